Background: an optimization exercise with open tools, aiming at small area, a short achievable clock period and few clock cycles per item. Do not read the settings as production practice. In this exercise RTL edits were held to simulation tests only and were not proved equivalent to the original. Order is by start time. A run may have started before the one above it ended, and the first run may already hold edits. Not every run is shown, and edits may drop behaviour that the tests do not exercise. Power figures rest on the tool's default switching activity, not on a simulated workload.

==> flow/run.sh <==
#!/bin/bash
# synth_recipe.tcl (not shown) runs the flow's synth.tcl, then flattens the netlist and writes it again
# the make line also repeats each setting of config.mk as NAME=value (left out here)
make -C /OpenROAD-flow-scripts/flow DESIGN_CONFIG=/design/flow/config.mk WORK_HOME=/design/flow/orfs CLKGATE_MAP_FILE= SYNTH_SCRIPT=/design/flow/synth_recipe.tcl finish
==> flow/config.mk <==
export PLATFORM = sky130hd
export DESIGN_NAME = route_table_move_to_front
export DESIGN_NICKNAME = route_table_move_to_front
export VERILOG_FILES = /design/flow/design.v
export SDC_FILE = /design/flow/constraint.sdc
export NUM_CORES = 4
export LEC_CHECK = 0
export CAP_MARGIN = 20
export CORE_MARGIN = 2
export CORE_UTILIZATION = 40
export SLEW_MARGIN = 20
==> flow/constraint.sdc <==
create_clock -name core_clock -period 8.0 [get_ports {clock}]
set_input_delay 1.6000 -clock core_clock [delete_from_list [all_inputs] [get_ports {clock}]]
set_output_delay 1.6000 -clock core_clock [all_outputs]
set_load 0.01 [all_outputs]
==> flow/design.v <==
`default_nettype none
package rtmf_pkg;
   typedef enum logic [1:0] {
      OP_SET  = 2'd0,
      OP_DEL  = 2'd1,
      OP_LOOK = 2'd2,
      OP_NONE = 2'd3
   } op_type;
   typedef enum logic [1:0] {
      STATUS_OK   = 2'd0,
      STATUS_MISS = 2'd1,
      STATUS_FULL = 2'd2
   } status_type;
   typedef struct packed {
      logic [31:0] net;
      logic [31:0] mask;
      logic [31:0] hop_addr;
      logic [15:0] hop_port;
   } entry_type;
   typedef struct packed {
      op_type      op;
      logic [31:0] dest_addr;
      logic [5:0]  pfx_len;
      logic [31:0] hop_addr;
      logic [15:0] hop_port;
   } req_type;
   typedef struct packed {
      logic        valid;
      status_type  status;
      logic [31:0] hop_addr;
      logic [15:0] hop_port;
   } res_type;
   function automatic logic [31:0] make_mask(input logic [5:0] plen);
      logic [5:0] n;
      begin
         n = (plen > 6'd32) ? 6'd32 : plen;
         make_mask = ~(32'hFFFF_FFFF >> n);
      end
   endfunction
endpackage
`default_nettype wire
`default_nettype none
module rtmf_mem #(
   parameter int ENTRIES = 64,
   localparam int IDX_W = (ENTRIES > 1) ? $clog2(ENTRIES) : 1
) (
   input  wire logic                   clock,
   input  wire logic                   rd_en,
   input  wire logic [IDX_W-1:0]       rd_idx,
   output rtmf_pkg::entry_type         rd_data,
   input  wire logic                   wr_en,
   input  wire logic [IDX_W-1:0]       wr_idx,
   input  wire rtmf_pkg::entry_type    wr_data
);
   logic [111:0] route_mem [0:ENTRIES-1];
   rtmf_pkg::entry_type rd_data_ff;
   always_ff @(posedge clock) begin
      if (wr_en) begin
         route_mem[wr_idx] <= wr_data;
      end
      if (rd_en) begin
         rd_data_ff <= route_mem[rd_idx];
      end
   end
   assign rd_data = rd_data_ff;
endmodule
`default_nettype wire
`default_nettype none
module rtmf_ctrl #(
   parameter int ENTRIES = 64,
   localparam int IDX_W = (ENTRIES > 1) ? $clog2(ENTRIES) : 1,
   localparam int CNT_W = $clog2(ENTRIES + 1)
) (
   input  wire logic                   clock,
   input  wire logic                   reset,
   input  wire logic                   req_valid,
   output logic                        req_ready,
   input  wire rtmf_pkg::req_type      req,
   output rtmf_pkg::res_type           res,
   input  wire logic                   res_ready,
   output logic [CNT_W-1:0]            route_count,
   output logic                        mem_rd_en,
   output logic [IDX_W-1:0]            mem_rd_idx,
   input  wire rtmf_pkg::entry_type    mem_rd_data,
   output logic                        mem_wr_en,
   output logic [IDX_W-1:0]            mem_wr_idx,
   output rtmf_pkg::entry_type         mem_wr_data
);
   typedef enum logic [3:0] {
      S_IDLE,
      S_SCAN,
      S_SET_WR,
      S_DEL_RD,
      S_DEL_WR,
      S_SWAP_RD,
      S_SWAP_HI,
      S_SWAP_LO,
      S_DONE
   } state_type;
   state_type              state_ff, state_in;
   logic [CNT_W-1:0]       count_ff, count_in;
   logic [CNT_W-1:0]       rd_idx_ff, rd_idx_in;
   logic                   chk_vld_ff, chk_vld_in;
   logic [IDX_W-1:0]       chk_idx_ff, chk_idx_in;
   logic [CNT_W-1:0]       slot_ff, slot_in;
   rtmf_pkg::op_type       op_ff, op_in;
   logic [31:0]            addr_ff, addr_in;
   logic [31:0]            net_ff, net_in;
   logic [31:0]            mask_ff, mask_in;
   logic [31:0]            hop_a_ff, hop_a_in;
   logic [15:0]            hop_p_ff, hop_p_in;
   rtmf_pkg::entry_type    hit_ff, hit_in;
   rtmf_pkg::status_type   status_ff, status_in;
   logic [31:0]            res_a_ff, res_a_in;
   logic [15:0]            res_p_ff, res_p_in;
   logic [31:0]            new_mask;
   logic [CNT_W-1:0]       last_idx;
   logic                   match;
   assign new_mask = rtmf_pkg::make_mask(req.pfx_len);
   assign last_idx = count_ff - 1'b1;
   always_comb begin
      if (op_ff == rtmf_pkg::OP_LOOK) begin
         match = chk_vld_ff && (mem_rd_data.net == (addr_ff & mem_rd_data.mask));
      end else begin
         match = chk_vld_ff && (mem_rd_data.net == net_ff)
                 && (mem_rd_data.mask == mask_ff);
      end
   end
   always_comb begin
      state_in    = state_ff;
      count_in    = count_ff;
      rd_idx_in   = rd_idx_ff;
      chk_vld_in  = 1'b0;
      chk_idx_in  = chk_idx_ff;
      slot_in     = slot_ff;
      op_in       = op_ff;
      addr_in     = addr_ff;
      net_in      = net_ff;
      mask_in     = mask_ff;
      hop_a_in    = hop_a_ff;
      hop_p_in    = hop_p_ff;
      hit_in      = hit_ff;
      status_in   = status_ff;
      res_a_in    = res_a_ff;
      res_p_in    = res_p_ff;
      mem_rd_en   = 1'b0;
      mem_rd_idx  = rd_idx_ff[IDX_W-1:0];
      mem_wr_en   = 1'b0;
      mem_wr_idx  = slot_ff[IDX_W-1:0];
      mem_wr_data = {net_ff, mask_ff, hop_a_ff, hop_p_ff};
      case (state_ff)
         S_IDLE: begin
            if (req_valid) begin
               op_in     = req.op;
               addr_in   = req.dest_addr;
               mask_in   = new_mask;
               net_in    = req.dest_addr & new_mask;
               hop_a_in  = req.hop_addr;
               hop_p_in  = req.hop_port;
               status_in = rtmf_pkg::STATUS_MISS;
               res_a_in  = '0;
               res_p_in  = '0;
               rd_idx_in = '0;
               state_in  = (req.op == rtmf_pkg::OP_NONE) ? S_DONE : S_SCAN;
            end
         end
         S_SCAN: begin
            if (match) begin
               slot_in   = CNT_W'(chk_idx_ff);
               hit_in    = mem_rd_data;
               status_in = rtmf_pkg::STATUS_OK;
               case (op_ff)
                  rtmf_pkg::OP_SET: state_in = S_SET_WR;
                  rtmf_pkg::OP_DEL: state_in = S_DEL_RD;
                  rtmf_pkg::OP_LOOK: begin
                     res_a_in = mem_rd_data.hop_addr;
                     res_p_in = mem_rd_data.hop_port;
                     state_in = (chk_idx_ff == '0) ? S_DONE : S_SWAP_RD;
                  end
                  default: state_in = S_DONE;
               endcase
            end else if (rd_idx_ff < count_ff) begin
               mem_rd_en  = 1'b1;
               chk_vld_in = 1'b1;
               chk_idx_in = rd_idx_ff[IDX_W-1:0];
               rd_idx_in  = rd_idx_ff + 1'b1;
            end else if (!chk_vld_ff) begin
               if (op_ff == rtmf_pkg::OP_SET) begin
                  if (count_ff == CNT_W'(ENTRIES)) begin
                     status_in = rtmf_pkg::STATUS_FULL;
                     state_in  = S_DONE;
                  end else begin
                     slot_in   = count_ff;
                     status_in = rtmf_pkg::STATUS_OK;
                     state_in  = S_SET_WR;
                  end
               end else begin
                  state_in = S_DONE;
               end
            end
         end
         S_SET_WR: begin
            mem_wr_en = 1'b1;
            if (slot_ff == count_ff) begin
               count_in = count_ff + 1'b1;
            end
            state_in = S_DONE;
         end
         S_DEL_RD: begin
            mem_rd_en  = 1'b1;
            mem_rd_idx = last_idx[IDX_W-1:0];
            state_in   = S_DEL_WR;
         end
         S_DEL_WR: begin
            mem_wr_en   = 1'b1;
            mem_wr_data = mem_rd_data;
            count_in    = last_idx;
            state_in    = S_DONE;
         end
         S_SWAP_RD: begin
            mem_rd_en  = 1'b1;
            mem_rd_idx = '0;
            state_in   = S_SWAP_HI;
         end
         S_SWAP_HI: begin
            mem_wr_en   = 1'b1;
            mem_wr_data = mem_rd_data;
            state_in    = S_SWAP_LO;
         end
         S_SWAP_LO: begin
            mem_wr_en   = 1'b1;
            mem_wr_idx  = '0;
            mem_wr_data = hit_ff;
            state_in    = S_DONE;
         end
         S_DONE: begin
            if (res_ready) begin
               state_in = S_IDLE;
            end
         end
         default: state_in = S_IDLE;
      endcase
   end
   always_ff @(posedge clock) begin
      if (reset) begin
         state_ff   <= S_IDLE;
         count_ff   <= '0;
         chk_vld_ff <= 1'b0;
      end else begin
         state_ff   <= state_in;
         count_ff   <= count_in;
         chk_vld_ff <= chk_vld_in;
      end
      rd_idx_ff  <= rd_idx_in;
      chk_idx_ff <= chk_idx_in;
      slot_ff    <= slot_in;
      op_ff      <= op_in;
      addr_ff    <= addr_in;
      net_ff     <= net_in;
      mask_ff    <= mask_in;
      hop_a_ff   <= hop_a_in;
      hop_p_ff   <= hop_p_in;
      hit_ff     <= hit_in;
      status_ff  <= status_in;
      res_a_ff   <= res_a_in;
      res_p_ff   <= res_p_in;
   end
   assign req_ready    = (state_ff == S_IDLE);
   assign res.valid    = (state_ff == S_DONE);
   assign res.status   = status_ff;
   assign res.hop_addr = res_a_ff;
   assign res.hop_port = res_p_ff;
   assign route_count  = count_ff;
endmodule
`default_nettype wire
`default_nettype none
module route_table_move_to_front #(
   parameter int ENTRIES = 32
) (
   input  wire logic          clock,
   input  wire logic          reset,
   input  wire logic          req_tvalid,
   output logic               req_tready,
   input  wire logic [87:0]   req_tdata,
   input  wire logic [1:0]    req_tuser,    
   output logic               rsp_tvalid,
   input  wire logic          rsp_tready,
   output logic [47:0]        rsp_tdata,
   output logic [1:0]         rsp_tuser     
);
   localparam int IDX_W = (ENTRIES > 1) ? $clog2(ENTRIES) : 1;
   localparam int CNT_W = $clog2(ENTRIES + 1);
   rtmf_pkg::req_type      req;
   rtmf_pkg::res_type      res;
   logic                   res_ready;
   logic [CNT_W-1:0]       route_count;
   logic                   mem_rd_en;
   logic [IDX_W-1:0]       mem_rd_idx;
   rtmf_pkg::entry_type    mem_rd_data;
   logic                   mem_wr_en;
   logic [IDX_W-1:0]       mem_wr_idx;
   rtmf_pkg::entry_type    mem_wr_data;
   logic                   rsp_vld_ff, rsp_vld_in;
   rtmf_pkg::status_type   rsp_status_ff, rsp_status_in;
   logic [31:0]            rsp_addr_ff, rsp_addr_in;
   logic [15:0]            rsp_port_ff, rsp_port_in;
   assign req.op        = rtmf_pkg::op_type'(req_tuser);
   assign req.dest_addr = req_tdata[31:0];
   assign req.pfx_len   = req_tdata[37:32];
   assign req.hop_addr  = req_tdata[69:38];
   assign req.hop_port  = req_tdata[85:70];
   rtmf_ctrl #(
      .ENTRIES (ENTRIES)
   ) u_ctrl (
      .clock       (clock),
      .reset       (reset),
      .req_valid   (req_tvalid),
      .req_ready   (req_tready),
      .req         (req),
      .res         (res),
      .res_ready   (res_ready),
      .route_count (route_count),
      .mem_rd_en   (mem_rd_en),
      .mem_rd_idx  (mem_rd_idx),
      .mem_rd_data (mem_rd_data),
      .mem_wr_en   (mem_wr_en),
      .mem_wr_idx  (mem_wr_idx),
      .mem_wr_data (mem_wr_data)
   );
   rtmf_mem #(
      .ENTRIES (ENTRIES)
   ) u_mem (
      .clock   (clock),
      .rd_en   (mem_rd_en),
      .rd_idx  (mem_rd_idx),
      .rd_data (mem_rd_data),
      .wr_en   (mem_wr_en),
      .wr_idx  (mem_wr_idx),
      .wr_data (mem_wr_data)
   );
   assign res_ready = !rsp_vld_ff || rsp_tready;
   always_comb begin
      rsp_vld_in    = rsp_vld_ff;
      rsp_status_in = rsp_status_ff;
      rsp_addr_in   = rsp_addr_ff;
      rsp_port_in   = rsp_port_ff;
      if (res_ready) begin
         rsp_vld_in    = res.valid;
         rsp_status_in = res.status;
         rsp_addr_in   = res.hop_addr;
         rsp_port_in   = res.hop_port;
      end
   end
   always_ff @(posedge clock) begin
      if (reset) begin
         rsp_vld_ff <= 1'b0;
      end else begin
         rsp_vld_ff <= rsp_vld_in;
      end
      rsp_status_ff <= rsp_status_in;
      rsp_addr_ff   <= rsp_addr_in;
      rsp_port_ff   <= rsp_port_in;
   end
   assign rsp_tvalid = rsp_vld_ff;
   assign rsp_tuser  = rsp_status_ff;
   assign rsp_tdata  = {rsp_port_ff, rsp_addr_ff};
endmodule
`default_nettype wire
==> flow_metrics.py, run 1 <==
metrics = {
    "setup_path": {
        "r2r_start": "u_ctrl.state_ff[0]",
        "cp-endpoint": "u_mem.rd_data_ff[18]",
        "critPathMaxStageDelay_ns": 0.92,
        "crit_top_cell": "buf_12",
        "reg2reg_to": "u_mem.rd_data_ff[18]",
        "crit_path_start": "u_ctrl.state_ff[0]",
        "critPathArrivalTime_ns": 5.83,
        "crit_type": "reg2reg",
        "reg2regPathDepth": 9,
        "required_ns": 8.64,
        "cp_slowest_cell": "dfxtp_4",
        "rrSetupSlack_ns": 2.82,
        "worstPathMaxFanout": 88,
        "crit_chain": "buf_4 > nor4b_1 > o21ai_1 > nand2_8 > buf_12 > buf_12 > mux4_2 > a21oi_1 > nand4_1",
        "end_kind": "flop",
        "start_kind": "flop",
    },
    "timing": {
        "fin_setup_tns_ns": 0,
        "drv_slew": 0,
        "finalCritPeriodShare_pct": 64.8,
        "tightest_slew_ns": 1.21,
        "rsz0062_at_grt": "no",
        "fin_crit_ns": 5.18,
        "slew_headroom_pct": 19.4,
        "fin_hold_ws_ns": 0.416,
        "final-setup-viol-count": 0,
        "fin_skew_ns": 0.0671,
        "max_freq_mhz": 193,
        "finalHoldViolCount": 0,
    },
    "drt": {
        "first_iter_violations": 9990,
        "wl_mm": 444,
        "via_count": 87600,
        "wl_per_cell_microns": 30.4,
        "firstDrtPassIters": 7,
        "detail-route-antenna-nets": 0,
        "drc": 0,
        "via_per_inst": 5.99,
    },
    "grt": {
        "grt_pass1_vias": 86400,
        "grtUsageTotal_pct": 21.8,
        "antenna_found_initial": 12,
        "grt_max_degree": 156,
        "overflow": 0,
        "grt_pass1_wl_mm": 626,
    },
    "die": {
        "dieArea_sq_um": 397000,
        "initial_utilization_pct": 40.2,
        "rows": 229,
        "die_x_microns": 630,
        "die_h_microns": 630,
        "ios": 146,
        "core_sq_um": 390000,
    },
    "placed_design": {
        "io_buffer_count": 143,
        "place.detailed.hpwl_mm": 218,
        "place_area_sq_um": 166000,
        "globalplace.congestion": 0.883,
    },
    "cts": {
        "cts_max_level": 5,
        "clk_latency_ns": 0.99,
        "cts-root-buf": "clkbuf_16",
        "clk_pin_slew_ns": 0.06,
        "cts.sinks": 4083,
        "clk_path_buf_depth": 4,
        "cts_tree": "built",
        "post_cts_buffers": 0,
        "cts_made_buffers": 405,
        "cts.repair.resized": 0,
        "postCtsHoldBufs": 0,
    },
    "job": {
        "max-cap-violations": 0,
    },
    "power": {
        "p_int_mw": 38.3,
        "vdd_drop_max_v": 0.000266,
        "power_density_nw_per_um2": 291,
        "switchingPower_mw": 13.9,
        "sw_frac_of_total_pct": 26.6,
        "p_comb_share_pct": 15.5,
        "seqPwrFrac_pct": 48.3,
        "p_leak_nw": 56.2,
        "clockPowerShare_pct": 36.2,
    },
    "finish": {
        "layout_commonest_cell": "edfxtp_1",
        "fill_cells": 32600,
        "syn_to_final_growth_pct": 14.5,
        "layout_common_cells": "edfxtp_1, nand2_1, a21oi_1, mux2i_1, clkbuf_16",
        "postLayoutCellArea_sq_um": 180000,
        "nets": 9163,
        "drive_above_1_share_pct": 13.7,
    },
    "logic_synthesis": {
        "ys_warn_count": 3,
        "synth-simple-area-share_pct": 4.59,
        "synthAdderAreaFrac_pct": 0.0718,
        "postSynth.asyncResetShare_pct": 0,
        "ys_types": 63,
        "synthMuxAreaShare_pct": 8.37,
        "synth_fp_nets": 8971,
        "synth-xor-area-share_pct": 0.553,
        "synth_cells": 8868,
        "synth-edff-count": 4071,
        "syn_area_sq_um": 157000,
        "synth_ff_type": "edfxtp_1",
        "synth_comb_area_leader": "multiplexers",
        "synth_compound_area_share_pct": 6.78,
        "ys_seq_area_share_pct": 78.1,
        "ys_ff_latch": 4083,
        "syn_avg_cell_area_sq_um": 17.7,
    },
    "status": {
        "status": "complete, no violations",
    },
    "min_path": {
        "hold_class": "reg2reg",
    },
}
## routing by layer
metal | wire [microns] | GRT usage (%) | vias to the layer above | part of all wire [%]
met3 | 34200 | 2.88 | 885 | 7.7
met4 | 19000 | 8.33 | 0 | 4.3
met2 | 219000 | 36.9 | 4313 | 49
met1 | 172000 | 28.6 | 46000 | 39
met5 | 0 | 0 | - | 0
li1 | - | - | 36300 | -
## worst min path at each step
stage	startpoint	slack, ns	end	cells after the start
2_1_floorplan	u_ctrl.res_a_ff[0]	0.40	rsp_addr_ff[0]	0
3_3_place_gp	u_ctrl.res_p_ff[11]	0.40	rsp_port_ff[11]	0
3_5_place_dp	u_ctrl.res_p_ff[15]	0.40	rsp_port_ff[15]	0
4_1_cts	u_ctrl.res_p_ff[6]	0.42	rsp_port_ff[6]	0
5_1_grt	u_ctrl.res_p_ff[15]	0.43	rsp_port_ff[15]	0
6_report	u_ctrl.res_a_ff[17]	0.42	rsp_addr_ff[17]	0
## layout make-up
cell class,instances,area (sq um),area share [%]
clock buffers,495,10600,5.93
inverters,20,85.1,0.0474
diodes,5,12.5,0.00697
flip-flops and latches,4083,122000,68.2
well taps,5197,6500,3.62
repair buffers,363,3970,2.21
multi-input cells,4187,33200,18.5
clock inverters,256,2560,1.43
## cells in the mapped netlist, types with 8 or more instances
| cell type | n | area share (%) |
|---|---|---|
| xnor2_1 | 40 | 0.22 |
| edfxtp_1 | 4071 | 78 |
| and2_1 | 35 | 0.14 |
| mux4_2 | 336 | 4.8 |
| o22ai_1 | 113 | 0.45 |
| clkbuf_1 | 379 | 0.91 |
| nand2_1 | 855 | 2.0 |
| nand3_1 | 139 | 0.44 |
| or3_1 | 119 | 0.47 |
| nand2b_1 | 31 | 0.12 |
| nor3_1 | 16 | 0.051 |
| buf_2 | 130 | 0.41 |
| xor2_1 | 59 | 0.33 |
| mux2i_1 | 555 | 3.5 |
| a32oi_1 | 225 | 1.3 |
| and3_1 | 56 | 0.22 |
| nand4b_1 | 8 | 0.045 |
| nor4_1 | 24 | 0.096 |
| a21oi_1 | 795 | 2.5 |
| buf_1 | 68 | 0.16 |
| inv_1 | 19 | 0.045 |
| nor2b_1 | 17 | 0.068 |
| dfxtp_1 | 12 | 0.15 |
| ha_1 | 9 | 0.072 |
| nor2_1 | 75 | 0.18 |
| o21ai_0 | 139 | 0.44 |
| nand4_1 | 130 | 0.52 |
| a221oi_1 | 335 | 1.9 |
## sequential cells by signal, summed over array words and instances, names as in the netlist, 32 cells and up
register and count:
rsp_addr_ff 32, u_ctrl.addr_ff 32, u_ctrl.hit_ff 112, u_ctrl.hop_a_ff 32, u_ctrl.mask_ff 32, u_ctrl.net_ff 32, u_ctrl.res_a_ff 32, u_mem.rd_data_ff 112
u_mem.route_mem 3584
## power groups by stage
stage               registers [mW]  clock network (mW)  logic (mW)
floorplan                     25.6                   0        5.09
global placement              25.7                   0        7.79
detailed placement            25.7                   0        7.97
CTS                           25.2                19.2        8.00
global route                  25.3                20.0        8.66
finish                        25.2                18.9        8.09
## worst max-delay path, delay by kind of cell, from the launching register on
kind | cells | cell delay [ns]
DFF | 1 | 0.92
muxes | 1 | 0.39
AOI/OAI and AO/OA | 2 | 0.53
and+or+nand+nor | 3 | 1.23
buffers and inverters | 3 | 1.61
## stage by stage
stage               cells  util [%]  setup WS [ns]  power (mW)
global placement    13800      42.5           3.15        33.5
global route        14600      46.1           2.69        53.9
CTS                 14600      45.9           3.14        52.4
floorplan            8868         -          0.719        30.7
detailed placement  13800      42.5           3.16        33.7
finish              14600      46.1           2.82        52.2
## logic make-up after synthesis
group | Yosys count
buf+inv | 598
compound gates | 1650
simple gates | 1538
fa+ha+maj | 9
mux | 891
flops | 4083
xor+xnor | 99
Testbench counts, summed over its fixed seeds: cycles 133,100, items 5,808.
==> inputs of run 2 (changes only) <==
==> flow/design.v (replaced) <==
`default_nettype none
package rtmf_pkg;
   typedef enum logic [1:0] {
      OP_SET  = 2'd0,
      OP_DEL  = 2'd1,
      OP_LOOK = 2'd2,
      OP_NONE = 2'd3
   } op_type;
   typedef enum logic [1:0] {
      STATUS_OK   = 2'd0,
      STATUS_MISS = 2'd1,
      STATUS_FULL = 2'd2
   } status_type;
   typedef struct packed {
      logic [31:0] net;
      logic [31:0] mask;
      logic [31:0] hop_addr;
      logic [15:0] hop_port;
   } entry_type;
   typedef struct packed {
      op_type      op;
      logic [31:0] dest_addr;
      logic [5:0]  pfx_len;
      logic [31:0] hop_addr;
      logic [15:0] hop_port;
   } req_type;
   typedef struct packed {
      logic        valid;
      status_type  status;
      logic [31:0] hop_addr;
      logic [15:0] hop_port;
   } res_type;
   function automatic logic [31:0] make_mask(input logic [5:0] plen);
      logic [5:0] n;
      begin
         n = (plen > 6'd32) ? 6'd32 : plen;
         make_mask = ~(32'hFFFF_FFFF >> n);
      end
   endfunction
endpackage
`default_nettype wire
`default_nettype none
module route_table_move_to_front #(
   parameter int ENTRIES = 32
) (
   input  wire logic          clock,
   input  wire logic          reset,
   input  wire logic          req_tvalid,
   output logic               req_tready,
   input  wire logic [87:0]   req_tdata,
   input  wire logic [1:0]    req_tuser,    
   output logic               rsp_tvalid,
   input  wire logic          rsp_tready,
   output logic [47:0]        rsp_tdata,
   output logic [1:0]         rsp_tuser     
);
   localparam int N     = ENTRIES;
   localparam int CNT_W = $clog2(ENTRIES + 1);
   localparam int EW    = 86;
   logic               in_v;
   logic [1:0]         in_op;
   logic [31:0]        in_addr;
   logic [5:0]         in_plen;
   logic [47:0]        in_hop;
   logic               out_v, sk_v;
   logic [49:0]        out_d, sk_d;      
   logic               go;
   assign go         = in_v && !(out_v && sk_v);
   assign req_tready = !in_v || !(out_v && sk_v);
   logic [5:0] req_plen_c;
   assign req_plen_c = (req_tdata[37] && (req_tdata[36:32] != 5'd0)) ? 6'd32
                                                                      : req_tdata[37:32];
   always_ff @(posedge clock) begin
      if (reset) begin
         in_v <= 1'b0;
      end else if (req_tready) begin
         in_v <= req_tvalid;
      end
      if (req_tready && req_tvalid) begin
         in_op   <= req_tuser;
         in_addr <= req_tdata[31:0];
         in_plen <= req_plen_c;
         in_hop  <= req_tdata[85:38];
      end
   end
   logic [N-1:0][EW-1:0] ent;
   logic [CNT_W-1:0]     cnt;
   logic [N:0]           vld;            
   logic [N-1:0]         hit_v;
   logic [N-1:0]         first;
   logic [N-1:0]         last;
   logic [N-1:0]         app;
   logic [N-1:0]         sel;
   logic [N-1:0]         wr_bus;
   logic [N-1:0]         wr_e0;
   logic                 is_set, is_del, is_look;
   logic                 hit, full;
   logic [EW-1:0]        new_ent;
   logic [EW-1:0]        bus;
   logic [31:0]          in_mask;
   assign is_set  = (in_op == rtmf_pkg::OP_SET);
   assign is_del  = (in_op == rtmf_pkg::OP_DEL);
   assign is_look = (in_op == rtmf_pkg::OP_LOOK);
   assign in_mask = rtmf_pkg::make_mask(in_plen);
   assign new_ent = {in_addr & in_mask, in_plen, in_hop};
   assign full    = (cnt == CNT_W'(N));
   genvar e;
   generate
      for (e = 0; e < N; e++) begin : g_ent
         logic [31:0] net_e, mask_e;
         logic [5:0]  plen_e;
         logic        m_e;
         assign net_e  = ent[e][85:54];
         assign plen_e = ent[e][53:48];
         assign mask_e = rtmf_pkg::make_mask(plen_e);
         assign vld[e] = (CNT_W'(e) < cnt);
         assign m_e    = vld[e] && (((in_addr ^ net_e) & mask_e) == 32'd0);
         assign hit_v[e] = is_look ? m_e : (m_e && (plen_e == in_plen));
         if (e == 0) begin : g_first0
            assign first[e] = hit_v[e];
            assign app[e]   = !vld[e];
         end else begin : g_firstn
            assign first[e] = hit_v[e] && (hit_v[e-1:0] == '0);
            assign app[e]   = vld[e-1] && !vld[e];
         end
      end
   endgenerate
   assign vld[N] = 1'b0;
   generate
      for (e = 0; e < N; e++) begin : g_last
         assign last[e] = vld[e] && !vld[e+1];
      end
   endgenerate
   assign hit = |hit_v;
   assign sel = is_del ? last : first;
   always_comb begin
      bus = is_set ? new_ent : '0;
      for (int i = 0; i < N; i++) begin
         bus = bus | (ent[i] & {EW{sel[i] && !is_set}});
      end
   end
   generate
      for (e = 0; e < N; e++) begin : g_wr
         if (e == 0) begin : g_w0
            assign wr_bus[e] = go && ((is_look && hit) || ((is_set || is_del) && first[e])
                                      || (is_set && !hit && app[e]));
            assign wr_e0[e]  = 1'b0;
         end else begin : g_wn
            assign wr_bus[e] = go && (((is_set || is_del) && first[e])
                                      || (is_set && !hit && app[e]));
            assign wr_e0[e]  = go && is_look && first[e];
         end
         always_ff @(posedge clock) begin
            if (wr_bus[e]) begin
               ent[e] <= bus;
            end else if (wr_e0[e]) begin
               ent[e] <= ent[0];
            end
         end
      end
   endgenerate
   always_ff @(posedge clock) begin
      if (reset) begin
         cnt <= '0;
      end else if (go && is_set && !hit && !full) begin
         cnt <= cnt + 1'b1;
      end else if (go && is_del && hit) begin
         cnt <= cnt - 1'b1;
      end
   end
   logic [1:0]  res_st;
   logic [47:0] res_hop;
   logic [49:0] res;
   always_comb begin
      res_st = rtmf_pkg::STATUS_MISS;
      if ((is_look || is_del || is_set) && hit) begin
         res_st = rtmf_pkg::STATUS_OK;
      end else if (is_set) begin
         res_st = full ? rtmf_pkg::STATUS_FULL : rtmf_pkg::STATUS_OK;
      end
   end
   assign res_hop = bus[47:0] & {48{is_look && hit}};
   assign res     = {res_st, res_hop};
   logic out_free;
   assign out_free = !out_v || rsp_tready;
   always_ff @(posedge clock) begin
      if (reset) begin
         out_v <= 1'b0;
         sk_v  <= 1'b0;
      end else if (out_free) begin
         out_v <= sk_v || go;
         sk_v  <= sk_v && go;
      end else begin
         sk_v  <= sk_v || go;
      end
      if (out_free) begin
         out_d <= sk_v ? sk_d : res;
      end
      if (go && (!out_free || sk_v)) begin
         sk_d <= res;
      end
   end
   assign rsp_tvalid = out_v;
   assign rsp_tuser  = out_d[49:48];
   assign rsp_tdata  = out_d[47:0];
endmodule
`default_nettype wire
==> flow_metrics.py, run 2 <==
metrics = {
    "placed_design": {
        "place.detailed.hpwl_mm": 1190,
        "io_buffer_count": 143,
        "globalplace.congestion": 1.30,
        "dp_cells": 24600,
    },
    "status": {
        "firstError": "[ERROR GRT-0116] Global routing finished with congestion. Check the congestion regions in the DRC Viewer.",
        "status": "stopped before the end",
        "stop_stage": "global routing",
    },
    "grt": {
        "grtUsageTotal_pct": 75.8,
        "overflow": 4,
        "grt_max_degree": 106,
        "grt_pass1_vias": 198000,
        "grt_pass1_wl_mm": 2190,
    },
    "logic_synthesis": {
        "syn_area_sq_um": 176000,
        "netlist_top_cells_count": "nor2_1, edfxtp_1, a21oi_1",
        "ys_seq_area_share_pct": 50.4,
        "synth.most_common_cell": "nor2_1",
        "synth_fp_nets": 18400,
        "netlist.area_leader.share_pct": 50.3,
        "synth_cells": 18300,
        "ys_types": 118,
        "synth_ff_type": "edfxtp_1",
        "ys_warn_count": 1,
        "ys_ff_latch": 2949,
        "post-synth-top-area-cell": "edfxtp_1",
        "postSynth.asyncResetShare_pct": 0,
        "synth-edff-count": 2940,
        "syn_avg_cell_area_sq_um": 9.61,
        "ys_top_cells_by_area": "edfxtp_1, a21oi_1, nor2_1",
    },
    "die": {
        "initial_utilization_pct": 40.1,
        "die_x_microns": 667,
        "rows": 243,
        "ios": 146,
        "die_h_microns": 667,
    },
    "cts": {
        "cts-root-buf": "clkbuf_16",
        "cts_max_level": 5,
        "post_cts_buffers": 0,
        "cts.repair.resized": 0,
        "cts_made_buffers": 340,
        "cts.sinks": 2949,
        "clk_path_buf_depth": 4,
        "postCtsHoldBufs": 0,
    },
}
-- run 2: changes by cell type after synthesis, moves of 313 or more --
cell,delta
buf_2,+403
o21ai_0,+320
xor2_1,+524
edfxtp_1,-1131
xnor2_1,+597
mux4_2,-336
a21oi_1,+2122
nor2_1,+2878
clkbuf_1,+902
a22oi_1,+958
a22o_1,+313
mux2i_1,-554
-- run 2: cell families after synthesis --
group,count (synthesis),share of synthesized area [%]
XOR/XNOR,1220,6.08
buffers and inverters,2330,5.69
AO/OA/AOI/OAI,6315,23.5
adder cells (fa/ha/maj),28,0.167
multiplexers,66,0.422
AND/OR/NAND/NOR,5368,13.8
flip-flops,2949,50.4
-- run 2: through the flow --
stage / total power [mW] / setup slack (ns) / area [sq um] / util [%] / setup TNS [ns]
after floorplan: 18.4 / -1.93 / 176000 / - / -332.03
after global placement: 20.3 / -0.0531 / 204000 / 46.6 / -0.698
after detailed placement: 20.3 / 0.418 / 204000 / 46.7 / 0
after CTS: 36.8 / 0.371 / 216000 / 49.3 / 0
-- run 2: power groups by stage --
stage | combinational, mW | sequential, mW | clock [mW]
global placement | 2.97 | 17.3 | 0
floorplan | 1.18 | 17.2 | 0
detailed placement | 3.00 | 17.3 | 0
CTS | 3.02 | 17.0 | 16.8
-- run 2: layer usage --
metal,global-route usage (%),GRT overflow
met1,77.8,0
met4,71.0,1
met2,87.6,3
met5,39.9,0
met3,64.8,0
-- run 2: worst min path at each step --
stage	slack, ns	end
detailed placement	0.51	out_d[38]
floorplan	0.50	out_d[0]
CTS	0.43	out_d[0]
global placement	0.51	out_d[9]
Testbench counts for the RTL of run 2, summed over its fixed seeds: cycles 5,824, items 5,808.
==> inputs of run 3 (changes only) <==
==> flow/design.v (replaced) <==
`default_nettype none
package rtmf_pkg;
   typedef enum logic [1:0] {
      OP_SET  = 2'd0,
      OP_DEL  = 2'd1,
      OP_LOOK = 2'd2,
      OP_NONE = 2'd3
   } op_type;
   typedef enum logic [1:0] {
      STATUS_OK   = 2'd0,
      STATUS_MISS = 2'd1,
      STATUS_FULL = 2'd2
   } status_type;
   typedef struct packed {
      logic [31:0] net;
      logic [31:0] mask;
      logic [31:0] hop_addr;
      logic [15:0] hop_port;
   } entry_type;
   typedef struct packed {
      op_type      op;
      logic [31:0] dest_addr;
      logic [5:0]  pfx_len;
      logic [31:0] hop_addr;
      logic [15:0] hop_port;
   } req_type;
   typedef struct packed {
      logic        valid;
      status_type  status;
      logic [31:0] hop_addr;
      logic [15:0] hop_port;
   } res_type;
   function automatic logic [31:0] make_mask(input logic [5:0] plen);
      logic [5:0] n;
      begin
         n = (plen > 6'd32) ? 6'd32 : plen;
         make_mask = ~(32'hFFFF_FFFF >> n);
      end
   endfunction
endpackage
`default_nettype wire
`default_nettype none
module route_table_move_to_front #(
   parameter int ENTRIES = 32
) (
   input  wire logic          clock,
   input  wire logic          reset,
   input  wire logic          req_tvalid,
   output logic               req_tready,
   input  wire logic [87:0]   req_tdata,
   input  wire logic [1:0]    req_tuser,    
   output logic               rsp_tvalid,
   input  wire logic          rsp_tready,
   output logic [47:0]        rsp_tdata,
   output logic [1:0]         rsp_tuser     
);
   localparam int N  = ENTRIES;
   localparam int EW = 86;
   logic               r_v, c_v, w_v;
   logic               q0_v, q1_v, q2_v;
   logic               go, mv, c_free;
   logic               room;
   logic               pop;
   assign go         = c_v && room;
   assign c_free     = !c_v || go;
   assign mv         = r_v && c_free;
   assign req_tready = !r_v || !c_v || room;
   always_ff @(posedge clock) begin
      logic [2:0] n;
      n = 3'(q0_v) + 3'(q1_v) + 3'(q2_v) + 3'(w_v) + 3'(go) - 3'(pop);
      if (reset) begin
         room <= 1'b1;
      end else begin
         room <= (n <= 3'd2);
      end
   end
   logic [1:0]         r_op;
   logic [31:0]        r_addr;
   logic [5:0]         r_plen;
   logic [47:0]        r_hop;
   logic [5:0]         req_plen_c;
   logic               r_look;
   assign req_plen_c = (req_tdata[37] && (req_tdata[36:32] != 5'd0)) ? 6'd32
                                                                      : req_tdata[37:32];
   assign r_look     = (r_op == rtmf_pkg::OP_LOOK);
   always_ff @(posedge clock) begin
      if (reset) begin
         r_v <= 1'b0;
      end else if (req_tready) begin
         r_v <= req_tvalid;
      end
      if (req_tready && req_tvalid) begin
         r_op   <= req_tuser;
         r_addr <= req_tdata[31:0];
         r_plen <= req_plen_c;
         r_hop  <= req_tdata[85:38];
      end
   end
   logic [N-1:0][EW-1:0] ent;
   logic [N-1:0]         vld_q;          
   logic [N:0]           vld;            
   assign vld = {1'b0, vld_q};
   logic               c_set, c_del, c_look;
   logic [31:0]        c_addr;
   logic [5:0]         c_plen;
   logic [47:0]        c_hop;
   logic [N-1:0]       c_h;              
   logic               c_fix;            
   logic               c_fs;             
   logic               w_look, w_set, w_lookhit;
   logic               w_swap, w_del, w_app;    
   logic [N-1:0]       w_pos;            
   logic [N-1:0]       w_sel;            
   logic [N-1:0]       w_wr;             
   logic [1:0]         w_st;
   logic [EW-1:0]      w_new;            
   logic [N-1:0]       rm, rx, rh, rh1;
   logic               rmv;
   logic [31:0]        w_mask, c_mask;
   logic               po, pc;           
   genvar e;
   generate
      for (e = 0; e < N; e++) begin : g_cmp
         logic [31:0] net_e, mask_e;
         logic [5:0]  plen_e;
         assign net_e  = ent[e][85:54];
         assign plen_e = ent[e][53:48];
         assign mask_e = rtmf_pkg::make_mask(plen_e);
         assign rm[e]  = (((r_addr ^ net_e) & mask_e) == 32'd0);
         assign rx[e]  = rm[e] && (plen_e == r_plen);
         assign rh[e]  = r_look ? rm[e] : rx[e];
      end
   endgenerate
   assign w_mask = rtmf_pkg::make_mask(w_new[53:48]);
   assign c_mask = rtmf_pkg::make_mask(c_plen);
   always_comb begin
      logic pm;
      pm = (((r_addr ^ w_new[85:54]) & w_mask) == 32'd0);
      po = r_look ? pm : (pm && (r_plen == w_new[53:48]));
      pm = (((r_addr ^ c_addr) & c_mask) == 32'd0);
      pc = r_look ? pm : (pm && (r_plen == c_plen));
   end
   assign rmv = |(rh & w_sel);
   generate
      for (e = 0; e < N; e++) begin : g_fix_c
         if (e == 0) begin : g_0
            assign rh1[e] = (w_swap || (w_del && w_pos[e])) ? rmv
                          : ((w_app && w_pos[e]) ? po : rh[e]);
         end else begin : g_n
            assign rh1[e] = (w_swap && w_pos[e]) ? rh[0]
                          : ((w_del && w_pos[e]) ? rmv
                          : ((w_app && w_pos[e]) ? po : rh[e]));
         end
      end
   endgenerate
   logic [N-1:0]       h_cor;
   logic               cmv;
   logic [N-1:0]       hit_v, first, last, app, wr;
   logic               hit, full;
   logic               do_swap, do_del, do_app;
   logic [1:0]         res_st;
   assign cmv = |(c_h & w_sel);
   generate
      for (e = 0; e < N; e++) begin : g_fix_d
         if (e == 0) begin : g_0
            assign h_cor[e] = (c_fix && (w_swap || (w_del && w_pos[e]))) ? cmv
                            : ((c_fix && w_app && w_pos[e]) ? c_fs : c_h[e]);
         end else begin : g_n
            assign h_cor[e] = (c_fix && w_swap && w_pos[e]) ? c_h[0]
                            : ((c_fix && w_del && w_pos[e]) ? cmv
                            : ((c_fix && w_app && w_pos[e]) ? c_fs : c_h[e]));
         end
      end
   endgenerate
   assign full = vld_q[N-1];
   generate
      for (e = 0; e < N; e++) begin : g_hit
         assign hit_v[e] = vld[e] && h_cor[e];
         assign last[e]  = vld[e] && !vld[e+1];
         if (e == 0) begin : g_first0
            assign first[e] = hit_v[e];
            assign app[e]   = !vld[e];
            assign wr[e]    = (c_look && hit) || ((c_del || c_set) && first[e])
                              || (c_set && app[e]);
         end else begin : g_firstn
            assign first[e] = hit_v[e] && (hit_v[e-1:0] == '0);
            assign app[e]   = vld[e-1] && !vld[e];
            assign wr[e]    = first[e] || (c_set && app[e]);
         end
      end
   endgenerate
   assign hit     = |hit_v;
   assign do_swap = c_look && hit && !first[0];
   assign do_del  = c_del && hit;
   assign do_app  = c_set && !hit && !full;
   always_comb begin
      res_st = rtmf_pkg::STATUS_MISS;
      if ((c_look || c_del || c_set) && hit) begin
         res_st = rtmf_pkg::STATUS_OK;
      end else if (c_set) begin
         res_st = full ? rtmf_pkg::STATUS_FULL : rtmf_pkg::STATUS_OK;
      end
   end
   always_ff @(posedge clock) begin
      if (reset) begin
         vld_q <= '0;
      end else if (go && do_app) begin
         vld_q <= {vld_q[N-2:0], 1'b1};
      end else if (go && do_del) begin
         vld_q <= {1'b0, vld_q[N-1:1]};
      end
   end
   always_ff @(posedge clock) begin
      if (reset) begin
         c_v <= 1'b0;
      end else if (c_free) begin
         c_v <= r_v;
      end
      if (mv) begin
         c_set  <= (r_op == rtmf_pkg::OP_SET);
         c_del  <= (r_op == rtmf_pkg::OP_DEL);
         c_look <= r_look;
         c_addr <= r_addr;
         c_plen <= r_plen;
         c_hop  <= r_hop;
         c_h    <= rh1;
         c_fix  <= go;
         c_fs   <= pc;
      end else begin
         c_h    <= h_cor;
         c_fix  <= 1'b0;
      end
   end
   always_ff @(posedge clock) begin
      if (reset) begin
         w_v    <= 1'b0;
         w_wr   <= '0;
         w_swap <= 1'b0;
         w_del  <= 1'b0;
         w_app  <= 1'b0;
      end else begin
         w_v    <= go;
         w_wr   <= go ? wr : '0;
         w_swap <= go && do_swap;
         w_del  <= go && do_del;
         w_app  <= go && do_app;
      end
      if (go) begin
         w_look    <= c_look;
         w_set     <= c_set;
         w_lookhit <= c_look && hit;
         w_pos     <= c_set ? app : first;
         w_sel     <= c_del ? last : first;
         w_st      <= res_st;
         w_new     <= {c_addr & c_mask, c_plen, c_hop};
      end
   end
   logic [EW-1:0]      sel_ent, bus_n, bus_0;
   logic [49:0]        res;
   always_comb begin
      sel_ent = '0;
      for (int i = 0; i < N; i++) begin
         sel_ent = sel_ent | (ent[i] & {EW{w_sel[i]}});
      end
   end
   assign bus_n = w_look ? ent[0] : (w_set ? w_new : sel_ent);
   assign bus_0 = w_look ? sel_ent : bus_n;
   generate
      for (e = 0; e < N; e++) begin : g_wr
         always_ff @(posedge clock) begin
            if (w_wr[e]) begin
               ent[e] <= (e == 0) ? bus_0 : bus_n;
            end
         end
      end
   endgenerate
   assign res = {w_st, sel_ent[47:0] & {48{w_lookhit}}};
   logic [49:0] q0_d, q1_d, q2_d;
   assign pop = q0_v && rsp_tready;
   always_ff @(posedge clock) begin
      if (reset) begin
         q0_v <= 1'b0;
         q1_v <= 1'b0;
         q2_v <= 1'b0;
      end else if (pop || !q0_v) begin
         q0_v <= q1_v || w_v;
         q1_v <= q2_v || (q1_v && w_v);
         q2_v <= q2_v && w_v;
      end else begin
         q1_v <= q1_v || w_v;
         q2_v <= q2_v || (q1_v && w_v);
      end
      if (pop || !q0_v) begin
         q0_d <= q1_v ? q1_d : res;
         q1_d <= q2_v ? q2_d : res;
         q2_d <= res;
      end else begin
         if (!q1_v) begin
            q1_d <= res;
         end
         if (!q2_v) begin
            q2_d <= res;
         end
      end
   end
   assign rsp_tvalid = q0_v;
   assign rsp_tuser  = q0_d[49:48];
   assign rsp_tdata  = q0_d[47:0];
endmodule
`default_nettype wire
--- a/flow/config.mk
+++ b/flow/config.mk
@@ -5,7 +5,13 @@
 export SDC_FILE = /design/flow/constraint.sdc
 export NUM_CORES = 4
 export LEC_CHECK = 0
+export ABC_CLOCK_PERIOD_IN_PS = 3000
 export CAP_MARGIN = 20
 export CORE_MARGIN = 2
-export CORE_UTILIZATION = 40
+export CORE_UTILIZATION = 30
+export CTS_CLUSTER_DIAMETER = 80
+export CTS_CLUSTER_SIZE = 30
+export PLACE_DENSITY = 0.45
+export SETUP_SLACK_MARGIN = 4.5
 export SLEW_MARGIN = 20
+export TNS_END_PERCENT = 5
==> flow_metrics.py, run 3 <==
metrics = {
    "cts": {
        "postCtsHoldBufs": 0,
        "cts_made_buffers": 229,
        "cts-root-buf": "clkbuf_16",
        "cts_tree": "built",
        "cts.sinks": 3342,
        "clk_latency_ns": 1.07,
        "cts_max_level": 4,
        "clk_path_buf_depth": 4,
        "clk_pin_slew_ns": 0.10,
    },
    "drt": {
        "wl_mm": 1050,
        "drc": 0,
        "via_count": 123000,
        "wl_per_cell_microns": 56.2,
        "firstDrtPassIters": 7,
        "detail-route-antenna-nets": 0,
        "first_iter_violations": 22200,
        "via_per_inst": 6.58,
    },
    "finish": {
        "fin_util_pct": 35.7,
        "layout_common_cells": "edfxtp_1, a22oi_1, xnor2_1, buf_4, xor2_1",
        "regMostFlops": "ent",
        "largest_reg_flops": 2752,
        "top_regs": "ent x2752, w_new x86",
        "postLayoutCellArea_sq_um": 179000,
        "layout_commonest_cell": "edfxtp_1",
        "nets": 11800,
        "drive_above_1_share_pct": 17.1,
        "syn_to_final_growth_pct": 18.8,
    },
    "logic_synthesis": {
        "synth_fp_nets": 11400,
        "ys_top_cells_by_area": "edfxtp_1, a22oi_1, xnor2_1",
        "synth_ff_type": "edfxtp_1",
        "syn_avg_cell_area_sq_um": 13.4,
        "postSynth.asyncResetShare_pct": 0,
        "syn_area_sq_um": 150000,
        "ys_warn_count": 1,
        "ys_types": 96,
        "synth.most_common_cell": "edfxtp_1",
        "ys_ff_latch": 3342,
        "post-synth-top-area-cell": "edfxtp_1",
        "ys_seq_area_share_pct": 65.3,
        "synth_cells": 11300,
        "netlist.area_leader.share_pct": 62.6,
        "synth-edff-count": 3135,
        "netlist_top_cells_count": "edfxtp_1, a22oi_1, xnor2_1",
    },
    "die": {
        "dieArea_sq_um": 507000,
        "core_sq_um": 500000,
        "die_x_microns": 712,
        "die_h_microns": 712,
        "ios": 146,
        "initial_utilization_pct": 30.1,
        "rows": 260,
    },
    "status": {
        "status": "failed layout checks",
        "violatedChecks": "max-slew violations",
    },
    "grt": {
        "antenna_found_initial": 167,
        "grt_pass1_vias": 109000,
        "grtUsageTotal_pct": 39.9,
        "grt_pass1_wl_mm": 1300,
        "grt_max_degree": 97,
        "overflow": 0,
    },
    "timing": {
        "fin_skew_ns": 0.0939,
        "finalCritPeriodShare_pct": 62.0,
        "fin_setup_tns_ns": 0,
        "drv_slew": 1,
        "slew_headroom_pct": -0.991,
        "fin_crit_ns": 4.96,
        "max_freq_mhz": 202,
        "rsz0062_at_grt": "yes",
        "tightest_slew_ns": 1.51,
        "fin_hold_ws_ns": 0.420,
        "finalHoldViolCount": 0,
        "final-setup-viol-count": 0,
    },
    "power": {
        "p_leak_nw": 57.4,
        "power_density_nw_per_um2": 206,
        "vdd_drop_max_v": 0.000189,
    },
    "setup_path": {
        "worstPathMaxFanout": 38,
        "start_kind": "flop",
        "crit_type": "reg2reg",
        "reg2regPathDepth": 9,
        "end_kind": "flop",
        "critPathArrivalTime_ns": 5.52,
        "required_ns": 8.56,
    },
    "placed_design": {
        "globalplace.congestion": 1.14,
        "place.detailed.hpwl_mm": 694,
        "io_buffer_count": 143,
        "place_area_sq_um": 163000,
    },
    "min_path": {
        "hold_class": "reg2reg",
        "whs_path_depth": 0,
    },
    "job": {
        "max-cap-violations": 0,
    },
}
[run 3: cell count changes after synthesis, moves of 169 or more]
cell	before	now
a222oi_1	306	12
edfxtp_1	2940	3135
dfxtp_1	9	207
clkbuf_1	1281	613
mux2i_1	1	170
nand2_1	855	544
nor2_1	2953	294
a21oi_1	2917	452
buf_2	533	136
[run 3: cell families (layout without fill, tap and decap cells)]
| logic type | count (synthesis) | count (layout) | synth area share, % |
|---|---|---|---|
| adder cells (fa/ha/maj) | 21 | 21 | 0.160 |
| other | 1 | 139 | 0.00249 |
| AND/OR/NAND/NOR | 2051 | 2051 | 7.04 |
| multiplexers | 359 | 359 | 2.55 |
| buffers and inverters | 994 | 1619 | 2.64 |
| XOR/XNOR | 1296 | 1296 | 7.54 |
| AO/OA/AOI/OAI | 3198 | 3199 | 14.7 |
| flip-flops | 3342 | 3342 | 65.3 |
[run 3: cell type report]
class / instances / area [sq um]
tap: 6681 / 8360
timing repair buffer: 1083 / 11700
clock buffer: 243 / 5850
sequential: 3342 / 98400
multi-input combinational: 6927 / 51100
clock inverter: 181 / 2600
fill: 48500 / 322000
antenna: 138 / 345
inverter: 112 / 453
[run 3: timing repair]
item | in CTS | in global routing
setup endpoints to repair | 3027 | 3056
pin swaps | 92 | 44
setup buffers | 211 | 74
resized for setup | 487 | 192
cloned | 28 | 11
[run 3: final timing paths]
kind | start | to | slack, ns
min | c_hop[42] | w_new[42] | 0.42
min reg2reg | c_hop[42] | w_new[42] | 0.42
max | w_sel[19] | ent[1713] | 3.04
max reg2reg | w_sel[19] | ent[1713] | 3.04
[run 3: through the flow]
step / worst slack, ns / std cells / power [mW]
after floorplan: 3.90 / 11300 / 21.0
after global placement: 1.69 / 17800 / 22.7
after detailed placement: 2.07 / 17800 / 22.7
after CTS: 3.62 / 18500 / 36.7
after global routing: 3.51 / 18600 / 37.4
final: 3.04 / 18700 / 36.8
[run 3: metal layers]
metal,routed length [microns],vias to the layer above,GRT usage [%]
li1,-,45100,-
met1,396000,65400,49.7
met2,435000,10100,57.0
met3,125000,2436,14.1
met4,94200,32,29.1
met5,614,-,0.217
[run 3: power by group]
part / internal (mW) / leakage [nW] / switching (mW) / total [mW]
combinational: 0.981 / 23.4 / 2.50 / 3.48
clock: 6.07 / 4.03 / 7.90 / 14.0
sequential: 19.2 / 30.0 / 0.183 / 19.4
[run 3: worst max-delay path, cell delays in order, from the launching register on]
cell and delay, ns:
edfxtp_1 0.43, buf_12 0.19, a22o_1 0.49, a221oi_1 0.27, buf_2 0.31, nand3_1 0.59, or4_1 1.01, mux2i_1 0.28
o21ai_2 0.07, buf_6 0.33
Testbench counts for the RTL of run 3, summed over its fixed seeds: cycles 5,840, items 5,808.
==> inputs of run 4 (changes only) <==
==> flow/config.mk (replaced) <==
export PLATFORM = sky130hd
export DESIGN_NAME = route_table_move_to_front
export DESIGN_NICKNAME = route_table_move_to_front
export VERILOG_FILES = /design/flow/design.v
export SDC_FILE = /design/flow/constraint.sdc
export NUM_CORES = 4
export LEC_CHECK = 0
export ABC_AREA = 1
export CAP_MARGIN = 20
export CORE_MARGIN = 2
export CORE_UTILIZATION = 55
export CTS_CLUSTER_DIAMETER = 80
export CTS_CLUSTER_SIZE = 30
export PLACE_DENSITY = 0.7
export SETUP_SLACK_MARGIN = 4.5
export SLEW_MARGIN = 20
export TNS_END_PERCENT = 5
==> flow_metrics.py, run 4 <==
metrics = {
    "power": {
        "sw_frac_of_total_pct": 26.0,
        "vdd_drop_max_v": 0.000292,
        "seqPwrFrac_pct": 58.7,
        "power.total_mw": 32.8,
        "p_int_mw": 24.2,
        "clockPowerShare_pct": 33.0,
        "switchingPower_mw": 8.51,
        "power_density_nw_per_um2": 186,
        "p_comb_share_pct": 8.3,
        "p_leak_nw": 65.1,
    },
    "setup_path": {
        "crit_type": "reg2reg",
        "end_kind": "flop",
        "path_buf_inv": 3,
        "start_kind": "flop",
        "critPathMaxStageDelay_ns": 0.60,
        "required_ns": 8.52,
        "crit_chain": "buf_12 > a21oi_2 > nand4_1 > a211oi_1 > nand4_1 > buf_4 > o21ai_1 > o21ai_4 > buf_6",
        "worstPathMaxFanout": 52,
        "path_depth": 9,
        "crit_top_cell": "nand4_1",
        "critPathArrivalTime_ns": 5.04,
        "cp_slowest_cell": "a21oi_2",
        "reg2regPathDepth": 9,
        "cpLargestDelayFamily": "compound AO/OA/AOI/OAI gates",
    },
    "die": {
        "initial_utilization_pct": 55.4,
        "core_sq_um": 283000,
        "dieArea_sq_um": 289000,
        "rows": 195,
        "die_x_microns": 538,
        "die_h_microns": 538,
        "ios": 146,
    },
    "finish": {
        "nets": 15700,
        "largest_reg_flops": 2752,
        "drive_above_1_share_pct": 9.81,
        "fill_cells": 23300,
        "layout_common_cells": "nand2_1, edfxtp_1, nand3_1, inv_1, o21ai_0",
        "layout_commonest_cell": "nand2_1",
        "top_regs": "ent x2752, w_new x86",
        "syn_to_final_growth_pct": 12.3,
        "regMostFlops": "ent",
        "fin_util_pct": 62.2,
        "stdcell_count": 19600,
    },
    "timing": {
        "tightest_slew_ns": 1.35,
        "fin_setup_tns_ns": 0,
        "fin_skew_ns": 0.0909,
        "finalHoldViolCount": 0,
        "rsz0062_at_grt": "yes",
        "fin_crit_ns": 4.52,
        "final-setup-viol-count": 0,
        "drv_slew": 0,
        "slew_headroom_pct": 10.1,
        "max_freq_mhz": 221,
        "finalCritPeriodShare_pct": 56.5,
    },
    "cts": {
        "cts_max_level": 4,
        "clk_pin_slew_ns": 0.11,
        "cts-root-buf": "clkbuf_16",
        "cts_tree": "built",
        "cts.sinks": 3342,
        "postCtsHoldBufs": 0,
        "clk_path_buf_depth": 4,
        "clk_latency_ns": 1.00,
        "cts_made_buffers": 172,
    },
    "grt": {
        "use_met3_pct": 18.9,
        "grt_max_degree": 126,
        "grt_busiest_layer": "met2",
        "grt_pass1_vias": 119000,
        "overflow": 0,
        "antenna_found_initial": 109,
        "use_met2_pct": 72.6,
        "grtUsageTotal_pct": 52.3,
        "grt_use_met1_pct": 61.8,
        "grt_pass1_wl_mm": 1020,
    },
    "logic_synthesis": {
        "synth_cells": 15300,
        "netlist.area_leader.share_pct": 60.1,
        "synth.most_common_cell": "nand2_1",
        "ys_warn_count": 1,
        "synth_ff_type": "edfxtp_1",
        "ys_types": 71,
        "ys_top_cells_by_area": "edfxtp_1, nand2_1, xor2_1",
        "post-synth-top-area-cell": "edfxtp_1",
        "synth-edff-count": 3135,
        "syn_area_sq_um": 157000,
        "syn_avg_cell_area_sq_um": 10.2,
        "ys_ff_latch": 3342,
        "netlist_top_cells_count": "nand2_1, edfxtp_1, o21ai_0",
        "ys_seq_area_share_pct": 62.7,
        "postSynth.asyncResetShare_pct": 0,
        "synth_fp_nets": 15400,
    },
    "drt": {
        "via_count": 135000,
        "via_per_inst": 6.89,
        "wl_mm": 784,
        "drc": 0,
        "firstDrtPassIters": 10,
        "detail-route-antenna-nets": 0,
        "wl_per_cell_microns": 40.1,
        "first_iter_violations": 27700,
    },
    "min_path": {
        "whs_path_depth": 0,
        "hold_class": "reg2reg",
    },
    "placed_design": {
        "globalplace.congestion": 1.12,
        "place.detailed.hpwl_mm": 503,
        "io_buffer_count": 143,
        "dp_cells": 18800,
    },
    "job": {
        "max-cap-violations": 0,
    },
    "status": {
        "status": "complete, no violations",
    },
}
==> run 4: layout make-up <==
cell class | instances | area [sq um] | area share, %
tap | 3743 | 4680 | 2.66
multi-input combinational | 10200 | 53600 | 30.4
timing repair inverter | 1 | 11.3 | 0.00640
timing repair buffer | 892 | 9300 | 5.28
inverter | 993 | 4060 | 2.31
clock inverter | 85 | 1150 | 0.655
antenna | 123 | 308 | 0.175
sequential | 3342 | 98400 | 55.9
clock buffer | 194 | 4510 | 2.56
==> run 4: worst paths after layout <==
path / from / to / slack (ns)
setup / recovery: w_sel[21] / ent[1461] / 3.48
hold / removal: r_hop[35] / c_hop[35] / 0.42
setup reg to reg: w_sel[21] / ent[1461] / 3.48
hold reg to reg: r_hop[35] / c_hop[35] / 0.42
==> run 4: power by group through the flow <==
stage	combinational (mW)	clock [mW]	sequential, mW
final	2.73	10.8	19.2
after global routing	2.69	11.2	19.2
after CTS	2.34	10.6	19.2
after detailed placement	2.25	0	19.6
after global placement	2.24	0	19.6
after floorplan	1.08	0	19.6
==> run 4: repair_timing <==
action | in CTS | in global routing
gates resized for setup | 262 | 496
setup buffers | 88 | 233
cloned | 14 | 20
endpoints found under the setup margin | 2968 | 2876
pin swaps | 51 | 55
==> run 4: stage by stage <==
| step | cell area (sq um) | worst slack [ns] | hold slack, ns |
|---|---|---|---|
| after detailed placement | 164000 | 2.57 | 0.405 |
| after CTS | 171000 | 3.93 | 0.426 |
| after global placement | 163000 | 2.27 | 0.401 |
| after global routing | 176000 | 3.95 | 0.431 |
| after floorplan | 157000 | 3.95 | 0.400 |
| final | 176000 | 3.48 | 0.422 |
==> run 4: per-layer routing <==
metal  wire, microns  vias up
li1                -    53900
met1          246000    64100
met2          316000    13200
met3          123000     3581
met4           98500       32
met5             290        -
==> run 4: kinds of logic (layout without fill, tap and decap cells) <==
kind of cell	count (synthesis)	after routing	share of synthesized area, %
flops	3342	3342	62.7
simple gates	6928	6931	18.5
other cells	1	124	0.00239
compound gates	2338	2338	9.07
xor+xnor	924	924	5.17
mux	2	2	0.0128
fa+ha+maj	3	3	0.0383
buf+inv	1794	2165	4.51
==> run 4: worst reg2reg max path, stage by stage, from the launching register on <==
cell      delay, ns
edfxtp_1       0.42
buf_12         0.19
a21oi_2        0.98
nand4_1        0.58
a211oi_1       0.41
nand4_1        0.12
buf_4          0.19
o21ai_1        0.27
o21ai_4        0.36
buf_6          0.34
==> inputs of run 5 (changes only) <==
--- a/flow/design.v
+++ b/flow/design.v
@@ -57,17 +57,20 @@
    localparam int N  = ENTRIES;
    localparam int EW = 86;
    logic               r_v, c_v, w_v;
+   logic               w_rd;             
+   logic               push;             
    logic               q0_v, q1_v, q2_v;
    logic               go, mv, c_free;
    logic               room;
    logic               pop;
-   assign go         = c_v && room;
+   assign go         = c_v && room && !w_rd;
    assign c_free     = !c_v || go;
    assign mv         = r_v && c_free;
-   assign req_tready = !r_v || !c_v || room;
+   assign req_tready = !r_v || !c_v || (room && !w_rd);
+   assign push       = w_v && !w_rd;
    always_ff @(posedge clock) begin
       logic [2:0] n;
-      n = 3'(q0_v) + 3'(q1_v) + 3'(q2_v) + 3'(w_v) + 3'(go) - 3'(pop);
+      n = 3'(q0_v) + 3'(q1_v) + 3'(q2_v) + 3'(push) + 3'(go || w_rd) - 3'(pop);
       if (reset) begin
          room <= 1'b1;
       end else begin
@@ -109,11 +112,11 @@
    logic               c_fs;             
    logic               w_look, w_set, w_lookhit;
    logic               w_swap, w_del, w_app;    
-   logic [N-1:0]       w_pos;            
    logic [N-1:0]       w_sel;            
    logic [N-1:0]       w_wr;             
    logic [1:0]         w_st;
    logic [EW-1:0]      w_new;            
+   logic [EW-1:0]      sel_ent, bus_n, bus_0;
    logic [N-1:0]       rm, rx, rh, rh1;
    logic               rmv;
    logic [31:0]        w_mask, c_mask;
@@ -144,12 +147,12 @@
    generate
       for (e = 0; e < N; e++) begin : g_fix_c
          if (e == 0) begin : g_0
-            assign rh1[e] = (w_swap || (w_del && w_pos[e])) ? rmv
-                          : ((w_app && w_pos[e]) ? po : rh[e]);
+            assign rh1[e] = (w_swap || (w_del && w_wr[e])) ? rmv
+                          : ((w_app && w_wr[e]) ? po : rh[e]);
          end else begin : g_n
-            assign rh1[e] = (w_swap && w_pos[e]) ? rh[0]
-                          : ((w_del && w_pos[e]) ? rmv
-                          : ((w_app && w_pos[e]) ? po : rh[e]));
+            assign rh1[e] = (w_swap && w_wr[e]) ? rh[0]
+                          : ((w_del && w_wr[e]) ? rmv
+                          : ((w_app && w_wr[e]) ? po : rh[e]));
          end
       end
    endgenerate
@@ -163,12 +166,12 @@
    generate
       for (e = 0; e < N; e++) begin : g_fix_d
          if (e == 0) begin : g_0
-            assign h_cor[e] = (c_fix && (w_swap || (w_del && w_pos[e]))) ? cmv
-                            : ((c_fix && w_app && w_pos[e]) ? c_fs : c_h[e]);
+            assign h_cor[e] = (c_fix && (w_swap || (w_del && w_wr[e]))) ? cmv
+                            : ((c_fix && w_app && w_wr[e]) ? c_fs : c_h[e]);
          end else begin : g_n
-            assign h_cor[e] = (c_fix && w_swap && w_pos[e]) ? c_h[0]
-                            : ((c_fix && w_del && w_pos[e]) ? cmv
-                            : ((c_fix && w_app && w_pos[e]) ? c_fs : c_h[e]));
+            assign h_cor[e] = (c_fix && w_swap && w_wr[e]) ? c_h[0]
+                            : ((c_fix && w_del && w_wr[e]) ? cmv
+                            : ((c_fix && w_app && w_wr[e]) ? c_fs : c_h[e]));
          end
       end
    endgenerate
@@ -185,7 +188,8 @@
          end else begin : g_firstn
             assign first[e] = hit_v[e] && (hit_v[e-1:0] == '0);
             assign app[e]   = vld[e-1] && !vld[e];
-            assign wr[e]    = first[e] || (c_set && app[e]);
+            assign wr[e]    = ((c_look || c_del || c_set) && first[e])
+                              || (c_set && app[e]);
          end
       end
    endgenerate
@@ -234,28 +238,32 @@
    always_ff @(posedge clock) begin
       if (reset) begin
          w_v    <= 1'b0;
+         w_rd   <= 1'b0;
          w_wr   <= '0;
          w_swap <= 1'b0;
          w_del  <= 1'b0;
          w_app  <= 1'b0;
-      end else begin
+      end else if (!w_rd) begin
          w_v    <= go;
+         w_rd   <= go && do_del;
          w_wr   <= go ? wr : '0;
          w_swap <= go && do_swap;
          w_del  <= go && do_del;
          w_app  <= go && do_app;
+      end else begin
+         w_rd   <= 1'b0;
       end
-      if (go) begin
+      if (!w_rd) begin
          w_look    <= c_look;
          w_set     <= c_set;
          w_lookhit <= c_look && hit;
-         w_pos     <= c_set ? app : first;
          w_sel     <= c_del ? last : first;
          w_st      <= res_st;
          w_new     <= {c_addr & c_mask, c_plen, c_hop};
+      end else begin
+         w_new     <= sel_ent;
       end
    end
-   logic [EW-1:0]      sel_ent, bus_n, bus_0;
    logic [49:0]        res;
    always_comb begin
       sel_ent = '0;
@@ -263,12 +271,12 @@
          sel_ent = sel_ent | (ent[i] & {EW{w_sel[i]}});
       end
    end
-   assign bus_n = w_look ? ent[0] : (w_set ? w_new : sel_ent);
-   assign bus_0 = w_look ? sel_ent : bus_n;
+   assign bus_n = w_look ? ent[0] : w_new;
+   assign bus_0 = w_look ? sel_ent : w_new;
    generate
       for (e = 0; e < N; e++) begin : g_wr
          always_ff @(posedge clock) begin
-            if (w_wr[e]) begin
+            if (w_wr[e] && !w_rd) begin
                ent[e] <= (e == 0) ? bus_0 : bus_n;
             end
          end
@@ -283,12 +291,12 @@
          q1_v <= 1'b0;
          q2_v <= 1'b0;
       end else if (pop || !q0_v) begin
-         q0_v <= q1_v || w_v;
-         q1_v <= q2_v || (q1_v && w_v);
-         q2_v <= q2_v && w_v;
+         q0_v <= q1_v || push;
+         q1_v <= q2_v || (q1_v && push);
+         q2_v <= q2_v && push;
       end else begin
-         q1_v <= q1_v || w_v;
-         q2_v <= q2_v || (q1_v && w_v);
+         q1_v <= q1_v || push;
+         q2_v <= q2_v || (q1_v && push);
       end
       if (pop || !q0_v) begin
          q0_d <= q1_v ? q1_d : res;
--- a/flow/config.mk
+++ b/flow/config.mk
@@ -6,12 +6,12 @@
 export NUM_CORES = 4
 export LEC_CHECK = 0
 export ABC_AREA = 1
-export CAP_MARGIN = 20
+export CAP_MARGIN = 40
 export CORE_MARGIN = 2
 export CORE_UTILIZATION = 55
 export CTS_CLUSTER_DIAMETER = 80
 export CTS_CLUSTER_SIZE = 30
 export PLACE_DENSITY = 0.7
 export SETUP_SLACK_MARGIN = 4.5
-export SLEW_MARGIN = 20
-export TNS_END_PERCENT = 5
+export SLEW_MARGIN = 40
+export TNS_END_PERCENT = 30
==> flow_metrics.py, run 5 <==
metrics = {
    "timing": {
        "fin_crit_ns": 4.15,
        "fin_hold_ws_ns": 0.386,
        "max_freq_mhz": 241,
        "fin_setup_tns_ns": 0,
        "rsz0062_at_grt": "yes",
        "tightest_slew_ns": 1.11,
        "worst_slack_ns": 3.85,
        "drv_slew": 0,
        "final-setup-viol-count": 0,
        "finalCritPeriodShare_pct": 51.9,
        "finalHoldViolCount": 0,
        "slew_headroom_pct": 26.2,
        "fin_skew_ns": 0.0826,
    },
    "finish": {
        "layout_common_cells": "nand2_1, edfxtp_1, o21ai_0, nand3_1, inv_1",
        "drive_above_1_share_pct": 9.82,
        "nets": 15600,
        "largest_reg_flops": 2752,
        "regMostFlops": "ent",
        "layout_commonest_cell": "nand2_1",
        "top_regs": "ent x2752, w_new x86",
        "syn_to_final_growth_pct": 13.2,
    },
    "logic_synthesis": {
        "synth_comb_area_leader": "simple AND/OR/NAND/NOR gates",
        "synthMuxAreaShare_pct": 0.0130,
        "post-synth-top-area-cell": "edfxtp_1",
        "synth-xor-area-share_pct": 5.38,
        "syn_avg_cell_area_sq_um": 10.1,
        "postSynth.asyncResetShare_pct": 0,
        "synth.most_common_cell": "nand2_1",
        "ys_types": 68,
        "synth-simple-area-share_pct": 18.7,
        "synth_ff_type": "edfxtp_1",
        "syn_area_sq_um": 155000,
        "synth_fp_nets": 15300,
        "ys_seq_area_share_pct": 62.4,
        "synthAdderAreaFrac_pct": 0.0470,
        "synth-edff-count": 3016,
        "netlist_top_cells_count": "nand2_1, edfxtp_1, o21ai_0",
        "netlist.area_leader.share_pct": 58.6,
        "ys_top_cells_by_area": "edfxtp_1, nand2_1, dfxtp_1",
        "synth_cells": 15200,
        "ys_warn_count": 1,
        "synth_compound_area_share_pct": 9.16,
        "ys_ff_latch": 3310,
    },
    "drt": {
        "via_count": 134000,
        "detail-route-antenna-nets": 0,
        "firstDrtPassIters": 10,
        "drc": 0,
        "wl_per_cell_microns": 37.9,
        "wl_mm": 738,
        "first_iter_violations": 28000,
        "via_per_inst": 6.87,
    },
    "cts": {
        "cts_made_buffers": 172,
        "cts_tree": "built",
        "clk_pin_slew_ns": 0.11,
        "postCtsHoldBufs": 0,
        "cts_max_level": 4,
        "cts.sinks": 3310,
        "cts-root-buf": "clkbuf_16",
        "clk_path_buf_depth": 4,
        "clk_latency_ns": 1.01,
    },
    "setup_path": {
        "crit_type": "reg2reg",
        "critPathArrivalTime_ns": 4.88,
        "r2r_start": "w_sel[31]",
        "end_kind": "flop",
        "rrSetupSlack_ns": 3.85,
        "reg2regPathDepth": 10,
        "required_ns": 8.73,
        "worstPathMaxFanout": 9,
        "start_kind": "flop",
        "reg2reg_to": "ent[74]",
    },
    "power": {
        "p_leak_nw": 64.3,
        "vdd_drop_max_v": 0.000267,
        "power_density_nw_per_um2": 190,
        "power.total_mw": 33.2,
    },
    "die": {
        "dieArea_sq_um": 285000,
        "ios": 146,
        "core_sq_um": 279000,
        "die_h_microns": 534,
        "rows": 194,
        "die_x_microns": 534,
        "initial_utilization_pct": 55.3,
    },
    "grt": {
        "grt_max_degree": 96,
        "grt_pass1_wl_mm": 966,
        "antenna_found_initial": 88,
        "overflow": 0,
        "grt_pass1_vias": 118000,
        "grtUsageTotal_pct": 49.5,
    },
    "placed_design": {
        "pre_cts_slack_ns": 3.08,
        "io_buffer_count": 143,
        "place.detailed.hpwl_mm": 456,
        "globalplace.congestion": 1.14,
    },
    "min_path": {
        "whs_path_depth": 0,
        "hp-start": "r_hop[27]",
        "hold_class": "reg2reg",
        "min_to": "c_hop[27]",
    },
    "job": {
        "max-cap-violations": 0,
    },
    "status": {
        "status": "complete, no violations",
    },
}
-- run 5: worst max path at each step --
stage              start  cells past startpoint        end
6_report       w_sel[31]                     10    ent[74]
5_1_grt         w_sel[1]                     17    ent[66]
4_1_cts         w_sel[0]                      9    ent[79]
3_5_place_dp    w_sel[1]                     18  vld_q[31]
3_3_place_gp   r_plen[0]                     22    c_h[31]
2_1_floorplan       w_rd                      3  ent[2580]
-- run 5: per-stage QoR --
| stage | instances | cell area, sq um | util, % |
|---|---|---|---|
| 2_1_floorplan | 15200 | 155000 | - |
| 3_3_place_gp | 18700 | 162000 | 57.9 |
| 3_5_place_dp | 18700 | 163000 | 58.2 |
| 4_1_cts | 19200 | 171000 | 61.4 |
| 5_1_grt | 19400 | 175000 | 62.6 |
| 6_report | 19500 | 175000 | 62.6 |
-- run 5: what timing repair did --
action / CTS / global route
endpoints found under the setup margin: 510 / 726
setup buffers: 127 / 145
pin swaps: 61 / 80
gates resized for setup: 278 / 321
cloned: 19 / 23
-- run 5: critical path: stages, from the launching register on --
cell	delay, ns
edfxtp_1	0.39
buf_6	0.19
buf_16	0.17
clkinv_1	0.18
o21ai_0	0.27
a21oi_1	0.51
nand3_1	0.44
nor4_2	0.89
nand4_1	0.55
nand2_1	0.22
nand2_1	0.09
-- run 5: layer usage --
layer  share of wire, %  GRT usage, %  vias to the layer above
met1                 32          60.2                    63500
met3                 17          18.9                     3363
met5              0.077         0.583                        -
met2                 40          68.4                    13200
li1                   -             -                    53700
met4                 12          44.2                       38
-- run 5: cells by family (layout without fill, tap and decap cells) --
group | Yosys count | in the layout
AO/OA/AOI/OAI | 2311 | 2312
adder cells (fa/ha/maj) | 4 | 4
XOR/XNOR | 950 | 950
flip-flops | 3310 | 3310
buffers and inverters | 1680 | 2084
multiplexers | 2 | 2
AND/OR/NAND/NOR | 6973 | 6983
other | 0 | 91
-- run 5: cell type report --
type                    instances  area [sq um]
repair buffers                881          9780
inverters                     889          3610
fillers                     22700        104000
flip-flops and latches       3310         96500
clock inverters                95          1320
repair inverters                1          8.76
clock buffers                 218          4720
multi-input cells           10300         54200
well taps                    3724          4660
diodes                         91           228
-- run 5: report_power, final --
group,switching [mW],internal [mW]
clock,6.40,4.65
combinational,2.34,0.763
sequential,0.0811,19.0
total,8.82,24.4
Testbench counts for the RTL of run 5, summed over its fixed seeds: cycles 6,053, items 5,808.
==> inputs of run 6 (changes only) <==
--- a/flow/design.v
+++ b/flow/design.v
@@ -61,12 +61,12 @@
    logic               push;             
    logic               q0_v, q1_v, q2_v;
    logic               go, mv, c_free;
+   logic               rdy;
    logic               room;
    logic               pop;
    assign go         = c_v && room && !w_rd;
    assign c_free     = !c_v || go;
    assign mv         = r_v && c_free;
-   assign req_tready = !r_v || !c_v || (room && !w_rd);
    assign push       = w_v && !w_rd;
    always_ff @(posedge clock) begin
       logic [2:0] n;
@@ -162,16 +162,29 @@
    logic               hit, full;
    logic               do_swap, do_del, do_app;
    logic [1:0]         res_st;
-   assign cmv = |(c_h & w_sel);
+   logic [N-1:0]       mod, base, po_b, gt;
+   logic               ins0, ins_hi, insv0, vi_ins;
+   assign cmv    = |(c_h & w_sel);
+   assign mod    = (c_fix && (w_swap || w_del || w_app)) ? w_wr : '0;
+   assign ins0   = (w_swap || w_del) ? cmv : c_fs;
+   assign ins_hi = w_swap ? c_h[0] : (w_del ? cmv : c_fs);
+   assign base   = vld_q & c_h & ~mod;
+   assign insv0  = vld_q[0] && mod[0] && ins0;
+   assign vi_ins = (|(mod[N-1:1] & vld_q[N-1:1])) && ins_hi;
    generate
       for (e = 0; e < N; e++) begin : g_fix_d
          if (e == 0) begin : g_0
-            assign h_cor[e] = (c_fix && (w_swap || (w_del && w_wr[e]))) ? cmv
-                            : ((c_fix && w_app && w_wr[e]) ? c_fs : c_h[e]);
+            assign h_cor[e] = mod[e] ? ins0 : c_h[e];
+            assign po_b[e]  = 1'b0;
+            assign gt[e]    = 1'b0;
          end else begin : g_n
-            assign h_cor[e] = (c_fix && w_swap && w_wr[e]) ? c_h[0]
-                            : ((c_fix && w_del && w_wr[e]) ? cmv
-                            : ((c_fix && w_app && w_wr[e]) ? c_fs : c_h[e]));
+            assign h_cor[e] = mod[e] ? ins_hi : c_h[e];
+            assign po_b[e]  = |base[e-1:0];
+            if (e == 1) begin : g_gt1
+               assign gt[e] = 1'b0;
+            end else begin : g_gtn
+               assign gt[e] = |mod[e-1:1];
+            end
          end
       end
    endgenerate
@@ -186,14 +199,14 @@
             assign wr[e]    = (c_look && hit) || ((c_del || c_set) && first[e])
                               || (c_set && app[e]);
          end else begin : g_firstn
-            assign first[e] = hit_v[e] && (hit_v[e-1:0] == '0);
+            assign first[e] = hit_v[e] && !po_b[e] && !insv0 && !(gt[e] && vi_ins);
             assign app[e]   = vld[e-1] && !vld[e];
             assign wr[e]    = ((c_look || c_del || c_set) && first[e])
                               || (c_set && app[e]);
          end
       end
    endgenerate
-   assign hit     = |hit_v;
+   assign hit     = (|base) || insv0 || vi_ins;
    assign do_swap = c_look && hit && !first[0];
    assign do_del  = c_del && hit;
    assign do_app  = c_set && !hit && !full;
@@ -314,5 +327,20 @@
    assign rsp_tvalid = q0_v;
    assign rsp_tuser  = q0_d[49:48];
    assign rsp_tdata  = q0_d[47:0];
+   always_ff @(posedge clock) begin
+      logic r_v_n, c_v_n, w_rd_n, room_n;
+      logic [2:0] n;
+      n      = 3'(q0_v) + 3'(q1_v) + 3'(q2_v) + 3'(push) + 3'(go || w_rd) - 3'(pop);
+      r_v_n  = rdy ? req_tvalid : r_v;
+      c_v_n  = c_free ? r_v : c_v;
+      w_rd_n = !w_rd && go && do_del;
+      room_n = (n <= 3'd2);
+      if (reset) begin
+         rdy <= 1'b1;
+      end else begin
+         rdy <= !r_v_n || !c_v_n || (room_n && !w_rd_n);
+      end
+   end
+   assign req_tready = rdy;
 endmodule
 `default_nettype wire
--- a/flow/config.mk
+++ b/flow/config.mk
@@ -9,8 +9,6 @@
 export CAP_MARGIN = 40
 export CORE_MARGIN = 2
 export CORE_UTILIZATION = 55
-export CTS_CLUSTER_DIAMETER = 80
-export CTS_CLUSTER_SIZE = 30
 export PLACE_DENSITY = 0.7
 export SETUP_SLACK_MARGIN = 4.5
 export SLEW_MARGIN = 40
==> flow_metrics.py, run 6 <==
metrics = {
    "status": {
        "status": "complete, no violations",
    },
    "setup_path": {
        "critPathArrivalTime_ns": 4.69,
        "required_ns": 8.73,
        "r2r_start": "w_sel[26]",
        "end_kind": "flop",
        "crit_top_cell": "nand2_1",
        "crit_type": "reg2reg",
        "cp_slowest_cell": "nor4_2",
        "cpLargestDelayFamily": "simple AND/OR/NAND/NOR gates",
        "worstPathMaxFanout": 29,
        "reg2reg_to": "ent[74]",
        "critPathMaxStageDelay_ns": 0.73,
        "start_kind": "flop",
        "reg2regPathDepth": 8,
        "crit_chain": "buf_6 > buf_4 > nand2_1 > nand4_1 > nor4_2 > nand4_1 > nand2_1 > nand2_1",
        "rrSetupSlack_ns": 4.04,
        "path_buf_inv": 2,
    },
    "finish": {
        "postLayoutCellArea_sq_um": 180000,
        "layout_commonest_cell": "nand2_1",
        "nets": 15900,
        "largest_reg_flops": 2752,
        "top_regs": "ent x2752, w_new x86",
        "syn_to_final_growth_pct": 16.1,
        "fill_cells": 22400,
        "register_area_sq_um": 96500,
        "drive_above_1_share_pct": 9.95,
        "layout_common_cells": "nand2_1, edfxtp_1, inv_1, o21ai_0, nand3_1",
        "multi_input_area_sq_um": 54100,
        "regMostFlops": "ent",
    },
    "job": {
        "max-cap-violations": 0,
    },
    "min_path": {
        "hp-start": "r_hop[33]",
        "min_to": "c_hop[33]",
        "hold_class": "reg2reg",
        "whs_path_depth": 0,
    },
    "logic_synthesis": {
        "ys_top_cells_by_area": "edfxtp_1, nand2_1, dfxtp_1",
        "netlist_top_cells_count": "nand2_1, edfxtp_1, o21ai_0",
        "ys_seq_area_share_pct": 62.3,
        "synth_fp_nets": 15500,
        "ys_ff_latch": 3311,
        "synth_ff_type": "edfxtp_1",
        "ys_warn_count": 1,
        "netlist.area_leader.share_pct": 58.5,
        "synth.most_common_cell": "nand2_1",
        "synth-edff-count": 3016,
        "syn_area_sq_um": 155000,
        "post-synth-top-area-cell": "edfxtp_1",
        "ys_types": 61,
        "syn_avg_cell_area_sq_um": 10.0,
        "postSynth.asyncResetShare_pct": 0,
        "synth_cells": 15400,
    },
    "timing": {
        "final-setup-viol-count": 0,
        "rsz0062_at_grt": "yes",
        "tightest_slew_ns": 1.08,
        "fin_setup_tns_ns": 0,
        "fin_crit_ns": 3.96,
        "drv_slew": 0,
        "worst_slack_ns": 4.04,
        "finalHoldViolCount": 0,
        "finalCritPeriodShare_pct": 49.5,
        "fin_hold_ws_ns": 0.415,
        "max_freq_mhz": 252,
        "fin_skew_ns": 0.0616,
        "slew_headroom_pct": 27.9,
    },
    "grt": {
        "grt_pass1_wl_mm": 992,
        "grt_pass1_vias": 121000,
        "grt_max_degree": 109,
        "overflow": 0,
        "antenna_found_initial": 83,
        "grtUsageTotal_pct": 50.8,
    },
    "die": {
        "die_x_microns": 535,
        "rows": 194,
        "initial_utilization_pct": 55.4,
        "dieArea_sq_um": 286000,
        "die_h_microns": 535,
        "ios": 146,
        "core_sq_um": 280000,
    },
    "cts": {
        "clk_latency_ns": 0.99,
        "clk_path_buf_depth": 4,
        "cts-root-buf": "clkbuf_16",
        "clk_pin_slew_ns": 0.06,
        "cts_tree": "built",
        "cts_made_buffers": 351,
        "cts.sinks": 3311,
        "cts_max_level": 5,
    },
    "power": {
        "power.total_mw": 38.5,
        "p_leak_nw": 67.4,
        "vdd_drop_max_v": 0.000283,
        "power_density_nw_per_um2": 214,
    },
    "drt": {
        "via_count": 134000,
        "wl_per_cell_microns": 37.6,
        "firstDrtPassIters": 9,
        "via_per_inst": 6.75,
        "drc": 0,
        "first_iter_violations": 25300,
        "wl_mm": 749,
        "detail-route-antenna-nets": 0,
    },
    "placed_design": {
        "place_area_sq_um": 163000,
        "globalplace.congestion": 1.11,
        "io_buffer_count": 143,
        "pre_cts_slack_ns": 3.07,
        "place.detailed.hpwl_mm": 482,
    },
}
run 6: cell count changes in the layout (fill, tap and decap cells not counted), sizes merged, moves of 35 or more:
cell / before / now
buf: 712 / 613
clkbuf: 235 / 500
clkinv: 62 / 123
inv: 888 / 974
nand2: 4584 / 4835
nand4: 428 / 344
o2111ai: 18 / 53
o211ai: 112 / 158
xnor2: 322 / 217
xor2: 628 / 668
run 6: repair_timing:
item	in CTS	in global routing
pin swaps	48	62
hold buffers	0	0
resized for setup	256	268
endpoints found under the setup margin	531	626
setup buffers	78	81
endpoints found under the hold margin	0	0
cloned	15	19
run 6: kinds of logic (layout without fill, tap and decap cells):
family,Yosys count,after routing,synth area share [%]
AND/OR/NAND/NOR,7122,7131,18.9
other,0,80,0
adder cells (fa/ha/maj),4,4,0.0469
AO/OA/AOI/OAI,2327,2327,9.29
multiplexers,2,2,0.0129
buffers and inverters,1780,2436,4.45
flip-flops,3311,3311,62.3
XOR/XNOR,885,885,5.01
run 6: worst max path at each step:
stage	startpoint	endpoint	depth (start not counted)
3_3_place_gp	w_sel[27]	vld_q[1]	18
3_5_place_dp	w_sel[27]	vld_q[1]	18
6_report	w_sel[26]	ent[74]	8
4_1_cts	w_sel[10]	ent[64]	8
5_1_grt	w_sel[0]	ent[72]	13
2_1_floorplan	req_tvalid	rdy	4
run 6: through the flow:
step / utilization (%) / instances
final: 64.3 / 19900
after global routing: 64.2 / 19800
after CTS: 63.3 / 19700
after detailed placement: 58.4 / 19000
after global placement: 58.0 / 18900
after floorplan: - / 15400
run 6: layout make-up:
type / count / share of cell area [%]
multi-input combinational: 10300 / 30.1
inverter: 1012 / 2.23
tap: 3724 / 2.59
timing repair buffer: 777 / 4.87
clock inverter: 162 / 0.953
sequential: 3311 / 53.7
clock buffer: 485 / 5.46
antenna: 80 / 0.111
run 6: metal layers:
metal / part of all wire (%) / GRT usage [%]
met1: 33 / 62.8
met2: 40 / 70.6
met3: 16 / 16.5
met4: 11 / 46.1
met5: 0.047 / 0.616
run 6: power by group:
part           internal, mW  switching (mW)
combinational         0.657            2.12
sequential             19.0          0.0774
clock                  9.44            7.20
Testbench counts for the RTL of run 6, summed over its fixed seeds: cycles 6,053, items 5,808.
==> inputs of run 7 (changes only) <==
--- a/flow/design.v
+++ b/flow/design.v
@@ -57,20 +57,19 @@
    localparam int N  = ENTRIES;
    localparam int EW = 86;
    logic               r_v, c_v, w_v;
-   logic               w_rd;             
    logic               push;             
    logic               q0_v, q1_v, q2_v;
    logic               go, mv, c_free;
    logic               rdy;
    logic               room;
    logic               pop;
-   assign go         = c_v && room && !w_rd;
+   assign go         = c_v && room;
    assign c_free     = !c_v || go;
    assign mv         = r_v && c_free;
-   assign push       = w_v && !w_rd;
+   assign push       = w_v;
    always_ff @(posedge clock) begin
       logic [2:0] n;
-      n = 3'(q0_v) + 3'(q1_v) + 3'(q2_v) + 3'(push) + 3'(go || w_rd) - 3'(pop);
+      n = 3'(q0_v) + 3'(q1_v) + 3'(q2_v) + 3'(push) + 3'(go) - 3'(pop);
       if (reset) begin
          room <= 1'b1;
       end else begin
@@ -251,31 +250,23 @@
    always_ff @(posedge clock) begin
       if (reset) begin
          w_v    <= 1'b0;
-         w_rd   <= 1'b0;
          w_wr   <= '0;
          w_swap <= 1'b0;
          w_del  <= 1'b0;
          w_app  <= 1'b0;
-      end else if (!w_rd) begin
+      end else begin
          w_v    <= go;
-         w_rd   <= go && do_del;
          w_wr   <= go ? wr : '0;
          w_swap <= go && do_swap;
          w_del  <= go && do_del;
          w_app  <= go && do_app;
-      end else begin
-         w_rd   <= 1'b0;
-      end
-      if (!w_rd) begin
-         w_look    <= c_look;
-         w_set     <= c_set;
-         w_lookhit <= c_look && hit;
-         w_sel     <= c_del ? last : first;
-         w_st      <= res_st;
-         w_new     <= {c_addr & c_mask, c_plen, c_hop};
-      end else begin
-         w_new     <= sel_ent;
       end
+      w_look    <= c_look;
+      w_set     <= c_set;
+      w_lookhit <= c_look && hit;
+      w_sel     <= c_del ? last : first;
+      w_st      <= res_st;
+      w_new     <= {c_addr & c_mask, c_plen, c_hop};
    end
    logic [49:0]        res;
    always_comb begin
@@ -284,12 +275,12 @@
          sel_ent = sel_ent | (ent[i] & {EW{w_sel[i]}});
       end
    end
-   assign bus_n = w_look ? ent[0] : w_new;
-   assign bus_0 = w_look ? sel_ent : w_new;
+   assign bus_n = w_look ? ent[0] : (w_set ? w_new : sel_ent);
+   assign bus_0 = w_look ? sel_ent : bus_n;
    generate
       for (e = 0; e < N; e++) begin : g_wr
          always_ff @(posedge clock) begin
-            if (w_wr[e] && !w_rd) begin
+            if (w_wr[e]) begin
                ent[e] <= (e == 0) ? bus_0 : bus_n;
             end
          end
@@ -328,17 +319,16 @@
    assign rsp_tuser  = q0_d[49:48];
    assign rsp_tdata  = q0_d[47:0];
    always_ff @(posedge clock) begin
-      logic r_v_n, c_v_n, w_rd_n, room_n;
+      logic r_v_n, c_v_n, room_n;
       logic [2:0] n;
-      n      = 3'(q0_v) + 3'(q1_v) + 3'(q2_v) + 3'(push) + 3'(go || w_rd) - 3'(pop);
+      n      = 3'(q0_v) + 3'(q1_v) + 3'(q2_v) + 3'(push) + 3'(go) - 3'(pop);
       r_v_n  = rdy ? req_tvalid : r_v;
       c_v_n  = c_free ? r_v : c_v;
-      w_rd_n = !w_rd && go && do_del;
       room_n = (n <= 3'd2);
       if (reset) begin
          rdy <= 1'b1;
       end else begin
-         rdy <= !r_v_n || !c_v_n || (room_n && !w_rd_n);
+         rdy <= !r_v_n || !c_v_n || room_n;
       end
    end
    assign req_tready = rdy;
--- a/flow/config.mk
+++ b/flow/config.mk
@@ -9,6 +9,8 @@
 export CAP_MARGIN = 40
 export CORE_MARGIN = 2
 export CORE_UTILIZATION = 55
+export CTS_CLUSTER_DIAMETER = 60
+export CTS_CLUSTER_SIZE = 24
 export PLACE_DENSITY = 0.7
 export SETUP_SLACK_MARGIN = 4.5
 export SLEW_MARGIN = 40
==> flow_metrics.py, run 7 <==
metrics = {
    "status": {
        "status": "complete, no violations",
    },
    "timing": {
        "fin_crit_ns": 4.12,
        "finalHoldViolCount": 0,
        "tightest_slew_ns": 1.07,
        "slew_headroom_pct": 28.6,
        "fin_setup_tns_ns": 0,
        "drv_slew": 0,
        "final-setup-viol-count": 0,
        "max_freq_mhz": 243,
        "finalCritPeriodShare_pct": 51.5,
        "fin_skew_ns": 0.0900,
        "rsz0062_at_grt": "yes",
    },
    "grt": {
        "overflow": 0,
        "antenna_found_initial": 79,
        "grt_max_degree": 97,
        "grt_pass1_vias": 119000,
        "grt_pass1_wl_mm": 1000,
        "grtUsageTotal_pct": 52.1,
    },
    "cts": {
        "postCtsHoldBufs": 0,
        "clk_pin_slew_ns": 0.09,
        "clk_latency_ns": 1.04,
        "cts_tree": "built",
        "cts_made_buffers": 231,
        "clk_path_buf_depth": 4,
        "cts.sinks": 3311,
        "cts-root-buf": "clkbuf_16",
        "cts_max_level": 4,
    },
    "logic_synthesis": {
        "synth-simple-area-share_pct": 18.7,
        "netlist.area_leader.share_pct": 58.3,
        "synth_cells": 15200,
        "synth.most_common_cell": "nand2_1",
        "ys_top_cells_by_area": "edfxtp_1, nand2_1, dfxtp_1",
        "synth_fp_nets": 15300,
        "synth-edff-count": 2980,
        "syn_avg_cell_area_sq_um": 10.1,
        "ys_warn_count": 1,
        "post-synth-top-area-cell": "edfxtp_1",
        "synth_ff_type": "edfxtp_1",
        "ys_types": 66,
        "synth-xor-area-share_pct": 5.29,
        "postSynth.asyncResetShare_pct": 0,
        "synthAdderAreaFrac_pct": 0.0391,
        "syn_area_sq_um": 154000,
        "ys_ff_latch": 3311,
        "ys_seq_area_share_pct": 62.6,
        "synthMuxAreaShare_pct": 0.0130,
        "synth_comb_area_leader": "simple AND/OR/NAND/NOR gates",
        "synth_compound_area_share_pct": 9.07,
        "netlist_top_cells_count": "nand2_1, edfxtp_1, o21ai_0",
    },
    "finish": {
        "drive_above_1_share_pct": 11.4,
        "regMostFlops": "ent",
        "fill_cells": 22400,
        "layout_commonest_cell": "nand2_1",
        "nets": 15700,
        "layout_common_cells": "nand2_1, edfxtp_1, o21ai_0, inv_1, nand3_1",
        "largest_reg_flops": 2752,
        "top_regs": "ent x2752, w_new x86",
        "multi_input_area_sq_um": 53700,
        "register_area_sq_um": 96400,
        "syn_to_final_growth_pct": 15.7,
    },
    "placed_design": {
        "io_buffer_count": 143,
        "globalplace.congestion": 1.13,
        "place.detailed.hpwl_mm": 499,
    },
    "power": {
        "p_leak_nw": 65.7,
        "power.total_mw": 35.2,
        "power_density_nw_per_um2": 198,
        "vdd_drop_max_v": 0.000274,
    },
    "die": {
        "initial_utilization_pct": 55.4,
        "core_sq_um": 277000,
        "die_x_microns": 532,
        "rows": 193,
        "ios": 146,
        "die_h_microns": 532,
        "dieArea_sq_um": 283000,
    },
    "setup_path": {
        "crit_type": "reg2reg",
        "end_kind": "flop",
        "worstPathMaxFanout": 31,
        "required_ns": 8.64,
        "critPathArrivalTime_ns": 4.76,
        "start_kind": "flop",
    },
    "drt": {
        "via_per_inst": 6.86,
        "drc": 0,
        "via_count": 135000,
        "firstDrtPassIters": 10,
        "wl_mm": 778,
        "wl_per_cell_microns": 39.7,
        "detail-route-antenna-nets": 0,
        "first_iter_violations": 26500,
    },
    "job": {
        "max-cap-violations": 0,
    },
    "min_path": {
        "hold_class": "reg2reg",
    },
}
## run 7: cell count changes in the layout (fill, tap and decap cells not counted), moves of 58 or more
cell / change
buf_4: +168
o211ai_1: -58
inv_1: -95
dfxtp_4: +65
a21oi_1: +84
nand2_1: -331
nand4_1: +116
xor2_1: -66
xnor2_1: +76
clkbuf_16: -109
## run 7: worst max-delay path, cell delays in order (launching register included)
cell and delay, ns:
dfxtp_4 0.52, buf_4 0.55, clkinvlp_4 0.48, o2111ai_2 0.62
nor3_1 0.12, buf_4 0.24, nand4_1 0.17, o21ai_0 0.20
o21ai_4 0.13, buf_4 0.61
## run 7: routing by layer
metal	vias up	part of all wire (%)	track usage, %
met5	-	0.072	0
met4	24	12	50.7
met3	3613	16	16.3
met2	13200	40	72.8
met1	64000	32	63.1
li1	53700	-	-
## run 7: final cells by class
cell class                      count  share of cell area, %
Tap cell                         3705                   2.61
Sequential cell                  3311                   54.3
Multi-Input combinational cell  10200                   30.2
Clock buffer                      287                   3.51
Inverter                          923                   2.08
Clock inverter                    140                   1.11
Timing Repair Buffer              980                   6.07
Timing Repair inverter              1                0.00423
Antenna cell                       91                  0.128
## run 7: repair_timing
action | in CTS | in global routing
pin swaps | 47 | 75
resized for setup | 427 | 419
setup buffers | 124 | 261
setup endpoints to repair | 2493 | 2176
gates cloned | 12 | 30
## run 7: path summary, 6_finish.rpt
| check | startpoint | to | slack, ns | cells after the start |
|---|---|---|---|---|
| max reg2reg | w_sel[29] | ent[1515] | 3.88 | 9 |
| max | w_sel[29] | ent[1515] | 3.88 | 9 |
| min reg2reg | c_hop[28] | w_new[28] | 0.35 | 0 |
| min | c_hop[28] | w_new[28] | 0.35 | 0 |
## run 7: kinds of logic (layout without fill, tap and decap cells)
family / count (synthesis) / count (layout)
buffers and inverters: 1694 / 2331
muxes: 2 / 2
other: 1 / 92
AOI/OAI and AO/OA: 2304 / 2304
xor gates and xnor gates: 928 / 928
DFF: 3311 / 3311
and+or+nand+nor: 6925 / 6929
adders and majority gates: 3 / 3
## run 7: stage by stage
stage               cell area [sq um]  utilization [%]  hold WS (ns)  instances  worst slack (ns)
finish                         178000             64.1         0.347      19600              3.88
global route                   177000             64.0         0.353      19500              4.12
CTS                            173000             62.3         0.347      19200              3.95
detailed placement             161000             58.1         0.328      18700              2.94
global placement               160000             57.9         0.325      18600              2.75
floorplan                      154000                -         0.323      15200              4.21
## run 7: power breakdown
| part | internal, mW | total [mW] | switching, mW |
|---|---|---|---|
| logic | 0.727 | 2.88 | 2.15 |
| registers | 19.0 | 19.1 | 0.0972 |
| clock network | 6.30 | 13.3 | 6.97 |
Testbench counts for the RTL of run 7, summed over its fixed seeds: cycles 5,840, items 5,808.
==> inputs of run 8 (changes only) <==
==> flow/design.v: back to that of run 6 <==
--- a/flow/config.mk
+++ b/flow/config.mk
@@ -14,4 +14,4 @@
 export PLACE_DENSITY = 0.7
 export SETUP_SLACK_MARGIN = 4.5
 export SLEW_MARGIN = 40
-export TNS_END_PERCENT = 30
+export TNS_END_PERCENT = 60
==> flow_metrics.py, run 8 <==
metrics = {
    "die": {
        "rows": 194,
        "ios": 146,
        "die_h_microns": 535,
        "initial_utilization_pct": 55.4,
        "dieArea_sq_um": 286000,
        "core_sq_um": 280000,
        "die_x_microns": 535,
    },
    "timing": {
        "fin_crit_ns": 3.80,
        "fin_hold_ws_ns": 0.419,
        "drv_slew": 0,
        "rsz0062_at_grt": "yes",
        "fin_skew_ns": 0.0771,
        "max_freq_mhz": 263,
        "finalCritPeriodShare_pct": 47.5,
        "tightest_slew_ns": 1.14,
        "fin_setup_tns_ns": 0,
        "final-setup-viol-count": 0,
        "slew_headroom_pct": 24.2,
        "finalHoldViolCount": 0,
    },
    "drt": {
        "via_per_inst": 6.76,
        "via_count": 134000,
        "wl_mm": 753,
        "firstDrtPassIters": 8,
        "detail-route-antenna-nets": 0,
        "drc": 0,
        "first_iter_violations": 25400,
        "wl_per_cell_microns": 38.1,
    },
    "power": {
        "vdd_drop_max_v": 0.000240,
        "p_leak_nw": 66.7,
        "power_density_nw_per_um2": 199,
    },
    "finish": {
        "syn_to_final_growth_pct": 14.7,
        "drive_above_1_share_pct": 10.1,
        "largest_reg_flops": 2752,
        "layout_commonest_cell": "nand2_1",
        "layout_common_cells": "nand2_1, edfxtp_1, inv_1, o21ai_0, nand3_1",
        "top_regs": "ent x2752, w_new x86",
        "register_area_sq_um": 96500,
        "nets": 15900,
        "regMostFlops": "ent",
        "stdcell_count": 19800,
        "multi_input_area_sq_um": 54200,
        "fill_cells": 22700,
    },
    "logic_synthesis": {
        "netlist_top_cells_count": "nand2_1, edfxtp_1, o21ai_0",
        "synth-xor-area-share_pct": 5.01,
        "ys_warn_count": 1,
        "synth_fp_nets": 15500,
        "ys_seq_area_share_pct": 62.3,
        "syn_avg_cell_area_sq_um": 10.0,
        "ys_ff_latch": 3311,
        "synthAdderAreaFrac_pct": 0.0469,
        "post-synth-top-area-cell": "edfxtp_1",
        "ys_top_cells_by_area": "edfxtp_1, nand2_1, dfxtp_1",
        "synth_ff_type": "edfxtp_1",
        "synth_comb_area_leader": "simple AND/OR/NAND/NOR gates",
        "synth-edff-count": 3016,
        "synth-simple-area-share_pct": 18.9,
        "syn_area_sq_um": 155000,
        "synthMuxAreaShare_pct": 0.0129,
        "synth.most_common_cell": "nand2_1",
        "synth_cells": 15400,
        "postSynth.asyncResetShare_pct": 0,
        "ys_types": 61,
        "netlist.area_leader.share_pct": 58.5,
        "synth_compound_area_share_pct": 9.29,
    },
    "grt": {
        "grt_busiest_layer": "met2",
        "grt_pass1_vias": 119000,
        "use_met2_pct": 70.1,
        "grt_pass1_wl_mm": 985,
        "overflow": 0,
        "use_met3_pct": 18.3,
        "antenna_found_initial": 74,
        "grt_use_met1_pct": 63.1,
        "grtUsageTotal_pct": 50.7,
        "grt_max_degree": 105,
    },
    "cts": {
        "cts.sinks": 3311,
        "cts-root-buf": "clkbuf_16",
        "cts_max_level": 4,
        "cts_tree": "built",
        "clk_pin_slew_ns": 0.09,
        "cts_made_buffers": 243,
        "clk_latency_ns": 1.05,
        "clk_path_buf_depth": 4,
    },
    "setup_path": {
        "crit_type": "reg2reg",
        "start_kind": "flop",
        "crit_chain": "buf_12 > buf_16 > nand2_1 > o2111ai_1 > a221oi_1 > nand2_1 > a2111oi_2 > buf_4 > nand4_1 > buf_4 > nand2_1 > nand2_1",
        "critPathArrivalTime_ns": 4.53,
        "critPathMaxStageDelay_ns": 0.73,
        "cp_slowest_cell": "a221oi_1",
        "crit_top_cell": "nand2_1",
        "required_ns": 8.73,
        "end_kind": "flop",
        "worstPathMaxFanout": 8,
    },
    "job": {
        "max-cap-violations": 0,
    },
    "min_path": {
        "hold_class": "reg2reg",
    },
    "placed_design": {
        "dp_cells": 19000,
        "globalplace.congestion": 1.09,
        "io_buffer_count": 143,
        "place.detailed.hpwl_mm": 477,
    },
    "status": {
        "status": "complete, no violations",
    },
}
==> run 8: cell count changes after synthesis, sizes merged, moves of 38 or more <==
cell    before   now
inv        908   995
a21oi      470   399
nand2     4528  4832
xor2       623   668
nand4      459   344
nand3      837   894
xnor2      305   217
a211oi      52    90
o211ai     100   158
==> run 8: worst paths after layout <==
| path | endpoint | cells past startpoint | slack (ns) | start |
|---|---|---|---|---|
| min reg2reg | c_hop[8] | 0 | 0.42 | r_hop[8] |
| min | c_hop[8] | 0 | 0.42 | r_hop[8] |
| max reg2reg | ent[56] | 12 | 4.20 | w_sel[3] |
| max | ent[56] | 12 | 4.20 | w_sel[3] |
==> run 8: per-layer routing <==
layer / wire, microns / vias to the layer above
li1: - / 54300
met1: 249000 / 63800
met2: 302000 / 12500
met3: 121000 / 3068
met4: 81300 / 24
met5: 382 / -
==> run 8: cell type report <==
class                   instances  share of cell area [%]
multi-input cells           10300                    30.5
clock inverters               165                    1.15
well taps                    3724                    2.62
inverters                    1012                    2.28
diodes                        102                   0.144
flip-flops and latches       3311                    54.4
clock buffers                 292                    3.63
repair buffers                835                    5.28
repair inverters                1                 0.00282
==> run 8: power breakdown <==
group          switching [mW]  internal [mW]
Clock                    7.10           6.41
Combinational            2.14          0.678
Sequential             0.0702           19.0
Total                    9.30           26.1
==> run 8: logic make-up after synthesis <==
family	count (synthesis)
XOR/XNOR	885
AO/OA/AOI/OAI	2327
flip-flops	3311
buffers and inverters	1780
adder cells (fa/ha/maj)	4
multiplexers	2
AND/OR/NAND/NOR	7122
==> run 8: worst max-delay path: cells and delay by family, from the launching register on <==
family	cells	cell delay (ns)
compound gates	3	1.38
buf+inv	4	0.95
flops	1	0.48
simple gates	5	0.66
==> run 8: metrics by stage <==
stage | instance area [sq um] | total power [mW] | util, % | worst slack, ns
floorplan | 155000 | 20.5 | - | 4.13
global placement | 162000 | 21.8 | 57.9 | 3.01
detailed placement | 163000 | 21.8 | 58.3 | 3.22
CTS | 174000 | 34.9 | 62.2 | 4.25
global route | 177000 | 35.8 | 63.4 | 4.17
finish | 178000 | 35.4 | 63.5 | 4.20
==> run 8: timing repair <==
| action | CTS | global route |
|---|---|---|
| hold buffers | 0 | 0 |
| setup buffers | 72 | 151 |
| gates resized for setup | 316 | 352 |
| cloned | 18 | 24 |
| pin swaps | 36 | 99 |
| setup endpoints to repair | 325 | 276 |
Testbench counts for the RTL of run 8, summed over its fixed seeds: cycles 6,053, items 5,808.
==> inputs of run 9 (changes only) <==
--- a/flow/config.mk
+++ b/flow/config.mk
@@ -12,6 +12,6 @@
 export CTS_CLUSTER_DIAMETER = 60
 export CTS_CLUSTER_SIZE = 24
 export PLACE_DENSITY = 0.7
-export SETUP_SLACK_MARGIN = 4.5
+export SETUP_SLACK_MARGIN = 4.8
 export SLEW_MARGIN = 40
-export TNS_END_PERCENT = 60
+export TNS_END_PERCENT = 30
==> flow_metrics.py, run 9 <==
metrics = {
    "status": {
        "status": "complete, no violations",
    },
    "placed_design": {
        "place.detailed.hpwl_mm": 482,
        "place_area_sq_um": 163000,
        "dp_cells": 19000,
        "pre_cts_slack_ns": 3.07,
        "globalplace.congestion": 1.11,
        "io_buffer_count": 143,
    },
    "min_path": {
        "hold_class": "reg2reg",
        "whs_path_depth": 0,
    },
    "logic_synthesis": {
        "synth.most_common_cell": "nand2_1",
        "ys_seq_area_share_pct": 62.3,
        "ys_warn_count": 1,
        "synth_ff_type": "edfxtp_1",
        "post-synth-top-area-cell": "edfxtp_1",
        "synth-edff-count": 3016,
        "syn_avg_cell_area_sq_um": 10.0,
        "synth_cells": 15400,
        "netlist.area_leader.share_pct": 58.5,
        "netlist_top_cells_count": "nand2_1, edfxtp_1, o21ai_0",
        "postSynth.asyncResetShare_pct": 0,
        "ys_types": 61,
        "ys_top_cells_by_area": "edfxtp_1, nand2_1, dfxtp_1",
        "syn_area_sq_um": 155000,
        "ys_ff_latch": 3311,
        "synth_fp_nets": 15500,
    },
    "setup_path": {
        "crit_type": "reg2reg",
        "required_ns": 8.72,
        "worstPathMaxFanout": 4,
        "start_kind": "flop",
        "critPathArrivalTime_ns": 4.50,
        "rrSetupSlack_ns": 4.22,
        "reg2regPathDepth": 13,
        "end_kind": "flop",
    },
    "cts": {
        "cts.sinks": 3311,
        "clk_pin_slew_ns": 0.10,
        "cts_tree": "built",
        "cts_max_level": 4,
        "cts_made_buffers": 235,
        "cts-root-buf": "clkbuf_16",
        "postCtsHoldBufs": 0,
        "clk_latency_ns": 1.02,
        "clk_path_buf_depth": 4,
    },
    "timing": {
        "fin_hold_ws_ns": 0.425,
        "slew_headroom_pct": 11.8,
        "finalCritPeriodShare_pct": 47.2,
        "worst_slack_ns": 4.22,
        "fin_crit_ns": 3.78,
        "drv_slew": 0,
        "fin_setup_tns_ns": 0,
        "tightest_slew_ns": 1.32,
        "rsz0062_at_grt": "yes",
        "final-setup-viol-count": 0,
        "fin_skew_ns": 0.0872,
        "finalHoldViolCount": 0,
        "max_freq_mhz": 265,
    },
    "finish": {
        "stdcell_count": 19900,
        "layout_commonest_cell": "nand2_1",
        "fin_util_pct": 65.3,
        "layout_common_cells": "nand2_1, edfxtp_1, inv_1, o21ai_0, nand3_1",
        "top_regs": "ent x2752, w_new x86",
        "largest_reg_flops": 2752,
        "syn_to_final_growth_pct": 17.9,
        "nets": 16100,
        "postLayoutCellArea_sq_um": 182000,
        "drive_above_1_share_pct": 13.6,
        "regMostFlops": "ent",
    },
    "die": {
        "core_sq_um": 280000,
        "rows": 194,
        "die_h_microns": 535,
        "dieArea_sq_um": 286000,
        "die_x_microns": 535,
        "initial_utilization_pct": 55.4,
        "ios": 146,
    },
    "drt": {
        "via_count": 135000,
        "wl_per_cell_microns": 38.3,
        "wl_mm": 764,
        "firstDrtPassIters": 8,
        "via_per_inst": 6.78,
        "first_iter_violations": 26200,
        "drc": 0,
        "detail-route-antenna-nets": 0,
    },
    "power": {
        "power_density_nw_per_um2": 194,
        "power.total_mw": 35.4,
        "p_leak_nw": 69.0,
        "vdd_drop_max_v": 0.000287,
    },
    "job": {
        "max-cap-violations": 0,
    },
    "grt": {
        "grt_pass1_wl_mm": 1010,
        "grt_max_degree": 109,
        "grtUsageTotal_pct": 51.9,
        "grt_pass1_vias": 121000,
        "overflow": 0,
        "antenna_found_initial": 79,
    },
}
-- run 9: cell counts after synthesis --
Identical to the previous run, type by type.
-- run 9: power by group --
part           switching [mW]  leakage (nW)  internal [mW]
combinational            2.18          35.0          0.737
sequential             0.0776          30.0           19.0
clock                    7.16          4.05           6.31
total                    9.42          69.0           26.0
-- run 9: cell families (layout without fill, tap and decap cells) --
logic type               count (synthesis)  in the layout  share of synthesized area (%)
XOR/XNOR                               885            885                           5.01
adder cells (fa/ha/maj)                  4              4                         0.0469
flip-flops                            3311           3311                           62.3
other                                    0             55                              0
AO/OA/AOI/OAI                         2327           2327                           9.29
multiplexers                             2              2                         0.0129
AND/OR/NAND/NOR                       7122           7136                           18.9
buffers and inverters                 1780           2491                           4.45
-- run 9: area by class of cell --
| type | count | area, sq um |
|---|---|---|
| Inverter | 1012 | 4100 |
| Antenna cell | 55 | 138 |
| Fill cell | 22100 | 97200 |
| Timing Repair Buffer | 1039 | 12200 |
| Clock buffer | 274 | 6150 |
| Multi-Input combinational cell | 10400 | 56500 |
| Timing Repair inverter | 1 | 8.76 |
| Clock inverter | 165 | 2260 |
| Tap cell | 3724 | 4660 |
| Sequential cell | 3311 | 96500 |
-- run 9: final timing paths --
| check | from | to |
|---|---|---|
| setup / recovery | w_sel[0] | ent[82] |
| hold / removal | r_hop[41] | c_hop[41] |
| setup reg to reg | w_sel[0] | ent[82] |
| hold reg to reg | r_hop[41] | c_hop[41] |
-- run 9: layer usage --
metal	track usage, %	share of wire, %	vias up
met5	0	0.030	-
met4	47.9	12	30
met3	19.0	16	3322
met2	70.8	40	12800
met1	63.8	32	64400
li1	-	-	54700
-- run 9: timing repair --
item	4_1_cts	5_1_grt
gates resized for setup	824	586
setup buffers	245	155
cloned	50	14
endpoints found under the setup margin	982	639
pin swaps	144	195
-- run 9: critical path, stage by stage (launching register included) --
cell,delay [ns]
edfxtp_1,0.44
buf_12,0.17
nand2_2,0.13
nand4_1,0.31
a21oi_4,0.31
nand4_1,0.17
a21oi_4,0.24
nand3_4,0.12
a21oi_4,0.27
nand4_1,0.50
a21oi_4,0.45
nand4_1,0.21
nand2_1,0.10
nand2_1,0.06

-- separate check: timing with driven ports --
In the flow no input, the clock included, has a driving cell. The finished layouts below were timed again as built, in two steps. Step 1 sets driving cells, clkbuf_16 on the clock port and buf_2 on the other inputs (assumed; they add their load-dependent delay and slew). Step 2 adds t to the input delays and takes it off the output delays; t is the mean of the earliest and latest rising clock arrival at the registers after step 1. Input paths then give back, and output paths get back, about the clock's delay inside the block. a / b / c = ideal ports / drivers / drivers and shift; a / b = the first two.
run | t, ns | setup slack, ns | worst setup path at the end | clock arrival spread, ns | cell pins on the clock port's net
run 1 | 1.066 | 2.817 / 2.817 / 2.817 | register to register | 0.068 / 0.068 | 1
run 3 | 1.148 | 3.038 / 3.038 / 3.038 | register to register | 0.095 / 0.095 | 1
run 4 | 1.069 | 3.480 / 3.480 / 3.229 | input to register | 0.091 / 0.091 | 1
run 5 | 1.079 | 3.850 / 3.850 / 3.781 | input to register | 0.082 / 0.083 | 1
run 6 | 1.081 | 4.038 / 4.038 / 3.608 | input to register | 0.065 / 0.065 | 1
run 7 | 1.117 | 3.883 / 3.883 / 3.819 | input to register | 0.092 / 0.092 | 1
run 8 | 1.122 | 4.201 / 4.201 / 3.675 | input to register | 0.077 / 0.078 | 1
run 9 | 1.098 | 4.223 / 4.223 / 4.016 | input to register | 0.094 / 0.094 | 1
For run 8, which loses most, drivers alone change the setup slack by 0.000 ns; drivers and shift together by -0.526 ns.
